What follows belongs to an exercise in optimizing a design on an open flow for small area, a short achievable clock period and few clock cycles per item; a production flow would make more cautious choices. In this exercise RTL edits were held to simulation tests only and were not proved equivalent to the original. The runs stand in the order in which they began. Some may have run side by side, so a run need not build on the results above it, and the first need not be the original design. The series may have gaps, and a smaller design here may also do less where the tests do not look. No activity file was given, so power comes from the tool's default toggle rates.

`flow/design.v`:
```
`default_nettype none
module touch_edge_suppression_filter_core (
   input  wire logic        clock,
   input  wire logic        reset,
   input  wire logic        req_valid,
   output logic             req_ready,
   input  wire logic        req_operation,
   input  wire logic [3:0]  req_finger,
   input  wire logic [15:0] req_pos_x,
   input  wire logic [15:0] req_pos_y,
   input  wire logic [15:0] req_major_axis,
   input  wire logic [15:0] req_touch_pressure,
   output logic             rsp_valid,
   input  wire logic        rsp_ready,
   output logic             rsp_suppressed,
   output logic [3:0]       rsp_out_finger,
   output logic [15:0]      rsp_out_x,
   output logic [15:0]      rsp_out_y,
   output logic [15:0]      rsp_out_major,
   output logic [15:0]      rsp_out_pressure,
   input  wire logic        csr_valid,
   output logic             csr_ready,
   input  wire logic [2:0]  csr_index,
   input  wire logic [15:0] csr_data
);
   localparam int F = 10;
   logic [15:0] ew_ff, eh_ff, sw_ff, sh_ff;
   logic [7:0]  mt_ff;
   always_ff @(posedge clock) begin
      if (reset) begin
         ew_ff <= '0; eh_ff <= '0; mt_ff <= '0; sw_ff <= '1; sh_ff <= '1;
      end else if (csr_valid) begin
         case (csr_index)
            3'd0: ew_ff <= csr_data;
            3'd1: eh_ff <= csr_data;
            3'd2: mt_ff <= csr_data[7:0];
            3'd3: sw_ff <= csr_data;
            3'd4: sh_ff <= csr_data;
            default: ;
         endcase
      end
   end
   assign csr_ready = 1'b1;
   logic [63:0] so_ff [F];    
   logic [63:0] sn_ff [F];
   logic [1:0]  cnt_ff [F];
   logic [F-1:0] rel_ff;
   logic        q_valid, q_op;
   logic [3:0]  q_f;
   logic [63:0] q_p;
   logic        e_valid, e_op, e_vf, e_zone, e_mov, e_res, e_agf;
   logic [3:0]  e_f;
   logic [63:0] e_p, e_old;
   logic signed [16:0] e_dx1, e_dy1, e_dx2, e_dy2;
   logic        rspv_ff, rsp_sup_ff;
   logic [3:0]  rsp_f_ff;
   logic [63:0] rsp_d_ff;
   logic e_fire, r_adv;
   assign r_adv     = !e_valid || e_fire;
   assign req_ready = !q_valid || r_adv;
   always_ff @(posedge clock) begin
      if (reset) q_valid <= 1'b0;
      else if (req_ready) q_valid <= req_valid;
      if (req_ready) begin
         q_op <= req_operation;
         q_f  <= req_finger;
         q_p  <= {req_pos_x, req_pos_y, req_major_axis, req_touch_pressure};
      end
   end
   logic [1:0]  e_cnt;           
   logic        e_rel;
   logic [63:0] rd_o, rd_n;
   logic [1:0]  rd_cnt;
   logic        fwd, q_vf;
   always_comb begin
      rd_o = '0; rd_n = '0; rd_cnt = '0;
      for (int i = 0; i < F; i++) begin
         if (q_f == 4'(i)) begin
            rd_o = so_ff[i]; rd_n = sn_ff[i]; rd_cnt = cnt_ff[i];
         end
      end
   end
   assign q_vf = (q_f < 4'd10);
   assign fwd  = e_valid && (e_f == q_f);
   logic [15:0] ox, oy, nx, ny, qx, qy;
   logic [63:0] r_old;
   assign ox = fwd ? rd_n[63:48] : rd_o[63:48];
   assign oy = fwd ? rd_n[47:32] : rd_o[47:32];
   assign nx = fwd ? e_p[63:48]  : rd_n[63:48];
   assign ny = fwd ? e_p[47:32]  : rd_n[47:32];
   assign qx = q_p[63:48];
   assign qy = q_p[47:32];
   assign r_old = fwd ? ((e_cnt != 2'd0) ? rd_n : e_p)
                      : ((rd_cnt == 2'd2) ? rd_o : rd_n);
   logic signed [17:0] sox, soy, snx, sny, sqx, sqy;
   logic signed [17:0] dx1, dy1, dx2, dy2, dx3, dy3, lim;
   assign sox = {2'b0, ox};
   assign soy = {2'b0, oy};
   assign snx = {2'b0, nx};
   assign sny = {2'b0, ny};
   assign sqx = {2'b0, qx};
   assign sqy = {2'b0, qy};
   assign dx1 = snx - sox;
   assign dy1 = sny - soy;
   assign dx2 = sqx - sox;
   assign dy2 = sqy - soy;
   assign dx3 = sqx - snx;
   assign dy3 = sqy - sny;
   assign lim = {10'b0, mt_ff};
   logic r_mov, r_zone;
   assign r_mov = (((dx1 > lim) || (dy1 > lim)) && ((dx3 > lim) || (dy3 > lim)))
               || (((dx1 < -lim) || (dy1 < -lim)) && ((dx3 < -lim) || (dy3 < -lim)));
   logic signed [17:0] sw_s, sh_s, ew_s, eh_s, sw_e, sh_e;
   assign sw_s = {2'b0, sw_ff};
   assign sh_s = {2'b0, sh_ff};
   assign ew_s = {2'b0, ew_ff};
   assign eh_s = {2'b0, eh_ff};
   assign sw_e = sw_s - ew_s;
   assign sh_e = sh_s - eh_s;
   assign r_zone = ((qx < ew_ff) || (sw_e < sqx)) && (sh_e < sqy);
   function automatic logic mag_lt(input logic signed [17:0] a, input logic signed [17:0] b);
      logic signed [18:0] s, d;
      s = 19'(a) + 19'(b);
      d = 19'(a) - 19'(b);
      if (b > 0) mag_lt = (s > 0) && (d < 0);
      else if (b < 0) mag_lt = (s < 0) && (d > 0);
      else mag_lt = 1'b0;
   endfunction
   logic r_res, r_agf, zx1, zx2, z1, z2, sg1, sg2;
   assign zx1 = (dx1 == 0);
   assign zx2 = (dx2 == 0);
   assign z1  = mag_lt(dy1, dx1);
   assign z2  = mag_lt(dy2, dx2);
   assign sg1 = dy1[17] ^ dx1[17];
   assign sg2 = dy2[17] ^ dx2[17];
   always_comb begin
      r_res = 1'b1;
      r_agf = 1'b0;
      if (zx1 && zx2) r_agf = 1'b1;
      else if (zx1) r_agf = z2;
      else if (zx2) r_agf = z1;
      else if (z1 && z2) r_agf = 1'b1;
      else if (z1 || z2) r_agf = 1'b0;
      else if (sg1 != sg2) r_agf = 1'b0;
      else r_res = 1'b0;
   end
   always_ff @(posedge clock) begin
      if (reset) e_valid <= 1'b0;
      else if (r_adv) e_valid <= q_valid;
      if (r_adv) begin
         e_op   <= q_op;
         e_f    <= q_f;
         e_vf   <= q_vf;
         e_p    <= q_p;
         e_old  <= r_old;
         e_zone <= r_zone;
         e_mov  <= r_mov;
         e_res  <= r_res;
         e_agf  <= r_agf;
         e_dx1  <= dx1[16:0];
         e_dy1  <= dy1[16:0];
         e_dx2  <= dx2[16:0];
         e_dy2  <= dy2[16:0];
      end
   end
   always_comb begin
      e_cnt = '0; e_rel = 1'b0;
      for (int i = 0; i < F; i++) begin
         if (e_f == 4'(i)) begin
            e_cnt = cnt_ff[i]; e_rel = rel_ff[i];
         end
      end
   end
   logic check, full, slope, agree, hold, need_wait, rsp_ok;
   logic d_busy, d_done, d_agree;
   assign check     = e_vf && !e_op && !e_rel;
   assign full      = (e_cnt == 2'd2);
   assign slope     = check && e_zone && full && e_mov;
   assign agree     = e_res ? e_agf : d_agree;
   assign hold      = check && e_zone && !(slope && agree);
   assign need_wait = slope && !e_res && !d_done;
   assign rsp_ok    = !rspv_ff || rsp_ready;
   assign e_fire    = e_valid && !need_wait && rsp_ok;
   always_ff @(posedge clock) begin
      if (reset) begin
         rel_ff <= '0;
         for (int i = 0; i < F; i++) cnt_ff[i] <= '0;
      end else if (e_fire && e_vf) begin
         for (int i = 0; i < F; i++) begin
            if (e_f == 4'(i)) begin
               if (e_op) begin
                  cnt_ff[i] <= '0; rel_ff[i] <= 1'b0;
               end else if (!e_rel) begin
                  if (hold) cnt_ff[i] <= (e_cnt == 2'd2) ? 2'd2 : e_cnt + 2'd1;
                  else begin
                     cnt_ff[i] <= '0; rel_ff[i] <= 1'b1;
                  end
               end
            end
         end
      end
   end
   always_ff @(posedge clock) begin
      for (int i = 0; i < F; i++) begin
         if (e_fire && hold && e_f == 4'(i)) begin
            so_ff[i] <= sn_ff[i];
            sn_ff[i] <= e_p;
         end
      end
   end
   always_ff @(posedge clock) begin
      if (reset) rspv_ff <= 1'b0;
      else if (e_fire && !e_op) rspv_ff <= 1'b1;
      else if (rsp_ready) rspv_ff <= 1'b0;
      if (e_fire && !e_op) begin
         rsp_sup_ff <= hold;
         rsp_f_ff   <= e_f;
         if (hold) rsp_d_ff <= '0;
         else if (check && e_cnt != 2'd0) rsp_d_ff <= e_old;
         else rsp_d_ff <= e_p;
      end
   end
   assign rsp_valid = rspv_ff;
   assign rsp_suppressed = rsp_sup_ff;
   assign rsp_out_finger = rsp_f_ff;
   assign {rsp_out_x, rsp_out_y, rsp_out_major, rsp_out_pressure} = rsp_d_ff;
   logic [15:0] a1, b1, a2, b2;
   assign a1 = 16'(e_dy1[16] ? -e_dy1 : e_dy1);
   assign b1 = 16'(e_dx1[16] ? -e_dx1 : e_dx1);
   assign a2 = 16'(e_dy2[16] ? -e_dy2 : e_dy2);
   assign b2 = 16'(e_dx2[16] ? -e_dx2 : e_dx2);
   function automatic logic [3:0] msb16(input logic [15:0] v);
      msb16 = '0;
      for (int i = 0; i < 16; i++) if (v[i]) msb16 = 4'(i);
   endfunction
   logic [3:0] k1, k2, kk;
   logic far;
   assign k1 = msb16(a1) - msb16(b1);
   assign k2 = msb16(a2) - msb16(b2);
   assign kk = (k1 > k2) ? k1 : k2;
   assign far = (k1 > k2) ? (k1 - k2 > 4'd1) : (k2 - k1 > 4'd1);
   logic [15:0] rem1, rem2;
   logic [3:0]  d_i;
   logic [15:0] sh1, sh2;
   logic [16:0] t1, t2;
   logic [17:0] tr1, tr2;
   logic        qb1, qb2;
   assign sh1 = (a1 >> kk) >> 1;       
   assign sh2 = (a2 >> kk) >> 1;
   assign t1  = {rem1, a1[d_i]};
   assign t2  = {rem2, a2[d_i]};
   assign tr1 = {1'b0, t1} - {2'b0, b1};
   assign tr2 = {1'b0, t2} - {2'b0, b2};
   assign qb1 = !tr1[17];
   assign qb2 = !tr2[17];
   always_ff @(posedge clock) begin
      if (reset || e_fire) begin
         d_busy <= 1'b0;
         d_done <= 1'b0;
         d_agree <= 1'b0;
      end else if (e_valid && slope && !e_res && !d_busy && !d_done) begin
         if (far) begin
            d_done <= 1'b1;
            d_agree <= 1'b0;
         end else begin
            d_busy <= 1'b1;
            rem1 <= sh1;
            rem2 <= sh2;
            d_i  <= kk;
         end
      end else if (d_busy) begin
         rem1 <= qb1 ? tr1[15:0] : t1[15:0];
         rem2 <= qb2 ? tr2[15:0] : t2[15:0];
         d_i  <= d_i - 4'd1;
         if (qb1 != qb2) begin
            d_busy <= 1'b0; d_done <= 1'b1; d_agree <= 1'b0;
         end else if (d_i == 4'd0) begin
            d_busy <= 1'b0; d_done <= 1'b1; d_agree <= 1'b1;
         end
      end
   end
endmodule
`default_nettype wire
```
`flow/run.sh`:
```
#!/bin/bash
# synth_recipe.tcl (not shown) runs the flow's synth.tcl, then flattens the netlist and writes it again
# the make line also repeats each setting of config.mk as NAME=value (left out here)
make -C /OpenROAD-flow-scripts/flow DESIGN_CONFIG=/design/flow/config.mk WORK_HOME=/design/flow/orfs CLKGATE_MAP_FILE= SYNTH_SCRIPT=/design/flow/synth_recipe.tcl finish
```
`flow/config.mk`:
```
export PLATFORM = sky130hd
export DESIGN_NAME = touch_edge_suppression_filter_core
export DESIGN_NICKNAME = touch_edge_suppression_filter_core
export VERILOG_FILES = /design/flow/design.v
export SDC_FILE = /design/flow/constraint.sdc
export NUM_CORES = 4
export LEC_CHECK = 0
export CAP_MARGIN = 20
export CORE_MARGIN = 2
export CORE_UTILIZATION = 40
export PLACE_DENSITY = 0.6
export SLEW_MARGIN = 20
```
`flow/constraint.sdc`:
```
create_clock -name core_clock -period 5.0 [get_ports {clock}]
set_input_delay 1.0000 -clock core_clock [delete_from_list [all_inputs] [get_ports {clock}]]
set_output_delay 1.0000 -clock core_clock [all_outputs]
set_load 0.01 [all_outputs]
```
==> summary.txt, run 1 <==
Drt:
- After detailed routing, the number of vias per cell comes to 5.629.
- The remaining antenna violation count after routing is 0.
- The violation count after the first detailed-route iteration is 6218.
- Summing over every cut layer, the via total after detailed routing is 65980.
- The number of iterations in the first detailed-routing pass is 7.
- Dividing the detail-routed wire length by the instance count gives 24.14 um.
- In the routed design, unresolved DRC markers number 0.
- Summed over all layers, the routed wires come to 282.9 mm.

Floorplanning:
- The initial core utilization is 40.28%.
- The core region is 212300 um^2.
- The count of pins on the block boundary is 165.
- Row generation in the floorplan step produced 169 rows.
- From left edge to right edge, the die measures 466.4 um.
- The die area is 217500 um^2.
- The height of the die is 466.4 um.

STA:
- The final worst-path setup slack is -2.534 ns.
- The final-report hold violation count is 0.
- Headroom to the max-slew limit came out at 30.85%.
- Static timing analysis puts the maximum clock frequency at 0.1327 GHz.
- At the pin with the least slew margin, the transition time is 1.037 ns.
- Setup violations remaining at the end of the flow were counted as 87.
- The final count of pins violating max slew was 0.
- The worst path uses 150.7% of the clock period.
- Setup repair after global routing could not meet its margin everywhere.
- For the finished layout, the period the worst path requires is 7.534 ns.
- The final setup skew is 0.1145 ns.

Yosys:
- The mean instance size in the synthesized netlist is 12.09 um^2.
- The share of synthesized area in the top cell type comes to 58.29%.
- The number of flip-flops and latches in the synthesized netlist is 1768.
- The largest area contributor in the netlist is edfxtp_1.
- For this run, the register share of the synthesized area comes to 60.82%.
- For this run, the leading register cell type out of synthesis is edfxtp_1.
- In this run, distinct cell masters in the synthesized netlist total 116.
- By area the synthesized netlist is led by edfxtp_1, ha_1, a21oi_1.
- The async set-reset flop share out of synthesis is 0%.
- Counting every instance in the synthesized netlist gives 7076.
- The mapped netlist covers 85520 um^2.
- The number of synthesized flops with an enable pin is 1660.
- The number of warnings printed during yosys synthesis is 4.
- The number of nets handed over by synthesis was 7564.

Pwr:
- Per report_power, the combinational group accounts for 64.8% of the total.
- The total internal power is 53.01 mW.
- After layout, the design draws a total of 87.56 mW.
- The switching power of the nets is 34.55 mW.
- The share of total power in the clock network is 15.5%.
- Net switching is 39.46% of the power.
- The power share of the sequential group is 19.8%.
- The peak ir drop on the vdd network is 2.602 mV.
- For this design the static power due to leakage is 42.63 nW.
- The total power per unit cell area is 774.7 nW/um^2.

Final layout:
- The finished cells cover 113000 um^2.
- The utilization of the core after routing is 53.24%.
- The finished layout holds 11721 standard cells, fillers aside.
- Compared with the post-synthesis result, the final layout area differs by 32.16%.
- The sequential cell area in the final layout is 52010 um^2.
- Summing all multi-input logic gate instances after layout gives 34020 um^2.
- The net count reported at finish is 9234.
- The number of fillers in the final layout is 17920.
- The post-route netlist has 28.85% of its cells at a drive strength greater than 1.

Run:
- The tool flagged a number of max-cap violations equal to 0.

Worst setup path:
- By startpoint and endpoint, the worst setup path is classified as register to register.
- The slowest stage of the critical path is the or4b_4 cell.
- The largest stage delay on the critical path is 0.49 ns.
- STA classifies the critical path endpoint as a register.
- The startpoint type of the worst setup path is a register.
- The largest fanout on the critical path is 7.
- By instance count, the cell type seen most on the critical path is buf_4.
- STA puts the critical path data required time at 5.54 ns.
- Data arrives at the worst endpoint at 8.07 ns.

Clock network:
- The TritonCTS clock tree is built.
- The number of hold buffers added after CTS was 0.
- The later-pin clock latency in the skew report is 0.89 ns.
- Clock-pin slew was measured on the worst setup and hold paths at 0.06 ns.
- Counting the buffers created by CTS gives 185.
- The number of sinks driven by the clock tree is 1768.
- The CTS root buffer is clkbuf_16.
- In this run the number of H-tree levels came out at 4.
- The number of buffers on the longest clock path is 3.

Status:
- The run did not pass the layout checks because of negative setup slack.
- The flow ran to the end, but the layout failed its checks.

Min path:
- The classification of the worst-slack hold path is register to register.

Place:
- Routability-driven placement finished with a final weighted congestion of 0.9725.
- Buffers placed on the I/O ports in this run total 163.
- The sum of net half-perimeters after detailed placement is 197.5 mm.
- The total placed instance area is 100800 um^2.
- Timing analysis after detailed placement gives a worst setup slack of -3.252 ns.
- The placed cell count is 11085.

Global routing:
- For this run the aggregate overflow at the end of global routing stands at 0.
- The initial antenna violation count is 4.
- The global-route wire length before repair is 413.1 mm.
- The pin count of the biggest net entering global routing is 106.
- Across every metal layer, demand over resource in global routing totals 25.20%.
- The via count of the first global-routing pass is 64850.
==> kinds of logic after synthesis <==
group	after synthesis	share of synthesized area (%)
buffers and inverters	694	3.197
and+or+nand+nor	1742	9.431
xor gates and xnor gates	199	2.073
other	1	0.004385
muxes	230	2.833
adders and majority gates	404	6.040
DFF	1768	60.82
AOI/OAI and AO/OA	2038	15.60
==> layer usage <==
layer	share of wire [%]	vias up	track usage [%]
li1	-	30160	-
met1	45	33066	36.02
met2	46	2332	39.61
met3	6.2	420	3.143
met4	3.6	2	8.591
met5	0.0042	-	0
==> Yosys cell counts, types with 31 or more instances <==
master	n
dfxtp_1	108
a21oi_1	586
a211oi_1	186
nand2b_1	65
nand3b_1	58
a22oi_1	228
or3_1	38
nand4_1	31
xor2_1	80
a21boi_0	59
nor2b_1	91
o21a_1	99
a31oi_1	112
o211ai_1	45
inv_1	341
buf_1	54
a221oi_1	59
nand2_1	650
clkbuf_1	258
nor3_1	61
nand3_1	86
and3_1	36
o21ai_0	316
a21o_1	51
o31ai_1	36
nor2_1	506
xnor2_1	116
ha_1	378
edfxtp_1	1660
mux2i_1	206
==> repair_timing <==
| action | CTS | global route |
|---|---|---|
| cloned | 18 | 3 |
| endpoints found under the setup margin | 106 | 104 |
| resized for setup | 529 | 409 |
| setup buffers | 210 | 101 |
| pin swaps | 207 | 247 |
==> flip-flops by register name (all words and copies together), names as in the netlist, 16 cells and up <==
name / flops
cnt_ff: 20
e_dx1: 17
e_dx2: 17
e_dy1: 17
e_dy2: 17
e_old: 64
e_p: 64
eh_ff: 16
ew_ff: 16
q_p: 64
rem1: 16
rem2: 16
rsp_d_ff: 64
sh_ff: 16
sn_ff: 640
so_ff: 640
sw_ff: 16
==> path summary, 6_finish.rpt <==
kind                                             start                      to  slack (ns)  depth (start not counted)
worst max register to register        q_f[0]$_DFFE_PP_     e_res$_SDFFCE_PP1P_       -2.53                         36
worst max-delay path                  q_f[0]$_DFFE_PP_     e_res$_SDFFCE_PP1P_       -2.53                         36
worst min-delay path            sn_ff[5][45]$_DFFE_PP_  so_ff[5][45]$_DFFE_PP_        0.38                          0
worst min register to register  sn_ff[5][45]$_DFFE_PP_  so_ff[5][45]$_DFFE_PP_        0.38                          0
==> power by group through the flow <==
stage | Clock [mW] | Sequential, mW | Combinational (mW)
after floorplan | 0 | 17.6 | 17.4
after global placement | 0 | 17.6 | 34.5
after detailed placement | 0 | 17.6 | 34.7
after CTS | 13.8 | 17.3 | 47.5
after global routing | 14.3 | 17.4 | 59.9
final | 13.5 | 17.3 | 56.7
==> layout by cell type, fill, tap and decap left out, types with 38 or more instances in the layout <==
| master | instances |
|---|---|
| a211oi_1 | 146 |
| a21oi_2 | 77 |
| o21ai_1 | 44 |
| dfxtp_1 | 108 |
| nand3_1 | 80 |
| ha_1 | 353 |
| o21ai_2 | 54 |
| buf_6 | 95 |
| o211ai_1 | 45 |
| nand2b_1 | 59 |
| a21oi_1 | 494 |
| mux2i_1 | 195 |
| clkinv_1 | 44 |
| nor2_1 | 450 |
| o21a_1 | 98 |
| nor3_1 | 50 |
| a21o_1 | 50 |
| a221oi_1 | 45 |
| inv_1 | 322 |
| clkdlybuf4s50_1 | 161 |
| edfxtp_1 | 1660 |
| o21ai_0 | 221 |
| nand3b_1 | 58 |
| xnor2_1 | 104 |
| nand2_1 | 616 |
| clkbuf_16 | 188 |
| a22oi_1 | 220 |
| nor2b_1 | 85 |
| buf_4 | 1454 |
| a211oi_2 | 38 |
| xor2_1 | 65 |
| a31oi_1 | 105 |
| buf_12 | 89 |
==> per-stage QoR <==
stage | hold slack [ns] | TNS (ns)
6_report | 0.3837 | -101.61
5_1_grt | 0.4056 | -120.52
4_1_cts | 0.3901 | -81.61
3_5_place_dp | 0.4052 | -128.26
3_3_place_gp | 0.4001 | -120.80
2_1_floorplan | 0.4003 | -2152.01
==> worst max-delay path: cells and delay by family, from the launching register on <==
family                   cells  cell delay [ns]
AO/OA/AOI/OAI               20             3.58
flip-flops                   1             0.47
buffers and inverters        6             0.90
AND/OR/NAND/NOR              7             1.43
adder cells (fa/ha/maj)      2             0.62
multiplexers                 1             0.18
==> layout make-up <==
class	count	area share [%]
antenna	7	0.01550
clock buffer	220	4.221
clock inverter	114	1.057
inverter	343	1.150
multi-input combinational	4614	30.10
sequential	1768	46.02
tap	2821	3.123
timing repair buffer	1834	14.32
Testbench counts, summed over its fixed seeds: cycles 12,970, items 12,020.
==> run 2: changes to the inputs <==
==> flow/design.v (replaced) <==
`default_nettype none
module touch_edge_suppression_filter_core (
   input  wire logic        clock,
   input  wire logic        reset,
   input  wire logic        req_valid,
   output logic             req_ready,
   input  wire logic        req_operation,
   input  wire logic [3:0]  req_finger,
   input  wire logic [15:0] req_pos_x,
   input  wire logic [15:0] req_pos_y,
   input  wire logic [15:0] req_major_axis,
   input  wire logic [15:0] req_touch_pressure,
   output logic             rsp_valid,
   input  wire logic        rsp_ready,
   output logic             rsp_suppressed,
   output logic [3:0]       rsp_out_finger,
   output logic [15:0]      rsp_out_x,
   output logic [15:0]      rsp_out_y,
   output logic [15:0]      rsp_out_major,
   output logic [15:0]      rsp_out_pressure,
   input  wire logic        csr_valid,
   output logic             csr_ready,
   input  wire logic [2:0]  csr_index,
   input  wire logic [15:0] csr_data
);
   localparam int F = 10;
   logic [15:0] ew_ff, eh_ff, sw_ff, sh_ff;
   logic [7:0]  mt_ff;
   logic signed [17:0] swe_ff, she_ff;    
   always_ff @(posedge clock) begin
      if (reset) begin
         ew_ff <= '0; eh_ff <= '0; mt_ff <= '0; sw_ff <= '1; sh_ff <= '1;
      end else if (csr_valid) begin
         case (csr_index)
            3'd0: ew_ff <= csr_data;
            3'd1: eh_ff <= csr_data;
            3'd2: mt_ff <= csr_data[7:0];
            3'd3: sw_ff <= csr_data;
            3'd4: sh_ff <= csr_data;
            default: ;
         endcase
      end
   end
   logic signed [17:0] sw_s, sh_s, ew_s, eh_s;
   assign sw_s = {2'b0, sw_ff};
   assign sh_s = {2'b0, sh_ff};
   assign ew_s = {2'b0, ew_ff};
   assign eh_s = {2'b0, eh_ff};
   always_ff @(posedge clock) begin
      swe_ff <= sw_s - ew_s;
      she_ff <= sh_s - eh_s;
   end
   assign csr_ready = 1'b1;
   logic [63:0]  so_ff [F];    
   logic [63:0]  sn_ff [F];
   logic [1:0]   cnt_ff [F];
   logic [F-1:0] rel_ff;
   logic        s_valid, s_op;
   logic [3:0]  s_f;
   logic [63:0] s_p;
   logic        q1_valid, q1_op;
   logic [3:0]  q1_f;
   logic [F-1:0] q1_oh, q2_oh, e_oh;    
   logic [63:0] q1_p;
   logic [15:0] q1_ox, q1_oy, q1_nx, q1_ny;
   logic        q2_valid, q2_op, q2_zone;
   logic [3:0]  q2_f;
   logic [63:0] q2_p;
   logic [15:0] q2_ax1, q2_ay1, q2_ax2, q2_ay2;    
   logic        q2_nx1, q2_ny1, q2_nx2, q2_ny2;    
   logic [17:0] q2_dx3, q2_dy3;
   logic        e_valid, e_op, e_zone, e_mov, e_res, e_agf, e_rel;
   logic [1:0]  e_cnt;
   logic [3:0]  e_f;
   logic [63:0] e_p;
   logic [15:0] e_a1, e_b1, e_a2, e_b2;
   logic [3:0]  e_ma1, e_mb1, e_ma2, e_mb2;    
   logic        rspv_ff, rsp_sup_ff;
   logic [3:0]  rsp_f_ff;
   logic [63:0] rsp_d_ff;
   logic e_fire, e_in, q2_in, q1_in;
   assign e_in   = !e_valid || e_fire;
   assign q2_in  = !q2_valid || e_in;
   assign q1_in  = !q1_valid || q2_in;
   assign req_ready = !s_valid;
   logic        a_valid, a_op;
   logic [3:0]  a_f;
   logic [63:0] a_p;
   assign a_valid = s_valid || req_valid;
   assign a_op    = s_valid ? s_op : req_operation;
   assign a_f     = s_valid ? s_f  : req_finger;
   assign a_p     = s_valid ? s_p  : {req_pos_x, req_pos_y, req_major_axis, req_touch_pressure};
   always_ff @(posedge clock) begin
      if (reset) s_valid <= 1'b0;
      else if (q1_in) s_valid <= 1'b0;
      else if (req_valid && !s_valid) s_valid <= 1'b1;
      if (!s_valid) begin
         s_op <= req_operation;
         s_f  <= req_finger;
         s_p  <= {req_pos_x, req_pos_y, req_major_axis, req_touch_pressure};
      end
   end
   logic [15:0] a_ox, a_oy, a_nx, a_ny, r_ox, r_oy, r_nx, r_ny;
   logic        m1, m2, m3;
   logic [F-1:0] a_oh;
   always_comb begin
      for (int i = 0; i < F; i++) a_oh[i] = (a_f == 4'(i));
   end
   always_comb begin
      r_ox = '0; r_oy = '0; r_nx = '0; r_ny = '0;
      for (int i = 0; i < F; i++) begin
         if (a_oh[i]) begin
            r_ox = so_ff[i][63:48]; r_oy = so_ff[i][47:32];
            r_nx = sn_ff[i][63:48]; r_ny = sn_ff[i][47:32];
         end
      end
   end
   assign m1 = q1_valid && (q1_f == a_f);
   assign m2 = q2_valid && (q2_f == a_f);
   assign m3 = e_valid  && (e_f  == a_f);
   always_comb begin
      if (m1)      begin a_nx = q1_p[63:48]; a_ny = q1_p[47:32]; end
      else if (m2) begin a_nx = q2_p[63:48]; a_ny = q2_p[47:32]; end
      else if (m3) begin a_nx = e_p[63:48];  a_ny = e_p[47:32];  end
      else         begin a_nx = r_nx;        a_ny = r_ny;        end
      if (m1) begin
         if (m2)      begin a_ox = q2_p[63:48]; a_oy = q2_p[47:32]; end
         else if (m3) begin a_ox = e_p[63:48];  a_oy = e_p[47:32];  end
         else         begin a_ox = r_nx;        a_oy = r_ny;        end
      end else if (m2) begin
         if (m3)      begin a_ox = e_p[63:48];  a_oy = e_p[47:32];  end
         else         begin a_ox = r_nx;        a_oy = r_ny;        end
      end else if (m3) begin a_ox = r_nx; a_oy = r_ny; end
      else             begin a_ox = r_ox; a_oy = r_oy; end
   end
   always_ff @(posedge clock) begin
      if (reset) q1_valid <= 1'b0;
      else if (q1_in) q1_valid <= a_valid;
      if (q1_in) begin
         q1_op <= a_op;
         q1_f  <= a_f;
         q1_oh <= a_oh;
         q1_p  <= a_p;
         q1_ox <= a_ox; q1_oy <= a_oy; q1_nx <= a_nx; q1_ny <= a_ny;
      end
   end
   function automatic logic [16:0] absdiff(input logic [15:0] a, input logic [15:0] b);
      logic [16:0] p, n;
      p = {1'b0, a} - {1'b0, b};
      n = {1'b0, b} - {1'b0, a};
      absdiff = p[16] ? {1'b1, n[15:0]} : {1'b0, p[15:0]};
   endfunction
   logic [16:0] ad_x1, ad_y1, ad_x2, ad_y2;
   logic [15:0] qx, qy;
   assign qx = q1_p[63:48];
   assign qy = q1_p[47:32];
   assign ad_x1 = absdiff(q1_nx, q1_ox);
   assign ad_y1 = absdiff(q1_ny, q1_oy);
   assign ad_x2 = absdiff(qx, q1_ox);
   assign ad_y2 = absdiff(qy, q1_oy);
   logic signed [17:0] dx3, dy3, sqx, sqy;
   assign sqx = {2'b0, qx};
   assign sqy = {2'b0, qy};
   assign dx3 = sqx - {2'b0, q1_nx};
   assign dy3 = sqy - {2'b0, q1_ny};
   logic q1_zone;
   assign q1_zone = ((qx < ew_ff) || (swe_ff < sqx)) && (she_ff < sqy);
   always_ff @(posedge clock) begin
      if (reset) q2_valid <= 1'b0;
      else if (q2_in) q2_valid <= q1_valid;
      if (q2_in) begin
         q2_op   <= q1_op;
         q2_f    <= q1_f;
         q2_oh   <= q1_oh;
         q2_p    <= q1_p;
         q2_zone <= q1_zone;
         {q2_nx1, q2_ax1} <= ad_x1;
         {q2_ny1, q2_ay1} <= ad_y1;
         {q2_nx2, q2_ax2} <= ad_x2;
         {q2_ny2, q2_ay2} <= ad_y2;
         q2_dx3 <= dx3; q2_dy3 <= dy3;
      end
   end
   function automatic logic gt_l(input logic [17:0] d, input logic [7:0] l);
      gt_l = !d[17] && ((|d[16:8]) || (d[7:0] > l));
   endfunction
   function automatic logic lt_nl(input logic [17:0] d, input logic [7:0] l);
      logic [17:0] nd;
      nd = ~d;        
      lt_nl = d[17] && ((|nd[16:8]) || (nd[7:0] >= l));
   endfunction
   function automatic logic mag_gt(input logic [15:0] m, input logic [7:0] l);
      mag_gt = (|m[15:8]) || (m[7:0] > l);
   endfunction
   logic p1, n1, p3, n3;
   assign p1 = (!q2_nx1 && mag_gt(q2_ax1, mt_ff)) || (!q2_ny1 && mag_gt(q2_ay1, mt_ff));
   assign n1 = ( q2_nx1 && mag_gt(q2_ax1, mt_ff)) || ( q2_ny1 && mag_gt(q2_ay1, mt_ff));
   assign p3 = gt_l(q2_dx3, mt_ff) || gt_l(q2_dy3, mt_ff);
   assign n3 = lt_nl(q2_dx3, mt_ff) || lt_nl(q2_dy3, mt_ff);
   logic q2_mov, q2_res, q2_agf, zx1, zx2, z1, z2, sg1, sg2;
   assign q2_mov = (p1 && p3) || (n1 && n3);
   assign zx1 = (q2_ax1 == '0);
   assign zx2 = (q2_ax2 == '0);
   assign z1  = (q2_ay1 < q2_ax1);
   assign z2  = (q2_ay2 < q2_ax2);
   assign sg1 = q2_ny1 ^ q2_nx1;
   assign sg2 = q2_ny2 ^ q2_nx2;
   always_comb begin
      q2_res = 1'b1;
      q2_agf = 1'b0;
      if (zx1 && zx2) q2_agf = 1'b1;
      else if (zx1) q2_agf = z2;
      else if (zx2) q2_agf = z1;
      else if (z1 && z2) q2_agf = 1'b1;
      else if (z1 || z2) q2_agf = 1'b0;
      else if (sg1 != sg2) q2_agf = 1'b0;
      else q2_res = 1'b0;
   end
   logic [1:0] q2_cnt, nx_cnt;
   logic       q2_rel, nx_rel, q2_fwd;
   always_comb begin
      q2_cnt = '0; q2_rel = 1'b0;
      for (int i = 0; i < F; i++) begin
         if (q2_oh[i]) begin
            q2_cnt = q2_cnt | cnt_ff[i]; q2_rel = q2_rel | rel_ff[i];
         end
      end
   end
   assign q2_fwd = e_valid && (e_f == q2_f);
   function automatic logic [3:0] msb16(input logic [15:0] v);
      msb16 = '0;
      for (int i = 0; i < 16; i++) if (v[i]) msb16 = 4'(i);
   endfunction
   always_ff @(posedge clock) begin
      if (reset) e_valid <= 1'b0;
      else if (e_in) e_valid <= q2_valid;
      if (e_in) begin
         e_op   <= q2_op;
         e_f    <= q2_f;
         e_oh   <= q2_oh;
         e_cnt  <= q2_fwd ? nx_cnt : q2_cnt;
         e_rel  <= q2_fwd ? nx_rel : q2_rel;
         e_p    <= q2_p;
         e_zone <= q2_zone;
         e_mov  <= q2_mov;
         e_res  <= q2_res;
         e_agf  <= q2_agf;
         e_ma1  <= msb16(q2_ay1);
         e_mb1  <= msb16(q2_ax1);
         e_ma2  <= msb16(q2_ay2);
         e_mb2  <= msb16(q2_ax2);
         e_a1   <= q2_ay1;
         e_b1   <= q2_ax1;
         e_a2   <= q2_ay2;
         e_b2   <= q2_ax2;
      end
   end
   logic        e_vf;
   logic [63:0] e_old;
   always_comb begin
      e_old = '0;
      for (int i = 0; i < F; i++) begin
         if (e_oh[i] && e_cnt == 2'd2) e_old = e_old | so_ff[i];
         if (e_oh[i] && e_cnt != 2'd2) e_old = e_old | sn_ff[i];
      end
   end
   assign e_vf = |e_oh;
   logic check, full, slope, agree, hold, need_wait, rsp_ok;
   logic d_busy, d_done, d_agree, d_fin, d_agree_c;
   assign check     = e_vf && !e_op && !e_rel;
   assign full      = (e_cnt == 2'd2);
   assign slope     = check && e_zone && full && e_mov;
   assign agree     = e_res ? e_agf : d_agree_c;
   assign hold      = check && e_zone && !(slope && agree);
   assign need_wait = slope && !e_res && !d_fin;
   assign rsp_ok    = !rspv_ff || rsp_ready;
   assign e_fire    = e_valid && !need_wait && rsp_ok;
   always_comb begin
      nx_cnt = e_cnt; nx_rel = e_rel;
      if (e_op) begin
         nx_cnt = '0; nx_rel = 1'b0;
      end else if (!e_rel) begin
         if (hold) nx_cnt = (e_cnt == 2'd2) ? 2'd2 : e_cnt + 2'd1;
         else begin
            nx_cnt = '0; nx_rel = 1'b1;
         end
      end
   end
   always_ff @(posedge clock) begin
      if (reset) begin
         rel_ff <= '0;
         for (int i = 0; i < F; i++) cnt_ff[i] <= '0;
      end else if (e_fire) begin
         for (int i = 0; i < F; i++) begin
            if (e_oh[i]) begin
               cnt_ff[i] <= nx_cnt; rel_ff[i] <= nx_rel;
            end
         end
      end
   end
   always_ff @(posedge clock) begin
      for (int i = 0; i < F; i++) begin
         if (e_fire && hold && e_oh[i]) begin
            so_ff[i] <= sn_ff[i];
            sn_ff[i] <= e_p;
         end
      end
   end
   always_ff @(posedge clock) begin
      if (reset) rspv_ff <= 1'b0;
      else if (e_fire && !e_op) rspv_ff <= 1'b1;
      else if (rsp_ready) rspv_ff <= 1'b0;
      if (e_fire && !e_op) begin
         rsp_sup_ff <= hold;
         rsp_f_ff   <= e_f;
         if (hold) rsp_d_ff <= '0;
         else if (check && e_cnt != 2'd0) rsp_d_ff <= e_old;
         else rsp_d_ff <= e_p;
      end
   end
   assign rsp_valid = rspv_ff;
   assign rsp_suppressed = rsp_sup_ff;
   assign rsp_out_finger = rsp_f_ff;
   assign {rsp_out_x, rsp_out_y, rsp_out_major, rsp_out_pressure} = rsp_d_ff;
   logic [15:0] d1, d2;                
   logic signed [17:0] r1, r2;         
   logic [4:0]  d_n;                   
   logic        d_have;                
   logic [31:0] ws1, ws2;
   logic signed [17:0] r1s, r2s, b1s, b2s, r1n, r2n;
   logic        done_now, agree_now;
   logic [3:0]  k1, k2, e_kk;
   logic        e_far;
   assign k1 = e_ma1 - e_mb1;
   assign k2 = e_ma2 - e_mb2;
   assign e_kk  = (k1 > k2) ? k1 : k2;
   assign e_far = (k1 > k2) ? (k1 - k2 > 4'd1) : (k2 - k1 > 4'd1);
   assign ws1 = {16'b0, e_a1} << (4'd15 - e_kk);
   assign ws2 = {16'b0, e_a2} << (4'd15 - e_kk);
   assign b1s = {2'b0, e_b1};
   assign b2s = {2'b0, e_b2};
   assign r1s = {r1[16:0], d1[15]};
   assign r2s = {r2[16:0], d2[15]};
   assign r1n = r1[17] ? r1s + b1s : r1s - b1s;
   assign r2n = r2[17] ? r2s + b2s : r2s - b2s;
   assign done_now  = d_busy && ((d_have && (r1[17] != r2[17])) || d_n == '0);
   assign agree_now = (r1[17] == r2[17]);
   assign d_fin     = d_done || done_now;
   assign d_agree_c = d_done ? d_agree : agree_now;
   always_ff @(posedge clock) begin
      if (reset || e_fire) begin
         d_busy <= 1'b0;
         d_done <= 1'b0;
         d_agree <= 1'b0;
      end else if (e_valid && slope && !e_res && !d_busy && !d_done) begin
         if (e_far) begin
            d_done <= 1'b1;
            d_agree <= 1'b0;
         end else begin
            d_busy <= 1'b1;
            d_have <= 1'b0;
            r1  <= {2'b0, ws1[31:16]};
            r2  <= {2'b0, ws2[31:16]};
            d1  <= ws1[15:0];
            d2  <= ws2[15:0];
            d_n <= {1'b0, e_kk} + 5'd1;
         end
      end else if (d_busy) begin
         if (done_now) begin
            d_busy <= 1'b0; d_done <= 1'b1; d_agree <= agree_now;
         end else begin
            r1 <= r1n; r2 <= r2n;
            d1 <= {d1[14:0], 1'b0};
            d2 <= {d2[14:0], 1'b0};
            d_n <= d_n - 5'd1;
            d_have <= 1'b1;
         end
      end
   end
endmodule
`default_nettype wire
--- a/flow/config.mk
+++ b/flow/config.mk
@@ -5,8 +5,10 @@
 export SDC_FILE = /design/flow/constraint.sdc
 export NUM_CORES = 4
 export LEC_CHECK = 0
+export ABC_CLOCK_PERIOD_IN_PS = 3000
 export CAP_MARGIN = 20
 export CORE_MARGIN = 2
 export CORE_UTILIZATION = 40
 export PLACE_DENSITY = 0.6
+export SETUP_SLACK_MARGIN = 1.6
 export SLEW_MARGIN = 20
==> run 2 against run 1 <==
Compared with the run above:
- now clean on timing, DRC and antenna
- sequential cell count rose by 359
- register-to-register slack improved by 3.6 ns
- sequential share of layout area rose by 6.3 points
- worst hold slack improved by 0.027 ns
- via count rose by 9.2%
- area after synthesis rose by 15%
- clock power rose by 27%
- final cell count fell by 3.2%
- combinational power fell by 52%
- sequential power rose by 28%
- total power fell by 24%
- fmax rose by 91%
- critical endpoint is now d2[13]$_DFFE_PP_
==> summary.txt, run 2 <==
Worst setup path:
- The worst register-to-register path has a setup slack of 1.05 ns.
- In this run the worst path has a maximum fanout of 6.
- The cell class contributing the biggest share of worst-path delay is adder cells.
- The data arrival time of the critical path is 4.56 ns.
- The worst path buffer plus inverter count is 6.
- The critical path depth in cells is 17.
- STA classifies the critical path startpoint as a register.
- Walking the worst path, the cells encountered are inv_1 -> ha_2 -> inv_2 -> fa_2 -> inv_2 -> fa_2 -> and2b_2 -> o21ai_4 -> a21o_4 -> a21oi_4 -> buf_4 -> buf_6 -> inv_8 -> mux4_2 -> mux2i_2 -> mux2_4 -> o21ai_2.
- The endpoint kind of the worst setup timing path is a register.
- The data required time of the worst path is 5.61 ns.
- The largest stage delay on the critical path is 0.54 ns.
- Following the worst setup path forward leads to its endpoint at d2[13]$_DFFE_PP_.
- The cell at the slowest stage of the critical path is fa_2.
- The worst setup path category is register to register.
- The worst flop-to-flop path startpoint is e_ma1[0]$_SDFFCE_PP1P_.
- The critical path starts at e_ma1[0]$_SDFFCE_PP1P_.
- The capture point of the worst reg-to-reg path is d2[13]$_DFFE_PP_.
- For the worst flop-to-flop path, the logic depth is 17.

STA:
- The final count of pins violating max slew is 0.
- For the final database, setup skew stands at 0.1001 ns.
- Setup repair after global routing could not meet its margin everywhere.
- For the finished layout, the period the worst path requires is 3.946 ns.
- The final setup violation count is 0.
- The worst max-slew margin expressed relative to the limit is 30.86%.
- The worst hold margin is 0.4111 ns.
- The final-report hold violation count was 0.
- The slew at the pin closest to its max-slew limit is 1.035 ns.
- The highest achievable clock rate is 0.2535 GHz.
- Of the available clock period, the critical path in the final layout requires 78.91%.

Floorplanning:
- The die covers 249200 um^2.
- The initial core utilization is 40.28%.
- Measured along the x axis, the die boundary spans 499.2 um.
- In this run the core area contains 181 standard-cell rows.
- The area of the core is 243500 um^2.
- The count of pins on the block boundary is 165.
- The height of the die is 499.2 um.

Clock network:
- The count of H-tree levels built during CTS is 4.
- The TritonCTS clock tree is built.
- The clock passes through at most 3 buffers.
- For the worst-skew pair, the clock arrives at the later sink with an insertion delay of 0.94 ns.
- The clock-pin slew reported for the worst setup and hold paths after clock tree synthesis is 0.06 ns.
- The clock drives 2127 sinks.
- The cell sitting at the root of the clock tree is a clkbuf_16.
- The number of clock buffers added by TritonCTS is 217.

Yosys:
- The most instantiated flip-flop cell in the synthesis netlist is edfxtp_1.
- The share of the synthesized area in compound gates (AO/OA/AOI/OAI) is 15.00%.
- The commonest cells after synthesis are edfxtp_1, nand2_1, ha_1.
- Yosys instantiated no cell more often than edfxtp_1.
- The arithmetic-cell share of the synthesized area counting full adders, half adders and majority gates is 5.024%.
- After technology mapping, the gate count stands at 7381.
- Summing the areas of all xor and xnor instances in the mapped netlist gives 1.688% of the synthesized area.
- The combinational family with the most area after synthesis is compound AO/OA/AOI/OAI gates.
- The number of flip-flops and latches in the synthesized netlist is 2127.
- The combined area of all synthesized cells is 98070 um^2.
- The net count of the mapped netlist is 7857.
- The register area share after synthesis is 62.95%.
- The number of warnings printed during yosys synthesis is 4.
- The post-synthesis share of cell area spent on and, or, nand and nor gates is 7.210%.
- The async set-reset flop share out of synthesis is 0%.
- The synthesized netlist contains 105 unique library cells.
- The largest area contributor in the netlist is edfxtp_1.
- In this run the mean area of a mapped cell was 13.29 um^2.
- The share of synthesized area in the top cell type comes to 58.61%.
- After synthesis, the cell types taking the most area are edfxtp_1, ha_1, dfxtp_1.
- After synthesis, the share of cell area in mux cells is 5.170%.
- Counting flops with a built-in enable in the synthesized netlist gives 1914.

Drt:
- The number of remaining DRC errors is 0.
- The number of iterations in the first detailed-routing pass is 9.
- In this run the remaining antenna-violating nets after routing total 0.
- The total number of vias is 72050.
- After the first detailed-routing iteration, the DRC count stood at 10672.
- The per-cell routed wire length is 31.60 um.
- Dividing the detail-routed via count by the number of cells gives 6.349.
- The wire length after detailed routing is 358.7 mm.

Final layout:
- The area of all placed cells without fillers is 117900 um^2.
- In the final layout, the registers with the most flip-flops are sn_ff: 640 flops, so_ff: 640 flops.
- The multi-input combinational cell area is 35720 um^2.
- The sequential cell area in the final layout is 61740 um^2.
- The number of fillers in the final layout is 20843.
- In the final layout, the share of cells above drive strength 1 is 20.36%.
- The area growth from synthesis to layout is 20.26%.
- Once layout is complete, the utilization of the core stands at 48.44%.
- Leaving out fill and tap cells, the most frequent cell in the layout is edfxtp_1.
- The net count reported at finish is 8423.
- Leaving out fill and tap cells, the most frequent cells in the layout are edfxtp_1, nand2_1, buf_4.
- Once layout is complete, the cells apart from fillers number 11348.

Pwr:
- The total power per unit cell area is 563.1 nW/um^2.
- The static power due to leakage is 41.76 nW.
- The peak ir drop on the vdd network is 1.352 mV.

Global routing:
- Entering global routing, the biggest net connects 82 pins.
- The initial antenna violation count is 22.
- The via count of the first global-routing pass is 68595.
- The global-route wire length before repair is 503.4 mm.
- Global routing finished with a remaining overflow of 0.
- The total global-route track usage is 27.73%.

Place:
- At the end of routability-driven placement, the weighted congestion stood at 0.9639.
- Detailed placement finished with a half-perimeter wire length of 235.9 mm.
- Including well taps, the total number of placed cells is 10669.
- The number of buffer cells added on primary ports is 163.
- Once placement finished, the instance area stood at 105500 um^2.

Min path:
- The classification of the worst-slack hold path is register to register.

Status:
- The run finished with no timing, DRC or antenna violations.

Run:
- The tool flagged a number of max-cap violations equal to 0.
[run 2: changes by cell type after synthesis, sizes merged, moves of 132 or more]
cell    change
a211oi    -132
nor2      -187
edfxtp    +254
mux2      +283
a221oi    +179
nand2     -160
a21oi     -221
a22o      +209
[run 2: area by class of cell]
cell class / instances / share of cell area [%]
sequential: 2127 / 52.35
multi-input combinational: 4542 / 30.29
timing repair buffer: 750 / 6.460
clock buffer: 255 / 4.768
tap: 3202 / 3.397
clock inverter: 156 / 1.676
inverter: 305 / 1.014
timing repair inverter: 4 / 0.03077
antenna: 7 / 0.01485
[run 2: cell families (layout without fill, tap and decap cells)]
logic type / after synthesis / count (layout)
DFF: 2127 / 2127
AOI/OAI and AO/OA: 2035 / 2035
and+or+nand+nor: 1479 / 1483
buffers and inverters: 716 / 1470
muxes: 451 / 451
adders and majority gates: 383 / 383
xor gates and xnor gates: 189 / 189
other: 1 / 8
[run 2: routing by layer]
layer	vias to the layer above	routed length (um)	part of all wire, %	GRT usage (%)
met5	-	131	0.037	0
met4	14	18380	5.1	11.85
met3	1004	40450	11	6.359
met2	4902	154600	43	41.39
met1	35964	145000	40	38.73
li1	30166	-	-	-
[run 2: through the flow]
| step | power, mW | worst slack (ns) | setup TNS, ns |
|---|---|---|---|
| 2_1_floorplan | 33.62 | -0.2046 | -44.00 |
| 3_3_place_gp | 38.86 | 0.5107 | 0 |
| 3_5_place_dp | 39.06 | 0.3854 | 0 |
| 4_1_cts | 61.97 | 1.126 | 0 |
| 5_1_grt | 68.74 | 0.9223 | 0 |
| 6_report | 66.41 | 1.054 | 0 |
[run 2: worst min path at each step]
stage                     slack (ns)          startpoint  cells after the start            endpoint
after floorplan                 0.40     q2_op$_DFFE_PP_                      0      e_op$_DFFE_PP_
after global placement          0.40  q1_p[30]$_DFFE_PP_                      0  q2_p[30]$_DFFE_PP_
after detailed placement        0.40  q2_p[19]$_DFFE_PP_                      0   e_p[19]$_DFFE_PP_
after CTS                       0.42  q2_p[19]$_DFFE_PP_                      0   e_p[19]$_DFFE_PP_
after global routing            0.42  q1_p[18]$_DFFE_PP_                      0  q2_p[18]$_DFFE_PP_
final                           0.41  q1_p[18]$_DFFE_PP_                      0  q2_p[18]$_DFFE_PP_
[run 2: timing repair]
item / in CTS / in global routing
resized for setup: 272 / 249
hold buffers: 0 / 0
gates cloned: 22 / 3
pin swaps: 70 / 67
endpoints found under the setup margin: 2105 / 627
setup buffers: 139 / 97
[run 2: power by group]
group / internal [mW] / leakage, nW / switching, mW
clock: 9.80 / 3.69 / 7.43
sequential: 20.7 / 19.8 / 1.48
combinational: 12.9 / 18.3 / 14.1
Testbench counts for the RTL of run 2, summed over its fixed seeds: cycles 12,978, items 12,020.
==> run 3: changes to the inputs <==
--- a/flow/design.v
+++ b/flow/design.v
@@ -60,7 +60,7 @@
    logic [63:0] s_p;
    logic        q1_valid, q1_op;
    logic [3:0]  q1_f;
-   logic [F-1:0] q1_oh, q2_oh, e_oh;    
+   logic [F-1:0] e_oh;    
    logic [63:0] q1_p;
    logic [15:0] q1_ox, q1_oy, q1_nx, q1_ny;
    logic        q2_valid, q2_op, q2_zone;
@@ -68,13 +68,15 @@
    logic [63:0] q2_p;
    logic [15:0] q2_ax1, q2_ay1, q2_ax2, q2_ay2;    
    logic        q2_nx1, q2_ny1, q2_nx2, q2_ny2;    
-   logic [17:0] q2_dx3, q2_dy3;
+   logic [10:0] q2_dx3, q2_dy3;
    logic        e_valid, e_op, e_zone, e_mov, e_res, e_agf, e_rel;
    logic [1:0]  e_cnt;
    logic [3:0]  e_f;
    logic [63:0] e_p;
    logic [15:0] e_a1, e_b1, e_a2, e_b2;
-   logic [3:0]  e_ma1, e_mb1, e_ma2, e_mb2;    
+   logic [31:0] ws1, ws2;           
+   logic        d_load, d_step;     
+   logic [3:0]  e_k1, e_k2;    
    logic        rspv_ff, rsp_sup_ff;
    logic [3:0]  rsp_f_ff;
    logic [63:0] rsp_d_ff;
@@ -139,7 +141,6 @@
       if (q1_in) begin
          q1_op <= a_op;
          q1_f  <= a_f;
-         q1_oh <= a_oh;
          q1_p  <= a_p;
          q1_ox <= a_ox; q1_oy <= a_oy; q1_nx <= a_nx; q1_ny <= a_ny;
       end
@@ -163,6 +164,9 @@
    assign sqy = {2'b0, qy};
    assign dx3 = sqx - {2'b0, q1_nx};
    assign dy3 = sqy - {2'b0, q1_ny};
+   function automatic logic [10:0] pack3(input logic [17:0] d);
+      pack3 = {d[17], |d[16:8], ~&d[16:8], d[7:0]};
+   endfunction
    logic q1_zone;
    assign q1_zone = ((qx < ew_ff) || (swe_ff < sqx)) && (she_ff < sqy);
    always_ff @(posedge clock) begin
@@ -171,23 +175,22 @@
       if (q2_in) begin
          q2_op   <= q1_op;
          q2_f    <= q1_f;
-         q2_oh   <= q1_oh;
          q2_p    <= q1_p;
          q2_zone <= q1_zone;
          {q2_nx1, q2_ax1} <= ad_x1;
          {q2_ny1, q2_ay1} <= ad_y1;
          {q2_nx2, q2_ax2} <= ad_x2;
          {q2_ny2, q2_ay2} <= ad_y2;
-         q2_dx3 <= dx3; q2_dy3 <= dy3;
+         q2_dx3 <= pack3(dx3); q2_dy3 <= pack3(dy3);
       end
    end
-   function automatic logic gt_l(input logic [17:0] d, input logic [7:0] l);
-      gt_l = !d[17] && ((|d[16:8]) || (d[7:0] > l));
+   function automatic logic gt_l(input logic [10:0] d, input logic [7:0] l);
+      gt_l = !d[10] && (d[9] || (d[7:0] > l));
    endfunction
-   function automatic logic lt_nl(input logic [17:0] d, input logic [7:0] l);
-      logic [17:0] nd;
-      nd = ~d;        
-      lt_nl = d[17] && ((|nd[16:8]) || (nd[7:0] >= l));
+   function automatic logic lt_nl(input logic [10:0] d, input logic [7:0] l);
+      logic [7:0] nd;
+      nd = ~d[7:0];   
+      lt_nl = d[10] && (d[8] || (nd >= l));
    endfunction
    function automatic logic mag_gt(input logic [15:0] m, input logic [7:0] l);
       mag_gt = (|m[15:8]) || (m[7:0] > l);
@@ -218,6 +221,10 @@
    end
    logic [1:0] q2_cnt, nx_cnt;
    logic       q2_rel, nx_rel, q2_fwd;
+   logic [F-1:0] q2_oh;
+   always_comb begin
+      for (int i = 0; i < F; i++) q2_oh[i] = (q2_f == 4'(i));
+   end
    always_comb begin
       q2_cnt = '0; q2_rel = 1'b0;
       for (int i = 0; i < F; i++) begin
@@ -245,15 +252,21 @@
          e_mov  <= q2_mov;
          e_res  <= q2_res;
          e_agf  <= q2_agf;
-         e_ma1  <= msb16(q2_ay1);
-         e_mb1  <= msb16(q2_ax1);
-         e_ma2  <= msb16(q2_ay2);
-         e_mb2  <= msb16(q2_ax2);
-         e_a1   <= q2_ay1;
+         e_k1   <= msb16(q2_ay1) - msb16(q2_ax1);
+         e_k2   <= msb16(q2_ay2) - msb16(q2_ax2);
          e_b1   <= q2_ax1;
-         e_a2   <= q2_ay2;
          e_b2   <= q2_ax2;
       end
+      if (e_in) begin
+         e_a1 <= q2_ay1;
+         e_a2 <= q2_ay2;
+      end else if (d_load) begin
+         e_a1 <= ws1[15:0];
+         e_a2 <= ws2[15:0];
+      end else if (d_step) begin
+         e_a1 <= {e_a1[14:0], 1'b0};
+         e_a2 <= {e_a2[14:0], 1'b0};
+      end
    end
    logic        e_vf;
    logic [63:0] e_old;
@@ -322,27 +335,25 @@
    assign rsp_suppressed = rsp_sup_ff;
    assign rsp_out_finger = rsp_f_ff;
    assign {rsp_out_x, rsp_out_y, rsp_out_major, rsp_out_pressure} = rsp_d_ff;
-   logic [15:0] d1, d2;                
    logic signed [17:0] r1, r2;         
    logic [4:0]  d_n;                   
    logic        d_have;                
-   logic [31:0] ws1, ws2;
    logic signed [17:0] r1s, r2s, b1s, b2s, r1n, r2n;
    logic        done_now, agree_now;
-   logic [3:0]  k1, k2, e_kk;
+   logic [3:0]  e_kk;
    logic        e_far;
-   assign k1 = e_ma1 - e_mb1;
-   assign k2 = e_ma2 - e_mb2;
-   assign e_kk  = (k1 > k2) ? k1 : k2;
-   assign e_far = (k1 > k2) ? (k1 - k2 > 4'd1) : (k2 - k1 > 4'd1);
+   assign e_kk  = (e_k1 > e_k2) ? e_k1 : e_k2;
+   assign e_far = (e_k1 > e_k2) ? (e_k1 - e_k2 > 4'd1) : (e_k2 - e_k1 > 4'd1);
    assign ws1 = {16'b0, e_a1} << (4'd15 - e_kk);
    assign ws2 = {16'b0, e_a2} << (4'd15 - e_kk);
    assign b1s = {2'b0, e_b1};
    assign b2s = {2'b0, e_b2};
-   assign r1s = {r1[16:0], d1[15]};
-   assign r2s = {r2[16:0], d2[15]};
+   assign r1s = {r1[16:0], e_a1[15]};
+   assign r2s = {r2[16:0], e_a2[15]};
    assign r1n = r1[17] ? r1s + b1s : r1s - b1s;
    assign r2n = r2[17] ? r2s + b2s : r2s - b2s;
+   assign d_load    = e_valid && slope && !e_res && !d_busy && !d_done && !e_far;
+   assign d_step    = d_busy && !done_now;
    assign done_now  = d_busy && ((d_have && (r1[17] != r2[17])) || d_n == '0);
    assign agree_now = (r1[17] == r2[17]);
    assign d_fin     = d_done || done_now;
@@ -361,8 +372,6 @@
             d_have <= 1'b0;
             r1  <= {2'b0, ws1[31:16]};
             r2  <= {2'b0, ws2[31:16]};
-            d1  <= ws1[15:0];
-            d2  <= ws2[15:0];
             d_n <= {1'b0, e_kk} + 5'd1;
          end
       end else if (d_busy) begin
@@ -370,8 +379,6 @@
             d_busy <= 1'b0; d_done <= 1'b1; d_agree <= agree_now;
          end else begin
             r1 <= r1n; r2 <= r2n;
-            d1 <= {d1[14:0], 1'b0};
-            d2 <= {d2[14:0], 1'b0};
             d_n <= d_n - 5'd1;
             d_have <= 1'b1;
          end
--- a/flow/config.mk
+++ b/flow/config.mk
@@ -8,7 +8,7 @@
 export ABC_CLOCK_PERIOD_IN_PS = 3000
 export CAP_MARGIN = 20
 export CORE_MARGIN = 2
-export CORE_UTILIZATION = 40
-export PLACE_DENSITY = 0.6
-export SETUP_SLACK_MARGIN = 1.6
+export CORE_UTILIZATION = 60
+export PLACE_DENSITY = 0.72
+export SETUP_SLACK_MARGIN = 1.7
 export SLEW_MARGIN = 20
==> run 3 against run 2 <==
Compared with the run above:
- utilization grew 24 points
- clock-buffer cell count grew 15
- total power shrank 22%
- worst hold slack gained 0.00087 ns
- clock skew shrank 0.034 ns
- critical path depth shrank 4
- synthesized cell count grew 1.1%
- sequential power shrank 4%
- non-clock buffer count grew 34
- via count grew 2.5%
- register-to-register slack gained 0.45 ns
- worst setup slack gained 0.45 ns
- largest cell class unchanged
- largest power group is now registers
==> summary.txt, run 3 <==
Status:
- The run finished with no timing, DRC or antenna violations.

Floorplanning:
- 165 I/O pins were placed.
- In this run the vertical extent of the chip is 406.3 um.
- The core region is 160600 um^2.
- Measured along the x axis, the die boundary spans 406.3 um.
- The initial core utilization is 60.48%.
- After floorplanning, the core was divided into 147 placement rows.
- The die area is 165100 um^2.

Final layout:
- The area of all placed cells without fillers is 115700 um^2.
- After the last flow step, the layout net total stands at 8514.
- The filler cells instantiated in the layout total 10669.
- The area added between synthesis and finish is 19.11%.
- In the layout the commonest cells are edfxtp_1, nand2_1, buf_4.
- The share of post-route cells with drive strength above 1 is 22.11%.
- The library cell used most frequently in the layout, excluding fill and tap cells, is edfxtp_1.
- The largest registers in the layout are sn_ff: 640 flops, so_ff: 640 flops.

STA:
- Dividing the final minimum period by the clock period gives 69.96%.
- The time the final worst path needs with I/O delays and setup is 3.498 ns.
- The final-report hold violation count is 0.
- Setup repair after global routing could not meet its margin everywhere.
- The final worst-path setup slack is 1.502 ns.
- The aggregate negative setup slack is 0 ns.
- The slew at the pin closest to its max-slew limit is 1.082 ns.
- For this run, the top clock speed supported by timing is 0.2859 GHz.
- The final count of pins violating max slew is 0.
- The final setup violation count is 0.
- In this run the tightest slew margin relative to its limit is 27.74%.
- The worst hold margin is 0.4120 ns.
- The final setup skew is 0.06622 ns.

Drt:
- Wires add up to 346.3 mm.
- For this run, the detailed router's first-pass iteration total came to 13.
- The violation count after the first detailed-route iteration is 12674.
- In the routed layout, each cell is associated on average with a via count of 7.114.
- The remaining antenna violation count after routing is 0.
- The per-cell routed wire length is 33.36 um.
- For this run, design rule violations remaining after detail routing come to 0.
- For this block, the via count after detailed routing is 73854.

Yosys:
- For this run, asynchronously set or reset flops after synthesis account for 0%.
- Among all flip-flop cells after synthesis, the most frequent one is edfxtp_1.
- Counting every net in the synthesized netlist gives 7937.
- Summing the areas of all compound-gate instances in the mapped netlist gives 14.67% of the synthesized area.
- The number of flip-flops and latches in the synthesized netlist is 2055.
- Sequential elements use 61.34% of the synthesized area.
- The number of warnings printed during yosys synthesis is 4.
- The combinational family with the most area after synthesis is compound AO/OA/AOI/OAI gates.
- The synthesized netlist devotes 7.502% of its cell area to simple gates.
- edfxtp_1 is the most common cell in the netlist.
- The largest total area in the synthesized netlist belongs to edfxtp_1.
- A synthesized cell averages 13.02 um^2.
- The share of the synthesized area in the top cell type is 56.95%.
- Sorting the synthesized cells by area gives the leading types as edfxtp_1, ha_1, dfxtp_1.
- The number of synthesized flops with an enable pin is 1842.
- The number of instances in the synthesized netlist is 7462.
- The number of distinct library cells after synthesis is 104.
- The commonest cells after synthesis are edfxtp_1, nand2_1, nor2_1.
- The mux contribution to synthesized area is 6.502%.
- Of the total synthesized cell area, the portion taken by XOR and XNOR cells is 1.768%.
- Summing the areas of all fa, ha and maj instances in the mapped netlist gives 5.060% of the synthesized area.
- The combined area of all synthesized cells is 97120 um^2.

Global routing:
- Entering global routing, the biggest net connects 86 pins.
- The total global-route track usage is 40.55%.
- The global-route wire length before repair is 482.6 mm.
- The initial antenna violation count is 14.
- Summed over all layers, the global routing overflow is 0.
- The via count of the first global-routing pass is 69202.

Place:
- Once detailed placement completed, the half-perimeter wirelength came to 217.9 mm.
- The routability congestion estimate is 1.019.
- Prior to clock tree synthesis, the placed netlist has a worst setup slack of 0.1932 ns.
- The count of buffers added on input and output ports is 163.
- The total placed instance area is 102600 um^2.

Clock network:
- The CTS root buffer is clkbuf_16.
- The number of buffers on the longest clock path is 3.
- Clock-pin slew was measured on the worst setup and hold paths at 0.06 ns.
- The number of sinks driven by the clock tree is 2055.
- The count of H-tree levels built during CTS is 4.
- The number of clock buffers added by TritonCTS is 202.
- At the later pin of the worst-skew pair, clock insertion delay measures 0.86 ns.
- TritonCTS built the clock tree.

Min path:
- The worst hold endpoint is e_p[3]$_DFFE_PP_.
- The number of cells on the worst hold path is 0.
- The worst min-delay path startpoint is q2_p[3]$_DFFE_PP_.
- The classification of the worst-slack hold path is register to register.

Worst setup path:
- The worst setup path category is register to register.
- The capture point of the worst reg-to-reg path is e_a2[15]$_DFFE_PP_.
- The worst flop-to-flop path startpoint is e_k1[0]$_DFFE_PP_.
- The endpoint kind of the worst setup timing path is a register.
- The largest stage delay on the critical path is 0.48 ns.
- The cell class contributing the biggest share of worst-path delay is multiplexers.
- Data arrives at the worst endpoint at 4.11 ns.
- The signal on the critical path passes through inv_1 -> ha_2 -> fa_2 -> nor2b_1 -> o21a_1 -> o21a_4 -> mux2i_4 -> bufinv_16 -> mux4_2 -> mux2_4 -> nor2_1 -> nor3_1 -> a221o_1.
- For flop-to-flop paths, the worst setup slack is 1.50 ns.
- The data required time of the worst path is 5.61 ns.
- The startpoint type of the worst setup path is a register.
- On the critical path, the stage with the largest delay is an instance of mux4_2.
- The count of cells along the worst register-to-register path is 13.
- In this run the worst path has a maximum fanout of 7.
- The worst path buffer plus inverter count is 2.

Pwr:
- Net switching is 31.26% of the power.
- The switching power of the nets is 16.24 mW.
- Internal power comes to 35.69 mW.
- Per report_power, the sequential group accounts for 41.0% of the total.
- Per report_power, the clock group accounts for 30.3% of the total.
- The worst-case IR drop observed on VDD is 0.5022 mV.
- The analysis attributes to cell leakage a power of 41.72 nW.
- Dividing total power by cell area gives a power density of 448.9 nW/um^2.
- The part of the power in combinational logic is 28.7%.
- The total power consumption of the routed design is 51.93 mW.

Run:
- The number of maximum-capacitance violations is 0.
run 3: kinds of logic after synthesis:
logic type      count (synthesis)
xor+xnor                      196
simple gates                 1568
flops                        2055
other cells                     1
buf+inv                       753
fa+ha+maj                     382
mux                           521
compound gates               1986
run 3: stage by stage:
step	utilization, %	std cells
after floorplan	-	7462
after global placement	63.90	9632
after detailed placement	63.90	9632
after CTS	70.12	10218
after global routing	72.04	10377
final	72.04	10381
run 3: final cells by class:
type                            count  area (um^2)  area share [%]
Timing Repair Buffer              784         7959           6.880
Multi-Input combinational cell   4674        37240           32.20
Inverter                          318         1303           1.126
Timing Repair inverter              4        38.79         0.03353
Clock buffer                      270         5542           4.791
Antenna cell                        6        15.01         0.01298
Clock inverter                    110         1292           1.117
Sequential cell                  2055        59580           51.51
Tap cell                         2160         2703           2.336
run 3: repair_timing:
| item | CTS | global route |
|---|---|---|
| setup buffers | 175 | 145 |
| pin swaps | 72 | 146 |
| resized for setup | 306 | 359 |
| hold buffers | 0 | 0 |
| cloned | 31 | 12 |
| setup endpoints to repair | 2082 | 1541 |
run 3: how the worst max path moves through the flow:
stage,startpoint,endpoint,slack [ns],cells after the start
floorplan,d_n[0]$_DFFE_PP_,sn_ff[6][0]$_DFFE_PP_,1.20,11
CTS,e_k2[0]$_DFFE_PP_,e_a2[12]$_DFFE_PP_,1.58,12
detailed placement,req_finger[2],q1_oy[12]$_DFFE_PP_,0.19,12
finish,e_k1[0]$_DFFE_PP_,e_a2[15]$_DFFE_PP_,1.50,13
global placement,req_finger[3],q1_oy[12]$_DFFE_PP_,0.27,12
global route,e_k1[0]$_DFFE_PP_,e_a2[15]$_DFFE_PP_,1.40,13
run 3: power groups by stage:
stage	Combinational (mW)	Sequential (mW)	Clock, mW
after global placement	10.3	21.5	0
final	14.9	21.3	15.7
after detailed placement	10.5	21.5	0
after CTS	12.5	21.2	15.8
after global routing	15.8	21.3	16.4
after floorplan	7.81	20.8	0
run 3: metal layers:
| metal | share of wire (%) | track usage (%) | up-vias |
|---|---|---|---|
| met3 | 15 | 11.99 | 1177 |
| met5 | 0.022 | 0.2081 | - |
| met2 | 43 | 58.44 | 5925 |
| met1 | 37 | 56.96 | 36451 |
| li1 | - | - | 30295 |
| met4 | 5.3 | 18.15 | 6 |
Testbench counts for the RTL of run 3, summed over its fixed seeds: cycles 12,978, items 12,020.
==> run 4: changes to the inputs <==
--- a/flow/design.v
+++ b/flow/design.v
@@ -55,9 +55,6 @@
    logic [63:0]  sn_ff [F];
    logic [1:0]   cnt_ff [F];
    logic [F-1:0] rel_ff;
-   logic        s_valid, s_op;
-   logic [3:0]  s_f;
-   logic [63:0] s_p;
    logic        q1_valid, q1_op;
    logic [3:0]  q1_f;
    logic [F-1:0] e_oh;    
@@ -70,6 +67,8 @@
    logic        q2_nx1, q2_ny1, q2_nx2, q2_ny2;    
    logic [10:0] q2_dx3, q2_dy3;
    logic        e_valid, e_op, e_zone, e_mov, e_res, e_agf, e_rel;
+   logic        e_blk;     
+   logic        fin_ff;    
    logic [1:0]  e_cnt;
    logic [3:0]  e_f;
    logic [63:0] e_p;
@@ -84,24 +83,14 @@
    assign e_in   = !e_valid || e_fire;
    assign q2_in  = !q2_valid || e_in;
    assign q1_in  = !q1_valid || q2_in;
-   assign req_ready = !s_valid;
+   assign req_ready = q1_in && !csr_valid;
    logic        a_valid, a_op;
    logic [3:0]  a_f;
    logic [63:0] a_p;
-   assign a_valid = s_valid || req_valid;
-   assign a_op    = s_valid ? s_op : req_operation;
-   assign a_f     = s_valid ? s_f  : req_finger;
-   assign a_p     = s_valid ? s_p  : {req_pos_x, req_pos_y, req_major_axis, req_touch_pressure};
-   always_ff @(posedge clock) begin
-      if (reset) s_valid <= 1'b0;
-      else if (q1_in) s_valid <= 1'b0;
-      else if (req_valid && !s_valid) s_valid <= 1'b1;
-      if (!s_valid) begin
-         s_op <= req_operation;
-         s_f  <= req_finger;
-         s_p  <= {req_pos_x, req_pos_y, req_major_axis, req_touch_pressure};
-      end
-   end
+   assign a_valid = req_valid && !csr_valid;
+   assign a_op    = req_operation;
+   assign a_f     = req_finger;
+   assign a_p     = {req_pos_x, req_pos_y, req_major_axis, req_touch_pressure};
    logic [15:0] a_ox, a_oy, a_nx, a_ny, r_ox, r_oy, r_nx, r_ny;
    logic        m1, m2, m3;
    logic [F-1:0] a_oh;
@@ -145,11 +134,54 @@
          q1_ox <= a_ox; q1_oy <= a_oy; q1_nx <= a_nx; q1_ny <= a_ny;
       end
    end
+   function automatic logic [17:0] add18(input logic [17:0] a, input logic [17:0] b,
+                                        input logic cin);
+      logic [17:0] g, p, gg, pp;
+      g = a & b;
+      p = a ^ b;
+      g[0] = g[0] | (p[0] & cin);    
+      gg = g; pp = p;
+      for (int l = 0; l < 5; l++) begin
+         logic [17:0] ng, np;
+         ng = gg; np = pp;
+         for (int i = 0; i < 18; i++) begin
+            if (((i >> l) & 1) == 1) begin
+               ng[i] = gg[i] | (pp[i] & gg[((i >> l) << l) - 1]);
+               np[i] = pp[i] & pp[((i >> l) << l) - 1];
+            end
+         end
+         gg = ng; pp = np;
+      end
+      add18[0] = p[0] ^ cin;
+      for (int i = 1; i < 18; i++) add18[i] = p[i] ^ gg[i-1];
+   endfunction
    function automatic logic [16:0] absdiff(input logic [15:0] a, input logic [15:0] b);
-      logic [16:0] p, n;
-      p = {1'b0, a} - {1'b0, b};
-      n = {1'b0, b} - {1'b0, a};
-      absdiff = p[16] ? {1'b1, n[15:0]} : {1'b0, p[15:0]};
+      logic [15:0] g, p, gg, pp, s0, s1;
+      logic        gt;
+      for (int i = 0; i < 16; i++) begin
+         g[i] = a[i] & ~b[i];
+         p[i] = a[i] ^ ~b[i];
+      end
+      gg = g; pp = p;
+      for (int l = 0; l < 4; l++) begin
+         logic [15:0] ng, np;
+         ng = gg; np = pp;
+         for (int i = 0; i < 16; i++) begin
+            if (((i >> l) & 1) == 1) begin
+               ng[i] = gg[i] | (pp[i] & gg[((i >> l) << l) - 1]);
+               np[i] = pp[i] & pp[((i >> l) << l) - 1];
+            end
+         end
+         gg = ng; pp = np;
+      end
+      s0[0] = p[0];
+      s1[0] = ~p[0];
+      for (int i = 1; i < 16; i++) begin
+         s0[i] = p[i] ^ gg[i-1];
+         s1[i] = p[i] ^ (gg[i-1] | pp[i-1]);
+      end
+      gt = gg[15];
+      absdiff = gt ? {1'b0, s1} : {1'b1, ~s0};
    endfunction
    logic [16:0] ad_x1, ad_y1, ad_x2, ad_y2;
    logic [15:0] qx, qy;
@@ -162,8 +194,8 @@
    logic signed [17:0] dx3, dy3, sqx, sqy;
    assign sqx = {2'b0, qx};
    assign sqy = {2'b0, qy};
-   assign dx3 = sqx - {2'b0, q1_nx};
-   assign dy3 = sqy - {2'b0, q1_ny};
+   assign dx3 = add18(sqx, ~{2'b0, q1_nx}, 1'b1);
+   assign dy3 = add18(sqy, ~{2'b0, q1_ny}, 1'b1);
    function automatic logic [10:0] pack3(input logic [17:0] d);
       pack3 = {d[17], |d[16:8], ~&d[16:8], d[7:0]};
    endfunction
@@ -192,6 +224,10 @@
       nd = ~d[7:0];   
       lt_nl = d[10] && (d[8] || (nd >= l));
    endfunction
+   function automatic logic [3:0] msb16(input logic [15:0] v);
+      msb16 = '0;
+      for (int i = 0; i < 16; i++) if (v[i]) msb16 = 4'(i);
+   endfunction
    function automatic logic mag_gt(input logic [15:0] m, input logic [7:0] l);
       mag_gt = (|m[15:8]) || (m[7:0] > l);
    endfunction
@@ -200,7 +236,12 @@
    assign n1 = ( q2_nx1 && mag_gt(q2_ax1, mt_ff)) || ( q2_ny1 && mag_gt(q2_ay1, mt_ff));
    assign p3 = gt_l(q2_dx3, mt_ff) || gt_l(q2_dy3, mt_ff);
    assign n3 = lt_nl(q2_dx3, mt_ff) || lt_nl(q2_dy3, mt_ff);
-   logic q2_mov, q2_res, q2_agf, zx1, zx2, z1, z2, sg1, sg2;
+   logic q2_mov, q2_res, q2_agf, zx1, zx2, z1, z2, sg1, sg2, o1, o2;
+   assign o1 = ({1'b0, q2_ay1} < {q2_ax1, 1'b0});
+   assign o2 = ({1'b0, q2_ay2} < {q2_ax2, 1'b0});
+   logic [3:0] q2_k1, q2_k2;
+   assign q2_k1  = msb16(q2_ay1) - msb16(q2_ax1);
+   assign q2_k2  = msb16(q2_ay2) - msb16(q2_ax2);
    assign q2_mov = (p1 && p3) || (n1 && n3);
    assign zx1 = (q2_ax1 == '0);
    assign zx2 = (q2_ax2 == '0);
@@ -217,6 +258,8 @@
       else if (z1 && z2) q2_agf = 1'b1;
       else if (z1 || z2) q2_agf = 1'b0;
       else if (sg1 != sg2) q2_agf = 1'b0;
+      else if (o1 && o2) q2_agf = 1'b1;       
+      else if (o1 || o2) q2_agf = 1'b0;
       else q2_res = 1'b0;
    end
    logic [1:0] q2_cnt, nx_cnt;
@@ -234,10 +277,10 @@
       end
    end
    assign q2_fwd = e_valid && (e_f == q2_f);
-   function automatic logic [3:0] msb16(input logic [15:0] v);
-      msb16 = '0;
-      for (int i = 0; i < 16; i++) if (v[i]) msb16 = 4'(i);
-   endfunction
+   logic [1:0] q2_cnt_n;
+   logic       q2_rel_n;
+   assign q2_cnt_n = q2_fwd ? nx_cnt : q2_cnt;
+   assign q2_rel_n = q2_fwd ? nx_rel : q2_rel;
    always_ff @(posedge clock) begin
       if (reset) e_valid <= 1'b0;
       else if (e_in) e_valid <= q2_valid;
@@ -245,15 +288,17 @@
          e_op   <= q2_op;
          e_f    <= q2_f;
          e_oh   <= q2_oh;
-         e_cnt  <= q2_fwd ? nx_cnt : q2_cnt;
-         e_rel  <= q2_fwd ? nx_rel : q2_rel;
+         e_cnt  <= q2_cnt_n;
+         e_rel  <= q2_rel_n;
+         e_blk  <= (q2_f < 4'd10) && !q2_op && !q2_rel_n && q2_zone && (q2_cnt_n == 2'd2)
+                   && q2_mov && !q2_res;
          e_p    <= q2_p;
          e_zone <= q2_zone;
          e_mov  <= q2_mov;
          e_res  <= q2_res;
          e_agf  <= q2_agf;
-         e_k1   <= msb16(q2_ay1) - msb16(q2_ax1);
-         e_k2   <= msb16(q2_ay2) - msb16(q2_ax2);
+         e_k1   <= q2_k1;
+         e_k2   <= q2_k2;
          e_b1   <= q2_ax1;
          e_b2   <= q2_ax2;
       end
@@ -285,7 +330,7 @@
    assign slope     = check && e_zone && full && e_mov;
    assign agree     = e_res ? e_agf : d_agree_c;
    assign hold      = check && e_zone && !(slope && agree);
-   assign need_wait = slope && !e_res && !d_fin;
+   assign need_wait = e_blk && !fin_ff;       
    assign rsp_ok    = !rspv_ff || rsp_ready;
    assign e_fire    = e_valid && !need_wait && rsp_ok;
    always_comb begin
@@ -350,8 +395,8 @@
    assign b2s = {2'b0, e_b2};
    assign r1s = {r1[16:0], e_a1[15]};
    assign r2s = {r2[16:0], e_a2[15]};
-   assign r1n = r1[17] ? r1s + b1s : r1s - b1s;
-   assign r2n = r2[17] ? r2s + b2s : r2s - b2s;
+   assign r1n = add18(r1s, r1[17] ? b1s : ~b1s, !r1[17]);
+   assign r2n = add18(r2s, r2[17] ? b2s : ~b2s, !r2[17]);
    assign d_load    = e_valid && slope && !e_res && !d_busy && !d_done && !e_far;
    assign d_step    = d_busy && !done_now;
    assign done_now  = d_busy && ((d_have && (r1[17] != r2[17])) || d_n == '0);
@@ -359,21 +404,28 @@
    assign d_fin     = d_done || done_now;
    assign d_agree_c = d_done ? d_agree : agree_now;
    always_ff @(posedge clock) begin
+      if (reset || e_fire) fin_ff <= 1'b0;
+      else if (d_load) fin_ff <= 1'b0;
+      else if (e_valid && slope && !e_res && !d_busy && !d_done) fin_ff <= 1'b1;    
+      else if (d_busy) begin
+         if (done_now) fin_ff <= 1'b1;
+         else fin_ff <= (d_n == 5'd1);
+      end
+   end
+   always_ff @(posedge clock) begin
       if (reset || e_fire) begin
          d_busy <= 1'b0;
          d_done <= 1'b0;
          d_agree <= 1'b0;
-      end else if (e_valid && slope && !e_res && !d_busy && !d_done) begin
-         if (e_far) begin
-            d_done <= 1'b1;
-            d_agree <= 1'b0;
-         end else begin
-            d_busy <= 1'b1;
-            d_have <= 1'b0;
-            r1  <= {2'b0, ws1[31:16]};
-            r2  <= {2'b0, ws2[31:16]};
-            d_n <= {1'b0, e_kk} + 5'd1;
-         end
+      end else if (e_valid && slope && !e_res && !d_busy && !d_done && e_far) begin
+         d_done <= 1'b1;
+         d_agree <= 1'b0;
+      end else if (d_load) begin
+         d_busy <= 1'b1;
+         d_have <= 1'b0;
+         r1  <= {2'b0, ws1[31:16]};
+         r2  <= {2'b0, ws2[31:16]};
+         d_n <= {1'b0, e_kk} + 5'd1;
       end else if (d_busy) begin
          if (done_now) begin
             d_busy <= 1'b0; d_done <= 1'b1; d_agree <= agree_now;
==> run 4 against run 3 <==
Compared with the run above:
- still clean
- register-to-register slack better by 0.06 ns
- non-clock buffer count is 217 lower
- area after synthesis down 5.6%
- sequential cell count is 68 lower
- routed wire length fell by 13%
- first-iteration DRC count fell by 8.5%
- largest power group unchanged
==> summary.txt, run 4 <==
Floorplanning:
- Measured along the y axis, the die boundary spans 395.0 um.
- The die area is 156000 um^2.
- The floorplan step set the die width to 395.0 um.
- Once the floorplan was initialized, standard cells occupied 60.38% of the core.
- The count of pins on the block boundary is 165.
- In this run the core area contains 143 standard-cell rows.
- The core region is 151900 um^2.

Yosys:
- The share of the synthesized area in the top cell type is 60.34%.
- The number of distinct library cells after synthesis is 88.
- Summed over all instances, the cell type with the most area after synthesis is edfxtp_1.
- The number of flip-flops and latches in the synthesized netlist is 1987.
- The number of warnings printed during yosys synthesis is 4.
- The register area share after synthesis is 63.48%.
- By count the netlist is led by edfxtp_1, nand2_1, a21oi_1.
- The most instantiated flip-flop cell in the synthesis netlist is edfxtp_1.
- The most common cell in the synthesized netlist is edfxtp_1.
- Counting flops with a built-in enable in the synthesized netlist gives 1843.
- Yosys attributes the largest share of cell area to edfxtp_1, ha_1, mux2_2.
- The combined area of all synthesized cells is 91720 um^2.
- The mean instance size in the synthesized netlist is 13.26 um^2.
- The net count of the mapped netlist is 7378.
- Of all flip-flops after synthesis, the portion carrying an async set or reset was 0%.
- The number of instances in the synthesized netlist is 6917.

Worst setup path:
- Counting stages on the worst path, the most repeated cell is mux2i_4.
- By startpoint and endpoint, the worst setup path is classified as register to register.
- The capturing instance or port of the critical path is r2[4]$_DFFE_PP_.
- In this run the critical register-to-register path is launched from e_k2[0]$_DFFE_PP_.
- The critical path starts at e_k2[0]$_DFFE_PP_.
- The worst setup path is captured at a register.
- Data on the critical path arrives at its endpoint at 4.01 ns.
- The slowest stage of the critical path is the edfxtp_1 cell.
- The capture point of the worst reg-to-reg path is r2[4]$_DFFE_PP_.
- The number of cells on the worst reg-to-reg path is 13.
- In this design, the stage delay of the slowest critical-path cell is 0.49 ns.
- For flop-to-flop paths, the worst setup slack is 1.57 ns.
- The data required time of the worst path is 5.58 ns.
- STA classifies the critical path startpoint as a register.
- In this run the worst path has a maximum fanout of 8.
- The signal on the critical path passes through ha_4 -> fa_2 -> nor2b_4 -> o311a_4 -> buf_6 -> mux2i_4 -> buf_12 -> buf_6 -> mux2i_4 -> mux2i_4 -> mux2_2 -> a221oi_2 -> a21oi_1.

Min path:
- The classification of the worst-slack hold path is register to register.
- In this run the most critical hold path is launched from q2_p[23]$_DFFE_PP_.

Drt:
- After detailed routing, the number of remaining DRC violations is 0.
- Routed signal wires occupy layers up through met5.
- The violation count after the first detailed-route iteration is 11595.
- The wire length after detailed routing is 300.8 mm.
- The average via count per standard cell is 7.067.
- The remaining antenna violation count after routing is 0.
- The length of routed met3 wiring is 43.37 mm.
- The met1 wire length is 112.1 mm.
- Across all layers, the routed design uses 67315 vias.
- Dividing the detail-routed wire length by the instance count gives 31.57 um.
- The first TritonRoute pass finished after 13 iterations.
- The length of routed met2 wiring is 128.4 mm.

Pwr:
- For this design the ratio of total power to cell area is 462.5 nW/um^2.
- The peak ir drop on the vdd network is 0.5874 mV.
- The static power due to leakage is 37.71 nW.

STA:
- The aggregate negative setup slack is 0 ns.
- The final setup violation count is 0.
- The worst hold margin is 0.4160 ns.
- In this run the tightest slew margin relative to its limit is 24.25%.
- The time the final worst path needs with I/O delays and setup is 3.435 ns.
- Setup repair after global routing could not meet its margin everywhere.
- The final-report hold violation count came to 0.
- The final count of pins violating max slew is 0.
- The final setup skew is 0.06473 ns.
- The highest achievable clock rate is 0.2912 GHz.
- The final worst-path setup slack is 1.565 ns.
- At the pin with the least slew margin, the transition time is 1.136 ns.
- In the finished design, the share of the clock period the worst path needs comes to 68.69%.

Place:
- The placement-stage worst setup slack is 0.7069 ns.
- The HPWL after detailed placement is 189.5 mm.
- The number of buffer cells added on primary ports is 163.
- The routability congestion estimate is 0.9733.

Global routing:
- The pin count of the biggest net entering global routing is 103.
- The total global-route track usage is 37.24%.
- The total overflow left after global routing is 0.
- The via count of the first global-routing pass is 64175.
- The first global-routing pass estimated 427.7 mm of wire.
- The initial antenna violation count came to 16.

Clock network:
- The clock-pin slew reported for the worst setup and hold paths after clock tree synthesis is 0.06 ns.
- The number of sinks driven by the clock tree is 1987.
- In this run, post-CTS hold repair placed 0 buffers.
- The total CTS buffers is 197.
- At the later pin of the worst-skew pair, clock insertion delay measures 0.86 ns.
- The number of buffers on the longest clock path is 3.
- The TritonCTS clock tree is built.
- In this run the number of H-tree levels came out at 4.
- Clock tree synthesis selected as its root buffer the cell clkbuf_16.

Final layout:
- Relative to the synthesized area, the layout overhead comes to 16.74%.
- Leaving out fill and tap cells, the most frequent cells in the layout are edfxtp_1, nand2_1, a21oi_1.
- The net count reported at finish is 7773.
- Cells with a size suffix above 1 make up 17.45% of the layout.
- The library cell used most frequently in the layout, excluding fill and tap cells, is edfxtp_1.
- The largest registers in the layout are sn_ff: 640 flops, so_ff: 640 flops.
- The utilization of the core after routing is 70.49%.

Status:
- The flow ran to the end and the layout has no timing, DRC or antenna violations.

Run:
- The number of maximum-capacitance violations is 0.
run 4: cell count changes after synthesis, moves of 24 or more:
cell,change
mux2_2,-94
dfxtp_1,-69
a21o_1,-64
a22oi_1,+56
nor2_1,-55
nand2_1,-41
ha_1,-36
a221oi_1,-29
a22o_1,+28
a211oi_1,+26
o211ai_1,-24
run 4: per-stage QoR:
| stage | instances | power (mW) | instance area [um^2] |
|---|---|---|---|
| final | 9525 | 49.52 | 107100 |
| after global routing | 9517 | 51.06 | 107100 |
| after CTS | 9420 | 47.16 | 105100 |
| after detailed placement | 8956 | 30.84 | 97100 |
| after global placement | 8956 | 30.73 | 97100 |
| after floorplan | 6917 | 27.31 | 91890 |
run 4: logic make-up after synthesis:
family                     after synthesis  synth area share, %
AOI/OAI and AO/OA                     1841                14.17
xor gates and xnor gates               189                1.805
adders and majority gates              368                5.348
buffers and inverters                  686                2.893
DFF                                   1987                63.48
muxes                                  386                4.777
other                                    1             0.004089
and+or+nand+nor                       1459                7.519
run 4: repair_timing:
item / CTS / global route
setup buffers: 82 / 82
setup endpoints to repair: 1558 / 411
gates resized for setup: 157 / 243
gates cloned: 12 / 10
pin swaps: 28 / 97
run 4: how the worst min path moves through the flow:
stage                                    end  cells after the start
final                      e_p[23]$_DFFE_PP_                      0
after global routing      q2_p[27]$_DFFE_PP_                      0
after CTS                 q2_p[27]$_DFFE_PP_                      0
after detailed placement  q2_p[17]$_DFFE_PP_                      0
after global placement    q2_p[24]$_DFFE_PP_                      0
after floorplan             e_p[0]$_DFFE_PP_                      0
run 4: critical path: cells and delay by family (launching register included):
kind,cells,cell delay [ns]
muxes,4,0.94
adders and majority gates,2,0.60
AOI/OAI and AO/OA,3,0.57
DFF,1,0.49
buffers and inverters,3,0.45
and+or+nand+nor,1,0.15
run 4: power by group:
group	switching, mW	internal, mW	leakage [nW]
combinational	7.83	6.25	16.1
clock	6.55	8.30	3.14
sequential	1.35	19.2	18.5
run 4: layout make-up:
type	count	area, um^2
sequential	1987	58230
fill	10073	44830
multi-input combinational	4253	32860
timing repair buffer	567	5762
clock buffer	243	5142
tap	2030	2540
clock inverter	127	1284
inverter	302	1190
timing repair inverter	4	38.79
antenna	12	30.03
run 4: per-layer routing:
layer | vias to the layer above | track usage (%)
li1 | 27868 | -
met1 | 32863 | 52.80
met2 | 5482 | 54.16
met3 | 1090 | 9.841
met4 | 12 | 16.94
met5 | - | 0
Testbench counts for the RTL of run 4, summed over its fixed seeds: cycles 12,717, items 12,020.
==> run 5: changes to the inputs <==
--- a/flow/config.mk
+++ b/flow/config.mk
@@ -9,6 +9,8 @@
 export CAP_MARGIN = 20
 export CORE_MARGIN = 2
 export CORE_UTILIZATION = 60
+export CTS_BUF_LIST = sky130_fd_sc_hd__clkbuf_4 sky130_fd_sc_hd__clkbuf_8
+export CTS_CLUSTER_SIZE = 30
 export PLACE_DENSITY = 0.72
 export SETUP_SLACK_MARGIN = 1.7
 export SLEW_MARGIN = 20
==> run 5 against run 4 <==
Compared with the run above:
- critical endpoint is now e_a1[10]$_DFFE_PP_
- synthesized cell count did not move
- critical path type unchanged
- register-to-register slack barely moved
- largest cell class unchanged
- still clean
- combinational power barely moved
==> summary.txt, run 5 <==
Pwr:
- The peak ir drop on the vdd network is 0.5397 mV.
- The total power per unit cell area is 455.9 nW/um^2.
- The total power consumption of the routed design is 48.66 mW.
- The analysis attributes to cell leakage a power of 37.78 nW.

Yosys:
- The number of synthesized flops with an enable pin is 1843.
- The most instantiated flip-flop cell in the synthesis netlist is edfxtp_1.
- The synthesized netlist contains 88 unique library cells.
- After synthesis, the largest area contributor takes up 60.34% of total cell area.
- By instance count, the leading cell after synthesis is edfxtp_1.
- The net count of the mapped netlist is 7378.
- Sorting the synthesized cells by area gives the leading types as edfxtp_1, ha_1, mux2_2.
- In the synthesized netlist, the cells that appear most often are edfxtp_1, nand2_1, a21oi_1.
- The async set-reset flop share out of synthesis is 0%.
- The average instance in the mapped netlist occupies 13.26 um^2.
- The largest total area in the synthesized netlist belongs to edfxtp_1.
- Synthesis produced a netlist whose cell count is 6917.
- Sequential cells were found to cover 63.48% of the synthesized design area.
- In this run the cell area of the synthesized design comes to 91720 um^2.
- Counting flops and latches in the post-synthesis netlist gives 1987.
- The number of warnings printed during yosys synthesis is 4.

Run:
- The number of maximum-capacitance violations is 0.

STA:
- The final-report hold violation count came to 0.
- The final setup violation count is 0.
- The slew at the pin closest to its max-slew limit is 1.154 ns.
- Of the available clock period, the critical path in the final layout requires 68.89%.
- The final count of pins violating max slew is 0.
- Setup slack closes at 1.556 ns.
- Setup repair after global routing could not meet its margin everywhere.
- After routing, the total negative slack on setup checks comes to 0 ns.
- In this run the tightest slew margin relative to its limit is 23.05%.
- The highest achievable clock rate is 0.2903 GHz.
- The final setup skew is 0.09016 ns.
- The time the final worst path needs with I/O delays and setup is 3.444 ns.

Floorplanning:
- The number of core rows is 143.
- In this run the standard cell core region covers 151900 um^2.
- The height of the die is 395.0 um.
- For this design the top-level I/O count stands at 165.
- The initial core utilization is 60.38%.
- The floorplan die width is 395.0 um.
- The die area is 156000 um^2.

Final layout:
- The net count reported at finish is 7889.
- The most common cell after layout, fill and taps aside is edfxtp_1.
- The area added between synthesis and finish is 16.36%.
- The sequential cell area in the final layout is 58230 um^2.
- The utilization of the core after routing is 70.26%.
- The number of fillers in the final layout is 10244.
- The share of post-route cells with drive strength above 1 is 19.44%.
- The multi-input combinational cell area is 32760 um^2.
- Excluding fillers, the count of instances in the completed layout stands at 9702.
- The largest registers in the layout are sn_ff: 640 flops, so_ff: 640 flops.
- The top cell types in the final layout, fill and taps aside, are edfxtp_1, nand2_1, a21oi_1.

Min path:
- The worst hold path begins at q2_p[5]$_DFFE_PP_.
- The number of cells on the worst hold path is 0.
- In this run the worst hold path is classified as register to register.

Drt:
- The remaining antenna violation count after routing is 0.
- The violation count after the first detailed-route iteration is 11061.
- Dividing the detail-routed via count by the number of cells gives 6.972.
- The number of remaining DRC errors is 0.
- The per-cell routed wire length is 31.04 um.
- The number of iterations in the first detailed-routing pass is 8.
- The routed layout has 67645 vias.
- Summed over all layers, the routed wires come to 301.1 mm.

Global routing:
- The aggregate global routing overflow is 0.
- The pin count of the biggest net entering global routing is 103.
- The first global-routing pass estimated 427.2 mm of wire.
- The total global-route track usage is 37.20%.
- The initial antenna violation count is 17.
- The via count of the first global-routing pass is 64659.

Worst setup path:
- The critical path crosses 13 cells after its start point.
- The worst flop-to-flop path startpoint is e_k2[0]$_DFFE_PP_.
- The largest stage delay on the critical path is 0.45 ns.
- The worst setup path is captured at a register.
- Walking the worst path, the cells encountered are ha_4 -> fa_2 -> nor2b_4 -> o311a_4 -> buf_6 -> mux2i_4 -> buf_12 -> buf_12 -> mux2i_4 -> mux2i_2 -> mux2_4 -> a221oi_2 -> a21oi_1.
- Tracing the worst setup path back leads to its startpoint at e_k2[0]$_DFFE_PP_.
- STA classifies the critical path startpoint as a register.
- The data required time of the worst path is 5.77 ns.
- The slowest stage of the critical path belongs to the cell edfxtp_1.
- STA puts the critical path data arrival time at 4.21 ns.
- The largest fanout on the critical path is 6.
- The worst setup path category is register to register.
- Together, buffers and inverters on the worst path number 3.
- The cell class contributing the biggest share of worst-path delay is multiplexers.
- The count of cells along the worst register-to-register path is 13.

Place:
- Before CTS, the worst setup slack after placement is 0.7069 ns.
- Including well taps, the total number of placed cells is 8956.
- The congestion estimate from routability-driven global placement came to 0.9733.
- The number of buffer cells added on primary ports is 163.
- The sum of net half-perimeters after detailed placement is 189.5 mm.

Clock network:
- The CTS root buffer is clkbuf_8.
- The clock-pin slew reported for the worst setup and hold paths after clock tree synthesis is 0.07 ns.
- The later-pin clock latency in the skew report is 1.06 ns.
- No sink is reached through more buffers than the 4 on the longest clock path.
- The total CTS buffers is 334.
- The count of H-tree levels built during CTS is 5.
- The number of sinks driven by the clock tree is 1987.
- The number of buffers inserted by hold repair at cts is 0.
- The TritonCTS clock tree is built.

Status:
- The run finished with no timing, DRC or antenna violations.
## run 5: area by class of cell
class,count,share of cell area [%]
sequential,1987,54.56
multi-input combinational,4253,30.69
timing repair buffer,544,5.238
clock buffer,444,5.192
tap,2030,2.380
inverter,302,1.115
clock inverter,122,0.7304
timing repair inverter,6,0.06213
antenna,14,0.03283
## run 5: stage by stage
stage	hold WS (ns)	cell area (um^2)
after global routing	0.3816	106700
after CTS	0.3278	104700
after detailed placement	0.4045	97100
after global placement	0.4013	97100
after floorplan	0.4003	91890
final	0.3785	106700
## run 5: final timing paths
path | endpoint | slack, ns
max | e_a1[10]$_DFFE_PP_ | 1.56
min | e_p[5]$_DFFE_PP_ | 0.38
max reg2reg | e_a1[10]$_DFFE_PP_ | 1.56
min reg2reg | e_p[5]$_DFFE_PP_ | 0.38
## run 5: repair_timing
action                                 4_1_cts  5_1_grt
cloned                                       6       19
setup endpoints to repair                 1522      300
pin swaps                                   20       85
setup buffers                               68       72
endpoints found under the hold margin        0        0
resized for setup                          126      258
## run 5: worst reg2reg max path: stages (launching register included)
cell and delay, ns:
edfxtp_1 0.45, ha_4 0.20, fa_2 0.42, nor2b_4 0.14
o311a_4 0.22, buf_6 0.13, mux2i_4 0.27, buf_12 0.18
buf_12 0.15, mux2i_4 0.28, mux2i_2 0.13, mux2_4 0.30
a221oi_2 0.28, a21oi_1 0.08
## run 5: power breakdown
group / switching [mW] / internal (mW)
Combinational: 7.81 / 6.16
Sequential: 1.35 / 19.3
Clock: 6.45 / 7.62
## run 5: routing by layer
metal	up-vias	global-route usage (%)	wire length [um]
met5	-	0	48
met4	6	16.95	15920
met3	1014	11.27	44730
met2	5456	53.55	127900
met1	33048	52.22	112600
li1	28121	-	-
## run 5: cells by family (layout without fill, tap and decap cells)
kind of cell             count (synthesis)  count (layout)  share of synthesized area, %
AO/OA/AOI/OAI                         1841            1849                         14.17
AND/OR/NAND/NOR                       1459            1460                         7.519
other                                    1              15                      0.004089
adder cells (fa/ha/maj)                368             368                         5.348
buffers and inverters                  686            1418                         2.893
flip-flops                            1987            1987                         63.48
XOR/XNOR                               189             189                         1.805
multiplexers                           386             386                         4.777

## re-timing with driven ports
How much do the figures lean on ideal ports? The routed layouts below were timed once more, with nothing changed but the port constraints.
Step 1: set_driving_cell puts a clkbuf_16 on clock and a buf_2 on each other input, an assumption about the parent block.
Step 2 moves the port delays by t, midway between the first and last clock arrival at a register: inputs arrive t later, outputs are due t later. That takes back most of the time a late clock gives input paths.
Three values: no drivers, after step 1, after step 2; two values: the first two.
| run | shift t [ns] | slack for setup (ns) | hold slack, ns | worst slew at a driven data input, ns |
|---|---|---|---|---|
| run 1 | 0.936 | -2.534 / -2.534 / -2.534 | 0.384 / 0.384 / 0.384 | 0.09 |
| run 2 | 0.976 | 1.054 / 1.054 / 0.518 | 0.411 / 0.411 / 0.411 | 0.16 |
| run 3 | 0.922 | 1.502 / 1.502 / 0.863 | 0.412 / 0.412 / 0.412 | 0.15 |
| run 4 | 0.915 | 1.565 / 1.565 / 0.703 | 0.416 / 0.416 / 0.416 | 0.16 |
| run 5 | 1.083 | 1.556 / 1.556 / 0.657 | 0.378 / 0.348 / 0.378 | 0.16 |
The setup slack of run 5, which loses most, moves by 0.000 ns with the drivers and by -0.899 ns with both steps.
